What follows belongs to an exercise in optimizing a design on an open flow for small area; a production flow would make more cautious choices. At most, simulation tests tie the RTL to the original design; equivalence was not proved. Runs are listed by start time; runs that overlapped did not see each other's results, and the first one shown may already differ from the original design. Some runs may be left out. An edit can pass the tests and still lose a function that they never use. For runs 3 and 4, only the layout was checked, not whether the RTL still works. The clock port is modelled as an ideal driver; clocking choices that lean on that would not hold on a real chip. Power is estimated from default activity; no workload was simulated.

**design.v**
```verilog
module reg_file_mp #(
    parameter int XLEN        = 32,
    parameter int NREGS       = 16,
    parameter int AW          = 4,
    parameter int NRP         = 2,
    parameter int BYPASS      = 1,
    parameter int HARDWIRE_X0 = 1
) (
    input  logic                 clk,
    input  logic                 reset,
    input  logic [NRP*AW-1:0]    rs,
    output logic [NRP*XLEN-1:0]  rdata,
    output logic [NRP-1:0]       rs_busy,
    input  logic [1:0]           we,
    input  logic [2*AW-1:0]      rd,
    input  logic [2*XLEN-1:0]    wd,
    input  logic                 issue_valid,
    input  logic [AW-1:0]        issue_rd,
    output logic                 any_busy
);
    function automatic logic is_x0(input logic [AW-1:0] addr);
        is_x0 = (HARDWIRE_X0 != 0) && (addr == {AW{1'b0}});
    endfunction
    logic [XLEN-1:0]  regs_r [NREGS];
    logic [NREGS-1:0] busy_r;
    logic [NREGS-1:0] busy_nxt_s;
    logic [AW-1:0]    rd0_s;
    logic [AW-1:0]    rd1_s;
    logic [XLEN-1:0]  wd0_s;
    logic [XLEN-1:0]  wd1_s;
    logic             wr0_en_s;
    logic             wr1_en_s;
    logic             iss_en_s;
    assign rd0_s = rd[0 +: AW];
    assign rd1_s = rd[AW +: AW];
    assign wd0_s = wd[0 +: XLEN];
    assign wd1_s = wd[XLEN +: XLEN];
    always_comb begin
        wr0_en_s = 1'b0;
        wr1_en_s = 1'b0;
        iss_en_s = 1'b0;
        if (is_x0(rd0_s)) begin
            wr0_en_s = 1'b0;
        end else begin
            wr0_en_s = we[0];
        end
        if (is_x0(rd1_s)) begin
            wr1_en_s = 1'b0;
        end else begin
            wr1_en_s = we[1];
        end
        if (is_x0(issue_rd)) begin
            iss_en_s = 1'b0;
        end else begin
            iss_en_s = issue_valid;
        end
    end
    always_ff @(posedge clk or posedge reset) begin
        if (reset) begin
            for (int k = 0; k < NREGS; k++) begin
                regs_r[k] <= {XLEN{1'b0}};
            end
        end else begin
            if (wr0_en_s) begin
                regs_r[rd0_s] <= wd0_s;
            end
            if (wr1_en_s) begin
                regs_r[rd1_s] <= wd1_s;
            end
        end
    end
    always_comb begin
        busy_nxt_s = busy_r;
        for (int k = 0; k < NREGS; k++) begin
            if (iss_en_s && (issue_rd == AW'(k))) begin
                busy_nxt_s[k] = 1'b1;
            end else if ((wr0_en_s && (rd0_s == AW'(k))) ||
                         (wr1_en_s && (rd1_s == AW'(k)))) begin
                busy_nxt_s[k] = 1'b0;
            end else begin
                busy_nxt_s[k] = busy_r[k];
            end
        end
    end
    always_ff @(posedge clk or posedge reset) begin
        if (reset) begin
            busy_r <= {NREGS{1'b0}};
        end else begin
            busy_r <= busy_nxt_s;
        end
    end
    genvar gi;
    generate
        for (gi = 0; gi < NRP; gi++) begin : g_rport
            logic [AW-1:0]   addr_s;
            logic [XLEN-1:0] data_s;
            assign addr_s = rs[gi*AW +: AW];
            always_comb begin
                data_s = regs_r[addr_s];
                if (reset || is_x0(addr_s)) begin
                    data_s = {XLEN{1'b0}};
                end else if ((BYPASS != 0) && wr1_en_s && (rd1_s == addr_s)) begin
                    data_s = wd1_s;
                end else if ((BYPASS != 0) && wr0_en_s && (rd0_s == addr_s)) begin
                    data_s = wd0_s;
                end else begin
                    data_s = regs_r[addr_s];
                end
            end
            assign rdata[gi*XLEN +: XLEN] = data_s;
            assign rs_busy[gi] = (reset || is_x0(addr_s)) ? 1'b0 : busy_r[addr_s];
        end
    endgenerate
    assign any_busy = reset ? 1'b0 : (|busy_r);
endmodule
```
**run.sh**
```bash
#!/bin/bash
# synth_recipe.tcl (not shown) runs the flow's synth.tcl, then flattens the netlist and writes it again
# the make line also repeats each setting of config.mk as NAME=value (left out here)
make -C /OpenROAD-flow-scripts/flow DESIGN_CONFIG=/design/flow/config.mk WORK_HOME=/design/flow/orfs CLKGATE_MAP_FILE= SYNTH_SCRIPT=/design/flow/synth_recipe.tcl finish
```
**config.mk**
```make
export PLATFORM = sky130hd
export DESIGN_NAME = reg_file_mp
export DESIGN_NICKNAME = reg_file_mp
export VERILOG_FILES = /design/flow/design.v
export SDC_FILE = /design/flow/constraint.sdc
export NUM_CORES = 4
export LEC_CHECK = 0
export CAP_MARGIN = 20
export CORE_MARGIN = 2
export CORE_UTILIZATION = 45
export PLACE_DENSITY = 0.6
export SLEW_MARGIN = 20
```
**constraint.sdc**
```tcl
create_clock -name core_clock -period 6.0 [get_ports {clk}]
set_input_delay 1.2000 -clock core_clock [delete_from_list [all_inputs] [get_ports {clk}]]
set_output_delay 1.2000 -clock core_clock [all_outputs]
set_load 0.01 [all_outputs]
```
==> impl_metrics.yaml, run 1 <==
logic_synthesis:
  synth_edf_count: 0
  syn_inst: 3663
  async_flop_share_pct: 100
  synth.distinct_cells: 82
  syn_area_um2: 32900
  synth_comb_area_leader: "compound AO/OA/AOI/OAI gates"
  synth-compound-area-share_pct: 22.5
  avgSynthCellArea_um2: 8.98
  synthMuxAreaShare_pct: 20.6
  synth-xor-area-share_pct: 0.426
  ys_seq_area_share_pct: 37.7
  ys_ff_latch: 496
  synthFlopType: "dfrtp_1"
  synth_nets: 3752
  yosysWarningCount: 2
  synthAdderAreaFrac_pct: 0
  yosys.area_share.simple_pct: 12.3
timing:
  fin_crit_sh_pct: 98.1
  slew_headroom_pct: 19.9
  finalSetupViolCount: 0
  rsz0062_at_grt: "no"
  worst_pin_slew_ns: 1.20
  slew_viol_final: 0
  fmax_ghz: 0.170
  clock_skew_ns: 0
  min_period_ns: 5.89
  hold_viol_final: 0
setup_path:
  worstSetupPathType: "in2out"
  end_kind: "primary output"
  start_kind: "input port"
  r2r-start: "regs_r[15][11]$_DFF_PP0_"
  worstPathArrival_ns: 4.69
  cp_data_required_time_ns: 4.80
  critPathLaunch: "rs[4]"
  path_max_fanout: 33
layout:
  drive_gt1_share_pct: 13.6
  final_common_cell: "mux2i_1"
  final_cell_mix: "572 x mux2i_1, 496 x dfrtp_1, 452 x nor2_1"
  syn2layout_area_growth_pct: 15.0
  final_cell_area_um2: 37800
  nets: 3758
global_route:
  grt_pass1_wl_mm: 237
  antenna_found_initial: 11
  grt_pass1_vias: 31000
  grt_max_degree: 163
  grt_usage_pct: 44.2
  grt.overflow.total: 0
clocking:
  cts_tree: "built"
  cts_max_level: 2
  insertion_delay_ns: 0.63
  cts.repair.resized: 0
  hold_buffers: 0
  ctsRootBufferMaster: "clkbuf_16"
  cts_setup_buffers: 0
  cts_num_sinks: 496
  clkTransAtPathRegs_ns: 0.06
  cts_buffers: 58
  clk_path_buf_depth: 3
placed_design:
  dpl.hpwl_mm: 107
  portBuffers: 155
  placed_cell_area_um2: 35700
  gp_congestion: 1.04
die:
  initial_core_util_pct: 45.2
  core_um2: 72700
  ios: 156
  die_w_um: 274
  dieArea_um2: 75300
  die_y_um: 274
  num_rows: 99
detailed_routing:
  viasPerCell: 7.14
  postRouteAntennaNets: 0
  wl_mm: 170
  firstDrtPassIters: 9
  drc: 0
  initialDrtViolationCount: 6232
  wl_per_cell_um: 36.2
  num_vias: 33400
hold_path:
  worstHoldStart: "busy_r[0]$_DFFE_PP0P_"
  hold_path_class: "reg2reg"
power_and_ir_drop:
  p_per_area_nw_per_um2: 321
  p_leak_nw: 15.4
  irDropWorstVdd_mv: 0.237
  total_power_mw: 12.2
job:
  max-cap-violations: 0
status:
  status: "no timing/DRC/antenna violations"
-- cell usage after synthesis (all sizes together) (8+ instances only) --
library cell / number / area share, %
nor4: 25 / 0.51
buf: 243 / 4.1
o32ai: 8 / 0.21
a32oi: 21 / 0.56
dfrtp: 496 / 38
nand2: 228 / 2.6
o22ai: 70 / 1.3
clkbuf: 195 / 2.2
inv: 13 / 0.15
a22o: 42 / 1.1
a211oi: 18 / 0.41
nand3: 27 / 0.46
a21oi: 444 / 6.8
mux4: 23 / 1.6
mux2i: 572 / 17
o21ai: 202 / 3.1
nor2b: 19 / 0.38
and2: 17 / 0.33
mux2: 46 / 1.6
a32o: 12 / 0.37
nor3: 69 / 1.3
xnor2: 8 / 0.21
a22oi: 154 / 3.5
nor2: 476 / 5.7
a221oi: 79 / 2.1
nand2b: 14 / 0.27
a31oi: 8 / 0.15
xor2: 8 / 0.21
o221ai: 39 / 1.2
a2111oi: 8 / 0.29
-- where the power goes --
group          internal, mW  switching [mW]  total (mW)  leakage [nW]
sequential             4.21           0.941        5.15          5.82
clock                  2.37            1.59        3.95          1.03
combinational          1.37            1.68        3.06          8.54
total                  7.94            4.21        12.2          15.4
-- metrics by stage --
stage | worst slack (ns) | TNS [ns] | cells | util [%] | hold slack, ns
floorplan | -4.41 | -1104.74 | 3663 | - | 0.463
global placement | 0.287 | 0 | 4568 | 49.1 | 0.416
detailed placement | 0.271 | 0 | 4568 | 49.1 | 0.417
CTS | 0.259 | 0 | 4674 | 52.0 | 0.430
global route | 0.171 | 0 | 4675 | 52.0 | 0.447
finish | 0.114 | 0 | 4683 | 52.0 | 0.434
-- routing by layer --
| layer | global-route usage, % | share of wire [%] | up-vias |
|---|---|---|---|
| met3 | 16.6 | 15 | 920 |
| li1 | - | - | 13500 |
| met4 | 29.5 | 8.5 | 14 |
| met1 | 57.0 | 37 | 16000 |
| met5 | 0 | 0.059 | - |
| met2 | 61.3 | 40 | 3042 |
-- state kept, by name, indices dropped and copies added, names as in the netlist --
signal	flops
regs_r	480
busy_r	16
-- area by class of cell --
class / instances / area, um^2
diodes: 9 / 22.5
clock buffers: 82 / 1760
clock inverters: 24 / 334
fillers: 6813 / 34900
inverters: 13 / 52.6
multi-input cells: 2716 / 18600
flip-flops and latches: 496 / 12400
well taps: 959 / 1200
repair buffers: 384 / 3490
-- final timing paths --
check                      slack (ns)                  endpoint  depth (start not counted)
min in group asynchronous        1.49  regs_r[10][20]$_DFF_PP0_                          3
min                              0.43     busy_r[0]$_DFFE_PP0P_                          0
max                              0.11                 rdata[42]                         10
min reg2reg                      0.43     busy_r[0]$_DFFE_PP0P_                          0
max in group asynchronous        2.20    regs_r[3][8]$_DFF_PP0_                          5
max reg2reg                      5.11  regs_r[15][11]$_DFF_PP0_                          2
-- critical path, stage by stage --
cell	delay (ns)
buf_4	0.42
buf_12	0.32
xor2_1	0.21
nor3_2	0.07
nand3_2	0.16
buf_4	0.38
nand2_1	0.37
o32ai_1	0.77
buf_4	0.22
clkdlybuf4s50_1	0.53
-- cell families after synthesis --
kind of cell              after synthesis
muxes                                 641
DFF                                   496
AOI/OAI and AO/OA                    1152
xor gates and xnor gates               16
and+or+nand+nor                       907
buffers and inverters                 451
==> run 2: changes to the inputs <==
==> design.v (replaced) <==
module reg_file_mp_wbit (
    input  logic s1,
    input  logic a,
    input  logic s0,
    input  logic b,
    input  logic h,
    input  logic q,
    output logic d
);
    assign d = (s1 & a) | (s0 & b) | (h & q);
endmodule
module reg_file_mp_rd3 (
    input  logic s0,
    input  logic d0,
    input  logic s1,
    input  logic d1,
    input  logic s2,
    input  logic d2,
    output logic yn
);
    assign yn = !((s0 & d0) | (s1 & d1) | (s2 & d2));
endmodule
module reg_file_mp_rd2 (
    input  logic s0,
    input  logic d0,
    input  logic s1,
    input  logic d1,
    output logic yn
);
    assign yn = !((s0 & d0) | (s1 & d1));
endmodule
module reg_file_mp_or6n (
    input  logic [5:0] pn,
    output logic       y
);
    assign y = !(&pn);
endmodule
module reg_file_mp #(
    parameter int XLEN        = 32,
    parameter int NREGS       = 16,
    parameter int AW          = 4,
    parameter int NRP         = 2,
    parameter int BYPASS      = 1,
    parameter int HARDWIRE_X0 = 1
) (
    input  logic                 clk,
    input  logic                 reset,
    input  logic [NRP*AW-1:0]    rs,
    output logic [NRP*XLEN-1:0]  rdata,
    output logic [NRP-1:0]       rs_busy,
    input  logic [1:0]           we,
    input  logic [2*AW-1:0]      rd,
    input  logic [2*XLEN-1:0]    wd,
    input  logic                 issue_valid,
    input  logic [AW-1:0]        issue_rd,
    output logic                 any_busy
);
    logic [XLEN-1:0]  regs_r [NREGS];
    logic [NREGS-1:0] valid_r;
    logic [NREGS-1:0] busy_r;
    logic [AW-1:0]    rd0_s;
    logic [AW-1:0]    rd1_s;
    logic [XLEN-1:0]  wd0_s;
    logic [XLEN-1:0]  wd1_s;
    logic             wr1_s;
    logic             wr0_s;
    logic [NREGS-1:0] sel1_s;
    logic [NREGS-1:0] sel0_s;
    logic [NREGS-1:0] hold_s;
    logic [NREGS-1:0] iss_s;
    assign rd0_s = rd[0 +: AW];
    assign rd1_s = rd[AW +: AW];
    assign wd0_s = wd[0 +: XLEN];
    assign wd1_s = wd[XLEN +: XLEN];
    genvar gk, gb;
    generate
        for (gk = 0; gk < NREGS; gk++) begin : g_reg
            if (gk >= 1) begin : g_st
                logic [XLEN-1:0] q_r;
                logic [XLEN-1:0] d_s;
                logic            valid_q;
                logic            busy_q;
                assign sel1_s[gk] = we[1] && (rd1_s == AW'(gk));
                assign sel0_s[gk] = we[0] && (rd0_s == AW'(gk)) && !sel1_s[gk];
                assign hold_s[gk] = !(sel1_s[gk] || sel0_s[gk]);
                assign iss_s[gk]  = issue_valid && (issue_rd == AW'(gk));
                for (gb = 0; gb < XLEN; gb++) begin : g_bit
                    reg_file_mp_wbit u_w (
                        .s1(sel1_s[gk]), .a(wd1_s[gb]),
                        .s0(sel0_s[gk]), .b(wd0_s[gb]),
                        .h(hold_s[gk]),  .q(q_r[gb]),
                        .d(d_s[gb])
                    );
                end
                always_ff @(posedge clk) begin
                    q_r <= d_s;
                end
                always_ff @(posedge clk or posedge reset) begin
                    if (reset) begin
                        valid_q <= 1'b0;
                        busy_q  <= 1'b0;
                    end else begin
                        valid_q <= valid_q | !hold_s[gk];
                        busy_q  <= iss_s[gk] | (busy_q & hold_s[gk]);
                    end
                end
                assign regs_r[gk]  = q_r;
                assign valid_r[gk] = valid_q;
                assign busy_r[gk]  = busy_q;
            end else begin : g_x0
                assign sel1_s[gk]  = 1'b0;
                assign sel0_s[gk]  = 1'b0;
                assign hold_s[gk]  = 1'b1;
                assign iss_s[gk]   = 1'b0;
                assign regs_r[gk]  = {XLEN{1'b0}};
                assign valid_r[gk] = 1'b0;
                assign busy_r[gk]  = 1'b0;
            end
        end
    endgenerate
    assign wr1_s = we[1] && (rd1_s != '0);
    assign wr0_s = we[0] && (rd0_s != '0);
    genvar gi, gj;
    generate
        for (gi = 0; gi < NRP; gi++) begin : g_rport
            logic [AW-1:0]    addr_s;
            logic             hit1_s;
            logic             hit0_s;
            logic             nbyp_s;
            logic             byp1_s;
            logic             byp0_s;
            logic [NREGS-1:0] rsel_s;
            assign addr_s = rs[gi*AW +: AW];
            assign hit1_s = (BYPASS != 0) && wr1_s && (rd1_s == addr_s);
            assign hit0_s = (BYPASS != 0) && wr0_s && (rd0_s == addr_s);
            assign nbyp_s = !hit1_s && !hit0_s;
            assign byp1_s = hit1_s && !reset;
            assign byp0_s = hit0_s && !hit1_s && !reset;
            for (gj = 0; gj < NREGS; gj++) begin : g_sel
                assign rsel_s[gj] = valid_r[gj] && (addr_s == AW'(gj)) && nbyp_s;
            end
            for (gb = 0; gb < XLEN; gb++) begin : g_bit
                logic [5:0] pn_s;
                for (gj = 0; gj < 5; gj++) begin : g_grp
                    reg_file_mp_rd3 u_r (
                        .s0(rsel_s[3*gj+1]), .d0(regs_r[3*gj+1][gb]),
                        .s1(rsel_s[3*gj+2]), .d1(regs_r[3*gj+2][gb]),
                        .s2(rsel_s[3*gj+3]), .d2(regs_r[3*gj+3][gb]),
                        .yn(pn_s[gj])
                    );
                end
                reg_file_mp_rd2 u_b (
                    .s0(byp1_s), .d0(wd1_s[gb]),
                    .s1(byp0_s), .d1(wd0_s[gb]),
                    .yn(pn_s[5])
                );
                reg_file_mp_or6n u_o (
                    .pn(pn_s),
                    .y(rdata[gi*XLEN + gb])
                );
            end
            assign rs_busy[gi] = busy_r[addr_s];
        end
    endgenerate
    assign any_busy = |busy_r;
endmodule
--- a/config.mk
+++ b/config.mk
@@ -10,3 +10,5 @@
 export CORE_UTILIZATION = 45
 export PLACE_DENSITY = 0.6
 export SLEW_MARGIN = 20
+export SYNTH_HIERARCHICAL = 1
+export SYNTH_MINIMUM_KEEP_SIZE = 0
==> run 2 against run 1 <==
Compared with the run above: flip-flop and latch count rose by 14; final area is 22% lower; global-route usage shrank 2.6 points; register-to-register slack improved by 0.04 ns; area after synthesis is 29% lower; die area fell by 28%; final cell count is 30% lower; setup slack got worse by 0.039 ns; sequential share of layout area is 2.3 points higher.
==> impl_metrics.yaml, run 2 <==
setup_path:
  worstSetupPathType: "in2out"
  start_kind: "input port"
  worstPathArrival_ns: 4.72
  rrSetupSlack_ns: 5.15
  path_max_fanout: 32
  cp_data_required_time_ns: 4.80
  end_kind: "primary output"
clocking:
  cts_buffers: 56
  insertion_delay_ns: 0.62
  cts_num_sinks: 510
  clkTransAtPathRegs_ns: 0.06
  clk_path_buf_depth: 3
  cts_tree: "built"
  ctsRootBufferMaster: "clkbuf_16"
  cts_max_level: 2
timing:
  slew_headroom_pct: 22.3
  worst_pin_slew_ns: 1.16
  finalSetupViolCount: 0
  fin_crit_sh_pct: 98.7
  hold_viol_final: 0
  hold_slack_ns: 0.483
  min_period_ns: 5.92
  clock_skew_ns: 0
  rsz0062_at_grt: "no"
  slew_viol_final: 0
  fmax_ghz: 0.169
  fin_tns_setup_ns: 0
logic_synthesis:
  synth_top_area_share_pct: 40.9
  synth_commonest_cells: "800 x a222oi_1, 485 x inv_1, 480 x dfxtp_1"
  synth_top_cell_by_area: "dfxtp_1"
  synthTopCellsByArea: "dfxtp_1 41%, a222oi_1 34%, inv_1 7.8%"
  synth_edf_count: 0
  syn_inst: 2221
  yosysWarningCount: 9
  synthFlopType: "dfxtp_1"
  synth.distinct_cells: 40
  synth_nets: 2310
  async_flop_share_pct: 5.88
  yosys.cell_count.top_type: "a222oi_1"
  avgSynthCellArea_um2: 10.6
  ys_ff_latch: 510
  syn_area_um2: 23500
  ys_seq_area_share_pct: 44.1
detailed_routing:
  initialDrtViolationCount: 8309
  num_vias: 27000
  wl_per_cell_um: 35.7
  firstDrtPassIters: 17
  viasPerCell: 8.23
  wl_mm: 117
  postRouteAntennaNets: 0
  drc: 0
power_and_ir_drop:
  p_leak_nw: 12.5
  irDropWorstVdd_mv: 0.239
  p_per_area_nw_per_um2: 356
global_route:
  grt_usage_pct: 41.6
  grt_use_met2_pct: 60.8
  grt_pass1_vias: 25800
  grt_util_met3_pct: 14.2
  grt_max_degree: 35
  grt-busiest-layer: "met2"
  grt.overflow.total: 0
  grt_pass1_wl_mm: 169
  antenna_found_initial: 4
  met1_usage_pct: 52.6
layout:
  fillCellCount: 4546
  drive_gt1_share_pct: 15.2
  top_regs: "g.g_st.q_r (480), g.g_st.busy_q (15), g.g_st.valid_q (15)"
  final_cell_mix: "800 x a222oi_1, 485 x inv_1, 480 x dfxtp_1"
  syn2layout_area_growth_pct: 25.7
  final_common_cell: "a222oi_1"
  fin_util_pct: 57.3
  nets: 2648
  regMostFlops: "g.g_st.q_r"
  largest_reg_flops: 480
die:
  die_y_um: 232
  ios: 156
  num_rows: 83
  core_um2: 51500
  initial_core_util_pct: 45.6
  dieArea_um2: 54000
  die_w_um: 232
placed_design:
  gp_congestion: 0.929
  portBuffers: 155
  dpl.hpwl_mm: 68.0
job:
  max-cap-violations: 0
hold_path:
  hold_path_class: "reg2reg"
status:
  status: "no timing/DRC/antenna violations"
## run 2: changes by cell type after synthesis, moves of 89 or more
cell,change
a21oi_1,-432
a222oi_1,+793
a22oi_1,-154
and4_1,+89
buf_2,-115
clkbuf_1,-184
dfrtp_1,-466
dfxtp_1,+480
inv_1,+477
mux2i_1,-571
nand2_1,-209
nor2_1,-421
o21ai_0,-159
## run 2: per-layer routing
layer	up-vias	part of all wire (%)	wire length (um)
met2	2763	42	49300
met3	584	17	20300
met1	13000	34	40200
li1	10700	-	-
met5	-	0.030	35
met4	6	6.3	7450
## run 2: per-module statistics from Yosys, one instance, submodules excluded
module	flops+latches	area (um^2)	times used	cells inside
reg_file_mp	510	12000	1	749
reg_file_mp_or6n	0	13.8	64	2
reg_file_mp_rd2	0	12.5	64	1
reg_file_mp_rd3	0	10.0	320	1
reg_file_mp_wbit	0	13.8	480	2
## run 2: timing repair
| action | 4_1_cts | 5_1_grt |
|---|---|---|
| resized for setup | 0 | 4 |
| setup buffers | 0 | 2 |
| setup endpoints to repair | 0 | 20 |
| hold buffers | 0 | 0 |
## run 2: kinds of logic (layout without fill, tap and decap cells)
family	after synthesis	after routing	synth area share (%)
flip-flops	510	510	44.1
buffers and inverters	509	891	8.29
other	0	2	0
AND/OR/NAND/NOR	275	275	7.52
AO/OA/AOI/OAI	902	902	38.8
XOR/XNOR	16	16	0.597
multiplexers	9	9	0.714
## run 2: worst paths after layout
| kind | from | to | cells after the start |
|---|---|---|---|
| worst max-delay path | rd[7] | rdata[9] | 10 |
| min in group asynchronous | reset | g_reg[12].g_st.busy_q$_DFF_PP0_ | 3 |
| worst min register to register | g_reg[3].g_st.valid_q$_DFF_PP0_ | g_reg[3].g_st.valid_q$_DFF_PP0_ | 1 |
| max in group asynchronous | reset | g_reg[3].g_st.valid_q$_DFF_PP0_ | 3 |
| worst min-delay path | g_reg[3].g_st.valid_q$_DFF_PP0_ | g_reg[3].g_st.valid_q$_DFF_PP0_ | 1 |
| worst max register to register | g_reg[8].g_st.q_r[5]$_DFF_P_ | g_reg[8].g_st.q_r[5]$_DFF_P_ | 2 |
## run 2: stage by stage
step / total power [mW] / std cells / setup slack [ns] / cell area, um^2
floorplan: 5.99 / 2221 / 0.466 / 23500
global placement: 6.88 / 3177 / 0.162 / 27600
detailed placement: 6.99 / 3178 / 0.105 / 27600
CTS: 10.4 / 3280 / 0.0968 / 29500
global route: 10.9 / 3283 / 0.00521 / 29500
finish: 10.5 / 3285 / 0.0754 / 29500
## run 2: power by group
part           switching (mW)  total, mW  internal, mW
clock                    1.47       3.48          2.00
sequential              0.644       4.85          4.21
combinational            1.08       2.18          1.10
total                    3.20       10.5          7.30
## run 2: worst max-delay path, cell delays in order
cell	delay [ns]
clkdlybuf4s50_1	0.53
o41a_1	0.52
a22oi_2	0.62
buf_4	0.22
and4_2	0.25
buf_12	0.29
a222oi_1	0.15
and4_1	0.24
nand3_1	0.11
clkdlybuf4s50_1	0.56
## run 2: cell type report
class                           count  area, um^2  area share [%]
Multi-Input combinational cell   1202       11600            39.4
Sequential cell                   510       10400            35.1
Timing Repair Buffer              304        3020            10.2
Inverter                          485        1820            6.16
Clock buffer                       87        1720            5.83
Tap cell                          680         851            2.88
Clock inverter                     15         115           0.390
Antenna cell                        2        5.00          0.0169
==> run 3: changes to the inputs <==
--- a/design.v
+++ b/design.v
@@ -1,13 +1,13 @@
 module reg_file_mp_wbit (
-    input  logic s1,
-    input  logic a,
+    input  logic s1n,
+    input  logic an,
     input  logic s0,
     input  logic b,
     input  logic h,
     input  logic q,
     output logic d
 );
-    assign d = (s1 & a) | (s0 & b) | (h & q);
+    assign d = !((s1n | an) & !((s0 & b) | (h & q)));
 endmodule
 module reg_file_mp_rd3 (
     input  logic s0,
@@ -20,20 +20,21 @@
 );
     assign yn = !((s0 & d0) | (s1 & d1) | (s2 & d2));
 endmodule
-module reg_file_mp_rd2 (
-    input  logic s0,
-    input  logic d0,
-    input  logic s1,
-    input  logic d1,
-    output logic yn
+module reg_file_mp_and3 (
+    input  logic [2:0] pn,
+    output logic       yn
 );
-    assign yn = !((s0 & d0) | (s1 & d1));
+    assign yn = &pn;
 endmodule
-module reg_file_mp_or6n (
-    input  logic [5:0] pn,
+module reg_file_mp_fin (
+    input  logic [2:0] pn,
+    input  logic       s0,
+    input  logic       d0,
+    input  logic       s1,
+    input  logic       d1,
     output logic       y
 );
-    assign y = !(&pn);
+    assign y = !((&pn) & !((s0 & d0) | (s1 & d1)));
 endmodule
 module reg_file_mp #(
     parameter int XLEN        = 32,
@@ -62,6 +63,7 @@
     logic [AW-1:0]    rd1_s;
     logic [XLEN-1:0]  wd0_s;
     logic [XLEN-1:0]  wd1_s;
+    logic [XLEN-1:0]  wd1n_s;
     logic             wr1_s;
     logic             wr0_s;
     logic [NREGS-1:0] sel1_s;
@@ -72,6 +74,7 @@
     assign rd1_s = rd[AW +: AW];
     assign wd0_s = wd[0 +: XLEN];
     assign wd1_s = wd[XLEN +: XLEN];
+    assign wd1n_s = ~wd1_s;
     genvar gk, gb;
     generate
         for (gk = 0; gk < NREGS; gk++) begin : g_reg
@@ -86,7 +89,7 @@
                 assign iss_s[gk]  = issue_valid && (issue_rd == AW'(gk));
                 for (gb = 0; gb < XLEN; gb++) begin : g_bit
                     reg_file_mp_wbit u_w (
-                        .s1(sel1_s[gk]), .a(wd1_s[gb]),
+                        .s1n(!sel1_s[gk]), .an(wd1n_s[gb]),
                         .s0(sel0_s[gk]), .b(wd0_s[gb]),
                         .h(hold_s[gk]),  .q(q_r[gb]),
                         .d(d_s[gb])
@@ -140,7 +143,8 @@
                 assign rsel_s[gj] = valid_r[gj] && (addr_s == AW'(gj)) && nbyp_s;
             end
             for (gb = 0; gb < XLEN; gb++) begin : g_bit
-                logic [5:0] pn_s;
+                logic [4:0] pn_s;
+                logic       qn_s;
                 for (gj = 0; gj < 5; gj++) begin : g_grp
                     reg_file_mp_rd3 u_r (
                         .s0(rsel_s[3*gj+1]), .d0(regs_r[3*gj+1][gb]),
@@ -149,13 +153,14 @@
                         .yn(pn_s[gj])
                     );
                 end
-                reg_file_mp_rd2 u_b (
+                reg_file_mp_and3 u_a (
+                    .pn(pn_s[2:0]),
+                    .yn(qn_s)
+                );
+                reg_file_mp_fin u_o (
+                    .pn({pn_s[4:3], qn_s}),
                     .s0(byp1_s), .d0(wd1_s[gb]),
                     .s1(byp0_s), .d1(wd0_s[gb]),
-                    .yn(pn_s[5])
-                );
-                reg_file_mp_or6n u_o (
-                    .pn(pn_s),
                     .y(rdata[gi*XLEN + gb])
                 );
             end
==> flow/run.sh (new file) <==
#!/bin/bash
# Own layout flow: the standard flow (standard synthesis, same floorplan,
# placement, CTS and routing scripts) with smaller cells picked in three
# places: port buffers start as buf_1 (repair may upsize them), and the clock
# tree uses clkbuf_4/clkbuf_8 without dummy loads.
set -euo pipefail
bash standard.sh \
  "BUFFER_PORTS_ARGS=-buffer_cell sky130_fd_sc_hd__buf_1" \
  "CTS_ARGS=-sink_clustering_enable -repair_clock_nets -dont_use_dummy_load -buf_list {sky130_fd_sc_hd__clkbuf_4 sky130_fd_sc_hd__clkbuf_8}" \
  finish > make_finish.log 2>&1
==> standard.sh (new file) <==
#!/bin/bash
# synth_recipe.tcl (not shown) runs the flow's synth.tcl, then flattens the netlist and writes it again
# the make line also repeats each setting of config.mk as NAME=value (left out here)
make -C /OpenROAD-flow-scripts/flow DESIGN_CONFIG=/design/flow/config.mk WORK_HOME=/design/flow/orfs CLKGATE_MAP_FILE= SYNTH_SCRIPT=/design/flow/synth_recipe.tcl "${@:-finish}"
removed: run.sh
==> run 3 against run 2 <==
Compared with the run above: still clean on timing, DRC and antenna; routed wire length shrank 5.4%; combinational power decreased by 13%; final cell count down 2.0%; final area is 11% lower; clock skew unchanged; synthesized cell count increased by 1.7%; core utilization is 5.0 points lower; die area down 2.9%; total power decreased by 11%; fmax rose by 5.1%; first-iteration DRC count shrank 33%; area after synthesis down 2.9%.
==> impl_metrics.yaml, run 3 <==
status:
  status: "no timing/DRC/antenna violations"
die:
  num_rows: 82
  ios: 156
  die_y_um: 229
  core_um2: 50100
  dieArea_um2: 52500
  die_w_um: 229
  initial_core_util_pct: 45.5
timing:
  fmax_ghz: 0.177
  min_period_ns: 5.64
  rsz0062_at_grt: "no"
  slew_headroom_pct: 19.2
  finalSetupViolCount: 0
  hold_slack_ns: 0.482
  hold_viol_final: 0
  slew_viol_final: 0
  clock_skew_ns: 0
  worst_pin_slew_ns: 1.21
  fin_tns_setup_ns: 0
  fin_crit_sh_pct: 94.0
power_and_ir_drop:
  p_per_area_nw_per_um2: 358
  irDropWorstVdd_mv: 0.172
  p_leak_nw: 8.70
  total_power_mw: 9.37
logic_synthesis:
  avgSynthCellArea_um2: 10.1
  synthAdderAreaFrac_pct: 0
  synthTopCellsByArea: "dfxtp_1 42%, a22oi_1 18%, a222oi_1 14%"
  synth_top_cell_by_area: "dfxtp_1"
  synth_commonest_cells: "546 x a22oi_1, 480 x dfxtp_1, 480 x o21ai_1"
  synth-xor-area-share_pct: 0.615
  ys_seq_area_share_pct: 45.4
  yosysWarningCount: 9
  synthFlopType: "dfxtp_1"
  syn_inst: 2258
  synth_top_area_share_pct: 42.1
  yosys.cell_count.top_type: "a22oi_1"
  ys_ff_latch: 510
  syn_area_um2: 22800
  synth.distinct_cells: 45
  synth_edf_count: 0
  async_flop_share_pct: 5.88
  synthMuxAreaShare_pct: 0.774
  yosys.area_share.simple_pct: 7.57
  synth_comb_area_leader: "compound AO/OA/AOI/OAI gates"
  synth-compound-area-share_pct: 44.2
  synth_nets: 2347
global_route:
  grt.overflow.total: 0
  antenna_found_initial: 1
  grt_pass1_vias: 25000
  grt_pass1_wl_mm: 162
  grt_usage_pct: 40.5
  grt_max_degree: 35
clocking:
  ctsRootBufferMaster: "clkbuf_8"
  clk_path_buf_depth: 3
  cts_setup_buffers: 0
  hold_buffers: 0
  cts.repair.resized: 0
  cts_max_level: 3
  cts_tree: "built"
  clkTransAtPathRegs_ns: 0.03
  cts_num_sinks: 510
  insertion_delay_ns: 0.66
  cts_buffers: 89
detailed_routing:
  viasPerCell: 8.04
  postRouteAntennaNets: 0
  num_vias: 25900
  drc: 0
  firstDrtPassIters: 13
  wl_mm: 111
  initialDrtViolationCount: 5563
  wl_per_cell_um: 34.5
setup_path:
  end_kind: "primary output"
  start_kind: "input port"
  r2r-start: "g_reg[2].g_st.busy_q$_DFF_PP0_"
  worstSetupPathType: "in2out"
  rrSetupSlack_ns: 5.21
  critPathLaunch: "rd[4]"
  cp_data_required_time_ns: 4.80
  path_max_fanout: 32
  worstPathArrival_ns: 4.44
hold_path:
  hold_path_class: "reg2reg"
  worstHoldStart: "g_reg[7].g_st.valid_q$_DFF_PP0_"
layout:
  antenna_cells: 0
  nets: 2637
  largest_reg_flops: 480
  regMostFlops: "g.g_st.q_r"
  fin_util_pct: 52.3
  final_common_cell: "a22oi_1"
  fillCellCount: 4734
  top_regs: "g.g_st.q_r (480), g.g_st.busy_q (15), g.g_st.valid_q (15)"
  final_cell_area_um2: 26200
  final_cell_mix: "546 x a22oi_1, 480 x o21ai_1, 480 x dfxtp_1"
  drive_gt1_share_pct: 9.70
  syn2layout_area_growth_pct: 14.9
job:
  max-cap-violations: 0
placed_design:
  gp_congestion: 0.915
  portBuffers: 155
  placed_cell_area_um2: 25000
  dpl.hpwl_mm: 61.9
-- run 3: report_power, final --
group          internal [mW]  switching [mW]  total [mW]
Sequential              4.21           0.646        4.86
Combinational          0.876            1.01        1.89
Clock                   1.30            1.33        2.63
Total                   6.39            2.99        9.37
-- run 3: per-module statistics from Yosys (local to each module, per instance) --
module | flip-flops and latches | cell area [um^2] | times used | cells
reg_file_mp_fin | 0 | 13.8 | 64 | 2
reg_file_mp_rd3 | 0 | 10.0 | 320 | 1
reg_file_mp | 510 | 12300 | 1 | 786
reg_file_mp_and3 | 0 | 6.26 | 64 | 1
reg_file_mp_wbit | 0 | 12.5 | 480 | 2
-- run 3: area by class of cell --
type	instances	area (um^2)	area share, %
Tap cell	672	841	3.21
Timing Repair Buffer	216	1180	4.49
Inverter	46	173	0.659
Sequential cell	510	10400	39.5
Clock buffer	89	1220	4.68
Multi-Input combinational cell	1685	12400	47.4
-- run 3: worst paths after layout --
kind	endpoint	depth (start not counted)
worst max-delay path	rdata[43]	8
worst min-delay path	g_reg[7].g_st.valid_q$_DFF_PP0_	1
worst max register to register	g_reg[2].g_st.busy_q$_DFF_PP0_	1
worst min register to register	g_reg[7].g_st.valid_q$_DFF_PP0_	1
max in group asynchronous	g_reg[7].g_st.valid_q$_DFF_PP0_	3
min in group asynchronous	g_reg[11].g_st.busy_q$_DFF_PP0_	3
-- run 3: through the flow --
stage	setup slack, ns	instances
after floorplan	1.39	2258
after global placement	0.676	3129
after detailed placement	0.574	3129
after CTS	0.569	3218
after global routing	0.299	3218
final	0.362	3218
-- run 3: critical path, cell delays in order --
cell	delay, ns
buf_1	0.26
o41a_4	0.61
a221oi_2	0.40
and3_2	1.00
a222oi_1	0.29
and3_1	0.28
nand4_1	0.15
buf_1	0.18
-- run 3: cells by family (layout without fill, tap and decap cells) --
logic type,Yosys count,count (layout)
xor+xnor,16,16
compound gates,1387,1387
mux,10,10
buf+inv,63,351
flops,510,510
simple gates,272,272
-- run 3: per-layer routing --
layer	global-route usage, %	share of wire [%]	wire length [um]
met3	13.5	16	17400
met2	59.0	42	46600
met4	23.3	5.7	6320
met5	0.368	0.012	13
met1	52.4	37	40700
==> run 4: changes to the inputs <==
==> flow/run.sh (replaced) <==
#!/bin/bash
# Own layout flow: the standard flow (standard synthesis, same floorplan,
# placement, CTS and routing scripts) with smaller cells picked in two
# places: port buffers start as buf_1 (repair may upsize them), and the clock
# tree uses clkbuf_8 with larger sink clusters and no dummy loads.
set -euo pipefail
bash standard.sh \
  "BUFFER_PORTS_ARGS=-buffer_cell sky130_fd_sc_hd__buf_1" \
  "CTS_ARGS=-sink_clustering_enable -repair_clock_nets -dont_use_dummy_load -sink_clustering_size 16 -sink_clustering_max_diameter 100 -buf_list sky130_fd_sc_hd__clkbuf_8" \
  finish > make_finish.log 2>&1
==> config.mk (replaced) <==
export PLATFORM = sky130hd
export DESIGN_NAME = reg_file_mp
export DESIGN_NICKNAME = reg_file_mp
export VERILOG_FILES = /design/flow/design.v
export SDC_FILE = /design/flow/constraint.sdc
export NUM_CORES = 4
export LEC_CHECK = 0
export CAP_MARGIN = 0
export CORE_MARGIN = 2
export CORE_UTILIZATION = 55
export PLACE_DENSITY = 0.7
export SLEW_MARGIN = 0
export SYNTH_HIERARCHICAL = 1
export SYNTH_MINIMUM_KEEP_SIZE = 0
==> run 4 against run 3 <==
Compared with the run above: largest cell class unchanged; still clean; combinational power is essentially flat; clock skew is the same; fmax shrank 2.0%; synthesized cell count is the same; global-route usage grew 5.9 points; final cell count shrank 5.7%; worst hold slack gained 0.013 ns; final area shrank 3.2%; sequential share of layout area grew 1.3 points; flip-flop and latch count is the same; register-to-register slack lost 0.02 ns.
==> impl_metrics.yaml, run 4 <==
global_route:
  grt_usage_pct: 46.5
  grt.overflow.total: 0
  grt_max_degree: 35
  grt_pass1_vias: 24800
  grt_pass1_wl_mm: 155
  antenna_found_initial: 0
logic_synthesis:
  synth_edf_count: 0
  synth_top_cell_by_area: "dfxtp_1"
  ys_seq_area_share_pct: 45.4
  ys_ff_latch: 510
  yosys.cell_count.top_type: "a22oi_1"
  yosysWarningCount: 9
  synth_nets: 2347
  syn_area_um2: 22800
  avgSynthCellArea_um2: 10.1
  synth_commonest_cells: "546 x a22oi_1, 480 x dfxtp_1, 480 x o21ai_1"
  synth.distinct_cells: 45
  synthFlopType: "dfxtp_1"
  syn_inst: 2258
  async_flop_share_pct: 5.88
  synthTopCellsByArea: "dfxtp_1 42%, a22oi_1 18%, a222oi_1 14%"
  synth_top_area_share_pct: 42.1
layout:
  fillCellCount: 3537
  fin_util_pct: 62.1
  drive_gt1_share_pct: 7.79
  fin_cells: 3036
  final_cell_area_um2: 25400
  final_common_cell: "a22oi_1"
  final_cell_mix: "546 x a22oi_1, 480 x o21ai_1, 480 x dfxtp_1"
  regMostFlops: "g.g_st.q_r"
  nets: 2595
  antenna_cells: 0
  top_regs: "g.g_st.q_r (480), g.g_st.busy_q (15), g.g_st.valid_q (15)"
  syn2layout_area_growth_pct: 11.2
  largest_reg_flops: 480
timing:
  fin_crit_sh_pct: 95.8
  hold_slack_ns: 0.495
  finalWorstSetupSlack_ns: 0.249
  slew_viol_final: 0
  clock_skew_ns: 0
  fin_tns_setup_ns: 0
  slew_headroom_pct: 10.9
  finalSetupViolCount: 0
  worst_pin_slew_ns: 1.34
  fmax_ghz: 0.174
  hold_viol_final: 0
  min_period_ns: 5.75
  rsz0062_at_grt: "no"
die:
  initial_core_util_pct: 55.8
  die_w_um: 208
  num_rows: 74
  die_y_um: 208
  ios: 156
  dieArea_um2: 43100
  core_um2: 40800
clocking:
  ctsRootBufferMaster: "clkbuf_8"
  cts_buffers: 37
  cts_max_level: 2
  clkTransAtPathRegs_ns: 0.10
  cts_num_sinks: 510
  cts_tree: "built"
  cts.repair.resized: 0
  cts_setup_buffers: 0
  clk_path_buf_depth: 3
  insertion_delay_ns: 0.63
  hold_buffers: 0
detailed_routing:
  initialDrtViolationCount: 5962
  firstDrtPassIters: 15
  num_vias: 26100
  viasPerCell: 8.58
  wl_mm: 106
  drc: 0
  wl_per_cell_um: 34.8
  postRouteAntennaNets: 0
setup_path:
  worstPathArrival_ns: 4.55
  end_kind: "primary output"
  cp_data_required_time_ns: 4.80
  start_kind: "input port"
  path_max_fanout: 17
  worstSetupPathType: "in2out"
job:
  max-cap-violations: 0
placed_design:
  portBuffers: 155
  dpl.hpwl_mm: 58.2
  place_ws_ns: 0.468
  gp_congestion: 0.968
  placed_cell_area_um2: 24800
  dp_cells: 2999
power_and_ir_drop:
  p_leak_nw: 8.38
  irDropWorstVdd_mv: 0.239
  total_power_mw: 8.43
  p_per_area_nw_per_um2: 333
hold_path:
  hold_path_class: "reg2reg"
status:
  status: "no timing/DRC/antenna violations"
==> run 4: routing by layer <==
layer / vias up / track usage (%) / wire length (um)
li1: 10500 / - / -
met1: 12200 / 60.2 / 37300
met2: 2691 / 66.3 / 42900
met3: 624 / 17.3 / 18200
met4: 0 / 27.1 / 7270
met5: - / 0 / 0
==> run 4: report_power, final <==
| part | switching [mW] | internal [mW] |
|---|---|---|
| combinational | 1.00 | 0.877 |
| clock | 1.15 | 0.559 |
| sequential | 0.642 | 4.20 |
==> run 4: per-module statistics from Yosys, one instance, submodules excluded <==
module	cells inside	copies in the design	flip-flops and latches
reg_file_mp_fin	2	64	0
reg_file_mp_wbit	2	480	0
reg_file_mp_and3	1	64	0
reg_file_mp	786	1	510
reg_file_mp_rd3	1	320	0
==> run 4: final cells by class <==
class                   instances  area (um^2)  share of cell area (%)
multi-input cells            1685        12400                    48.9
inverters                      46          173                   0.681
flip-flops and latches        510        10400                    40.9
well taps                     532          666                    2.63
clock buffers                  37          509                    2.01
repair buffers                226         1240                    4.89
==> run 4: worst paths after layout <==
| check | startpoint | slack [ns] | endpoint | cells past startpoint |
|---|---|---|---|---|
| setup / recovery | rd[6] | 0.25 | rdata[33] | 9 |
| hold / removal | g_reg[10].g_st.valid_q$_DFF_PP0_ | 0.49 | g_reg[10].g_st.valid_q$_DFF_PP0_ | 1 |
| setup reg to reg | g_reg[1].g_st.busy_q$_DFF_PP0_ | 5.19 | g_reg[1].g_st.busy_q$_DFF_PP0_ | 1 |
| hold reg to reg | g_reg[10].g_st.valid_q$_DFF_PP0_ | 0.49 | g_reg[10].g_st.valid_q$_DFF_PP0_ | 1 |
| max in group asynchronous | reset | 4.97 | g_reg[9].g_st.valid_q$_DFF_PP0_ | 3 |
| min in group asynchronous | reset | 0.74 | g_reg[1].g_st.valid_q$_DFF_PP0_ | 3 |
==> run 4: logic make-up after synthesis <==
logic type                Yosys count  synth area share (%)
AOI/OAI and AO/OA                1387                  44.2
xor gates and xnor gates           16                 0.615
buffers and inverters              63                  1.43
DFF                               510                  45.4
muxes                              10                 0.774
and+or+nand+nor                   272                  7.57
==> run 4: critical path, stage by stage <==
cell      delay [ns]
buf_1           0.50
xor2_1          0.28
nor4_4          0.10
a221oi_2        0.44
and3_1          0.95
buf_4           0.51
a222oi_1        0.20
nand4_1         0.16
buf_1           0.17
==> run 5: changes to the inputs <==
==> design.v (replaced) <==
module reg_file_mp_wbit (
    input  logic s1,
    input  logic an,
    input  logic s0n,
    input  logic b,
    input  logic hn,
    input  logic q,
    output logic d
);
    logic z;
    assign z = !((s0n | b) & (hn | q));
    assign d = !((s1 & an) | z);
endmodule
module reg_file_mp_rd3 (
    input  logic s0,
    input  logic d0,
    input  logic s1,
    input  logic d1,
    input  logic s2,
    input  logic d2,
    output logic yn
);
    assign yn = !((s0 & d0) | (s1 & d1) | (s2 & d2));
endmodule
module reg_file_mp_and3 (
    input  logic [2:0] pn,
    output logic       yn
);
    assign yn = &pn;
endmodule
module reg_file_mp_or3n (
    input  logic [2:0] pn,
    output logic       y
);
    assign y = !(&pn);
endmodule
module reg_file_mp #(
    parameter int XLEN        = 32,
    parameter int NREGS       = 16,
    parameter int AW          = 4,
    parameter int NRP         = 2,
    parameter int BYPASS      = 1,
    parameter int HARDWIRE_X0 = 1
) (
    input  logic                 clk,
    input  logic                 reset,
    input  logic [NRP*AW-1:0]    rs,
    output logic [NRP*XLEN-1:0]  rdata,
    output logic [NRP-1:0]       rs_busy,
    input  logic [1:0]           we,
    input  logic [2*AW-1:0]      rd,
    input  logic [2*XLEN-1:0]    wd,
    input  logic                 issue_valid,
    input  logic [AW-1:0]        issue_rd,
    output logic                 any_busy
);
    logic [XLEN-1:0]  regs_r [NREGS];    
    logic [XLEN-1:0]  nxt_s  [NREGS];    
    logic [NREGS-1:0] valid_r;
    logic [NREGS-1:0] busy_r;
    logic [NREGS-1:0] ren_s;             
    logic [AW-1:0]    rd0_s;
    logic [AW-1:0]    rd1_s;
    logic [XLEN-1:0]  wd0_s;
    logic [XLEN-1:0]  wd1_s;
    logic [XLEN-1:0]  wd1n_s;
    logic [NREGS-1:0] sel1_s;
    logic [NREGS-1:0] sel0_s;
    logic [NREGS-1:0] hold_s;
    logic [NREGS-1:0] iss_s;
    assign rd0_s  = rd[0 +: AW];
    assign rd1_s  = rd[AW +: AW];
    assign wd0_s  = wd[0 +: XLEN];
    assign wd1_s  = wd[XLEN +: XLEN];
    assign wd1n_s = ~wd1_s;
    genvar gk, gb;
    generate
        for (gk = 0; gk < NREGS; gk++) begin : g_reg
            if (gk >= 1) begin : g_st
                logic [XLEN-1:0] q_r;
                logic [XLEN-1:0] d_s;
                logic            valid_q;
                logic            busy_q;
                assign sel1_s[gk] = we[1] && (rd1_s == AW'(gk));
                assign sel0_s[gk] = we[0] && (rd0_s == AW'(gk)) && !sel1_s[gk];
                assign hold_s[gk] = !(sel1_s[gk] || sel0_s[gk]);
                assign iss_s[gk]  = issue_valid && (issue_rd == AW'(gk));
                for (gb = 0; gb < XLEN; gb++) begin : g_bit
                    reg_file_mp_wbit u_w (
                        .s1(sel1_s[gk]),   .an(wd1n_s[gb]),
                        .s0n(!sel0_s[gk]), .b(wd0_s[gb]),
                        .hn(!hold_s[gk]),  .q(q_r[gb]),
                        .d(d_s[gb])
                    );
                end
                always_ff @(posedge clk) begin
                    q_r <= d_s;
                end
                always_ff @(posedge clk or posedge reset) begin
                    if (reset) begin
                        valid_q <= 1'b0;
                        busy_q  <= 1'b0;
                    end else begin
                        valid_q <= valid_q | !hold_s[gk];
                        busy_q  <= iss_s[gk] | (busy_q & hold_s[gk]);
                    end
                end
                assign regs_r[gk]  = q_r;
                assign nxt_s[gk]   = d_s;
                assign valid_r[gk] = valid_q;
                assign busy_r[gk]  = busy_q;
                assign ren_s[gk]   = (valid_q || !hold_s[gk]) && !reset;
            end else begin : g_x0
                assign sel1_s[gk]  = 1'b0;
                assign sel0_s[gk]  = 1'b0;
                assign hold_s[gk]  = 1'b1;
                assign iss_s[gk]   = 1'b0;
                assign regs_r[gk]  = {XLEN{1'b0}};
                assign nxt_s[gk]   = {XLEN{1'b0}};
                assign valid_r[gk] = 1'b0;
                assign busy_r[gk]  = 1'b0;
                assign ren_s[gk]   = 1'b0;
            end
        end
    endgenerate
    genvar gi, gj;
    generate
        for (gi = 0; gi < NRP; gi++) begin : g_rport
            logic [AW-1:0]    addr_s;
            logic [NREGS-1:0] rsel_s;
            assign addr_s = rs[gi*AW +: AW];
            for (gj = 0; gj < NREGS; gj++) begin : g_sel
                assign rsel_s[gj] = ren_s[gj] && (addr_s == AW'(gj));
            end
            for (gb = 0; gb < XLEN; gb++) begin : g_bit
                logic [4:0] pn_s;
                logic       qn_s;
                for (gj = 0; gj < 5; gj++) begin : g_grp
                    reg_file_mp_rd3 u_r (
                        .s0(rsel_s[3*gj+1]), .d0(nxt_s[3*gj+1][gb]),
                        .s1(rsel_s[3*gj+2]), .d1(nxt_s[3*gj+2][gb]),
                        .s2(rsel_s[3*gj+3]), .d2(nxt_s[3*gj+3][gb]),
                        .yn(pn_s[gj])
                    );
                end
                reg_file_mp_and3 u_a (
                    .pn(pn_s[2:0]),
                    .yn(qn_s)
                );
                reg_file_mp_or3n u_o (
                    .pn({pn_s[4:3], qn_s}),
                    .y(rdata[gi*XLEN + gb])
                );
            end
            assign rs_busy[gi] = busy_r[addr_s];
        end
    endgenerate
    assign any_busy = |busy_r;
endmodule
==> flow/run.sh (replaced) <==
#!/bin/bash
# Own layout flow: the standard flow (standard synthesis, same floorplan,
# placement, CTS and routing scripts) with smaller cells picked in two
# places: port buffers start as buf_1 (repair may upsize them), and the clock
# tree uses clkbuf_8 with larger sink clusters and no dummy loads; after CTS,
# flow/post_cts.tcl upsizes any leaf buffer whose flip-flop clock pins see a
# slow transition. make's output goes to make_finish.log; ORFS keeps each
# step's log under orfs/logs/.
set -euo pipefail
here=$(pwd)
bash standard.sh \
  "BUFFER_PORTS_ARGS=-buffer_cell sky130_fd_sc_hd__buf_1" \
  "CTS_ARGS=-sink_clustering_enable -repair_clock_nets -dont_use_dummy_load -sink_clustering_size 14 -sink_clustering_max_diameter 100 -buf_list sky130_fd_sc_hd__clkbuf_8" \
  "POST_CTS_TCL=$here/flow/post_cts.tcl" \
  finish > make_finish.log 2>&1
==> flow/post_cts.tcl (new file) <==
# Clock leaf buffers: upsize any whose flip-flop clock pins see a slow
# transition, so the clock edge stays sharp at every register.
set clk_slew_target 0.095
estimate_parasitics -placement
set up {}
foreach pin [get_pins -hierarchical */CLK] {
  if {[get_property $pin slew_max] > $clk_slew_target} {
    set net [get_nets -of_objects $pin]
    foreach drv [get_pins -of_objects $net -filter "direction == output"] {
      set inst [get_cells -of_objects $drv]
      set name [get_full_name $inst]
      if {[get_property $inst ref_name] eq "sky130_fd_sc_hd__clkbuf_8" && [lsearch $up $name] < 0} {
        lappend up $name
      }
    }
  }
}
foreach name $up {
  replace_cell [get_cells $name] sky130_fd_sc_hd__clkbuf_16
}
puts "post_cts: upsized [llength $up] clock buffers: $up"
if {[llength $up] > 0} {
  detailed_placement
  estimate_parasitics -placement
}
--- a/config.mk
+++ b/config.mk
@@ -7,8 +7,8 @@
 export LEC_CHECK = 0
 export CAP_MARGIN = 0
 export CORE_MARGIN = 2
-export CORE_UTILIZATION = 55
-export PLACE_DENSITY = 0.7
+export CORE_UTILIZATION = 45
+export PLACE_DENSITY = 0.6
 export SLEW_MARGIN = 0
 export SYNTH_HIERARCHICAL = 1
 export SYNTH_MINIMUM_KEEP_SIZE = 0
==> run 5 against run 4 <==
Compared with the run above: still clean on timing, DRC and antenna; final cell count up 0.86%; sequential power down 6.6%; synthesized cell count down 3.7%; combinational power up 24%; setup slack better by 0.24 ns; highest routed layer unchanged.
==> impl_metrics.yaml, run 5 <==
status:
  status: "no timing/DRC/antenna violations"
timing:
  hold_slack_ns: 0.472
  hold_viol_final: 0
  clock_skew_ns: 0
  fin_tns_setup_ns: 0
  rsz0062_at_grt: "no"
  min_period_ns: 5.51
  fmax_ghz: 0.181
  slew_viol_final: 0
  worst_pin_slew_ns: 1.22
  slew_headroom_pct: 18.4
  finalSetupViolCount: 0
  fin_crit_sh_pct: 91.9
setup_path:
  path_max_fanout: 32
  start_kind: "input port"
  crit_slowest_cell: "or3_2"
  critical_path.max_stage_delay_ns: 0.91
  worstPathArrival_ns: 4.31
  crit_buf_inv: 3
  cp_common_cell: "buf_1"
  critical-path-top-delay-family: "simple AND/OR/NAND/NOR gates"
  cp_data_required_time_ns: 4.80
  worstSetupPathType: "in2out"
  path_cells: "buf_1 -> nand2b_1 -> buf_4 -> nor2_4 -> or3_2 -> o22ai_1 -> a21oi_1 -> a222oi_1 -> nand3_1 -> buf_1"
  end_kind: "primary output"
global_route:
  antenna_found_initial: 0
  grt_pass1_vias: 24200
  grt.overflow.total: 0
  grt_usage_pct: 42.0
  grt_max_degree: 34
  grt_pass1_wl_mm: 156
placed_design:
  dp_cells: 3017
  dpl.hpwl_mm: 57.2
  gp_congestion: 0.892
  portBuffers: 155
logic_synthesis:
  yosys.cell_count.top_type: "o22ai_1"
  avgSynthCellArea_um2: 9.80
  ys_seq_area_share_pct: 48.6
  syn_inst: 2175
  synth_commonest_cells: "503 x o22ai_1, 480 x a21oi_1, 480 x dfxtp_1"
  synthTopCellsByArea: "dfxtp_1 45%, a222oi_1 15%, o22ai_1 15%"
  synth_edf_count: 0
  synth_nets: 2264
  synth.distinct_cells: 33
  synth_top_cell_by_area: "dfxtp_1"
  synthFlopType: "dfxtp_1"
  async_flop_share_pct: 5.88
  yosysWarningCount: 11
  ys_ff_latch: 510
  syn_area_um2: 21300
  synth_top_area_share_pct: 45.1
detailed_routing:
  num_vias: 25200
  firstDrtPassIters: 21
  viasPerCell: 8.24
  drc: 0
  wl_mm: 109
  postRouteAntennaNets: 0
  initialDrtViolationCount: 5409
  wl_per_cell_um: 35.5
layout:
  top_regs: "g.g_st.q_r (480), g.g_st.busy_q (15), g.g_st.valid_q (15)"
  drive_gt1_share_pct: 9.22
  regMostFlops: "g.g_st.q_r"
  fin_cells: 3062
  final_common_cell: "o22ai_1"
  syn2layout_area_growth_pct: 15.1
  fillCellCount: 4407
  seq_area_um2: 10400
  nets: 2543
  multiInputGateArea_um2: 11100
  largest_reg_flops: 480
  final_cell_mix: "494 x o22ai_1, 480 x a21oi_1, 480 x dfxtp_1"
die:
  ios: 156
  die_w_um: 222
  num_rows: 79
  initial_core_util_pct: 45.7
  core_um2: 46700
  dieArea_um2: 49100
  die_y_um: 222
job:
  max-cap-violations: 0
power_and_ir_drop:
  p_per_area_nw_per_um2: 356
  total_power_mw: 8.73
  irDropWorstVdd_mv: 0.225
  p_leak_nw: 8.46
clocking:
  cts_tree: "built"
  insertion_delay_ns: 0.61
  cts_num_sinks: 510
  clkTransAtPathRegs_ns: 0.07
hold_path:
  hold_path_class: "reg2reg"
[run 5: cell types whose count changed after synthesis, moves of 10 or more]
cell	change
a21oi_1	+473
a22oi_1	-546
and3_1	-26
and4_1	-14
buf_6	-10
inv_1	+17
nand3_1	+62
nand4_1	-64
nor3_1	+18
o21ai_1	-480
o22ai_1	+503
or3_1	+11
xor2_1	-16
[run 5: path summary, 6_finish.rpt]
kind,start,end,slack (ns),depth (start not counted)
max in group asynchronous,reset,g_reg[15].g_st.busy_q$_DFF_PP0_,4.73,3
max,rd[5],rdata[12],0.49,10
max reg2reg,g_reg[13].g_st.valid_q$_DFF_PP0_,g_reg[13].g_st.valid_q$_DFF_PP0_,4.84,2
min in group asynchronous,reset,g_reg[7].g_st.busy_q$_DFF_PP0_,0.60,2
min reg2reg,g_reg[10].g_st.valid_q$_DFF_PP0_,g_reg[10].g_st.valid_q$_DFF_PP0_,0.47,2
min,g_reg[10].g_st.valid_q$_DFF_PP0_,g_reg[10].g_st.valid_q$_DFF_PP0_,0.47,2
[run 5: final cells by class]
type,count,share of cell area (%)
multi-input combinational,1589,45.2
sequential,510,42.2
timing repair buffer,248,5.88
tap,607,3.10
clock buffer,42,2.59
inverter,63,0.964
antenna,3,0.0306
[run 5: cell families (layout without fill, tap and decap cells)]
family          Yosys count  in the layout  synth area share (%)
compound gates         1332           1332                  42.6
buf+inv                  76            353                  1.40
flops                   510            510                  48.6
mux                       8              8                 0.740
other cells               0              3                     0
simple gates            249            249                  6.69
[run 5: worst min-delay path: stages, from the launching register on]
cell      delay [ns]
dfrtp_1         0.34
a221oi_2        0.06
inv_1           0.05
[run 5: layer usage]
metal	vias to the layer above	track usage [%]	wire, um
met3	592	11.5	16900
met1	12100	52.6	38000
li1	10200	-	-
met5	-	0.391	0
met2	2363	64.4	46700
met4	0	25.8	7260
[run 5: Yosys stat by module, one instance, submodules excluded]
module            cell area (um^2)  times used
reg_file_mp                  12000           1
reg_file_mp_wbit              11.3         480
reg_file_mp_or3n              5.00          64
reg_file_mp_and3              6.26          64
reg_file_mp_rd3               10.0         320
[run 5: per-stage QoR]
step	cell area (um^2)	worst slack [ns]	util (%)
6_report	24500	0.488	52.6
3_5_place_dp	23900	0.578	51.2
2_1_floorplan	21300	0.127	-
5_1_grt	24500	0.295	52.6
3_3_place_gp	23900	0.697	51.2
[run 5: report_power, final]
| group | internal [mW] | switching, mW |
|---|---|---|
| logic | 0.898 | 1.44 |
| registers | 4.27 | 0.247 |
| clock network | 0.699 | 1.18 |
==> run 6: changes to the inputs <==
==> flow/run.sh (replaced) <==
#!/bin/bash
# Own layout flow: the standard flow (standard synthesis, same floorplan,
# placement, CTS and routing scripts) with smaller cells picked in two
# places: port buffers start as buf_1 (repair may upsize them), and the clock
# tree uses clkbuf_8 with larger sink clusters and no dummy loads.
set -euo pipefail
bash standard.sh \
  "BUFFER_PORTS_ARGS=-buffer_cell sky130_fd_sc_hd__buf_1" \
  "CTS_ARGS=-sink_clustering_enable -repair_clock_nets -dont_use_dummy_load -sink_clustering_size 16 -sink_clustering_max_diameter 100 -buf_list sky130_fd_sc_hd__clkbuf_8" \
  finish > make_finish.log 2>&1
removed: flow/post_cts.tcl
==> run 6 against run 5 <==
Compared with the run above: via count fell by 0.69%; die area did not move; fmax rose by 0.11%; first-iteration DRC count fell by 4.5%.
==> impl_metrics.yaml, run 6 <==
logic_synthesis:
  synth_nets: 2264
  synth_top_cell_by_area: "dfxtp_1"
  synthFlopType: "dfxtp_1"
  yosys.cell_count.top_type: "o22ai_1"
  ys_ff_latch: 510
  avgSynthCellArea_um2: 9.80
  synth.distinct_cells: 33
  synth_top_area_share_pct: 45.1
  ys_seq_area_share_pct: 48.6
  yosysWarningCount: 11
  async_flop_share_pct: 5.88
  syn_inst: 2175
  synth_edf_count: 0
  syn_area_um2: 21300
  synth_commonest_cells: "503 x o22ai_1, 480 x a21oi_1, 480 x dfxtp_1"
  synthTopCellsByArea: "dfxtp_1 45%, a222oi_1 15%, o22ai_1 15%"
detailed_routing:
  wl_per_cell_um: 35.4
  firstDrtPassIters: 22
  drc: 0
  initialDrtViolationCount: 5166
  wl_mm: 108
  num_vias: 25000
  postRouteAntennaNets: 0
  viasPerCell: 8.20
clocking:
  cts_num_sinks: 510
  cts.repair.resized: 0
  clkTransAtPathRegs_ns: 0.10
  hold_buffers: 0
  clk_path_buf_depth: 3
  cts_setup_buffers: 0
  cts_tree: "built"
  cts_buffers: 37
  ctsRootBufferMaster: "clkbuf_8"
  cts_max_level: 2
  insertion_delay_ns: 0.65
global_route:
  grt_pass1_vias: 24200
  grt_usage_pct: 42.0
  antenna_found_initial: 1
  grt.overflow.total: 0
  grt_max_degree: 34
  grt_pass1_wl_mm: 156
layout:
  largest_reg_flops: 480
  top_regs: "g.g_st.q_r (480), g.g_st.busy_q (15), g.g_st.valid_q (15)"
  multiInputGateArea_um2: 11100
  final_cell_mix: "494 x o22ai_1, 480 x a21oi_1, 480 x dfxtp_1"
  fillCellCount: 4418
  seq_area_um2: 10400
  drive_gt1_share_pct: 9.03
  regMostFlops: "g.g_st.q_r"
  nets: 2538
  syn2layout_area_growth_pct: 14.5
  final_common_cell: "o22ai_1"
die:
  initial_core_util_pct: 45.7
  die_y_um: 222
  num_rows: 79
  core_um2: 46700
  ios: 156
  die_w_um: 222
  dieArea_um2: 49100
setup_path:
  end_kind: "primary output"
  cp_data_required_time_ns: 4.80
  rr_worst_depth: 2
  path_cells: "buf_1 -> nand2b_1 -> buf_4 -> nor2_4 -> or3_2 -> o22ai_1 -> a21oi_1 -> a222oi_1 -> nand3_1 -> buf_1"
  start_kind: "input port"
  timing.rr.end: "g_reg[13].g_st.valid_q$_DFF_PP0_"
  r2r-start: "g_reg[13].g_st.valid_q$_DFF_PP0_"
  cp_common_cell: "buf_1"
  critical_path.max_stage_delay_ns: 0.89
  worstSetupPathType: "in2out"
  crit_buf_inv: 3
  path_max_fanout: 32
  crit_slowest_cell: "or3_2"
  worstPathArrival_ns: 4.31
  critical-path-top-delay-family: "simple AND/OR/NAND/NOR gates"
  rrSetupSlack_ns: 4.86
timing:
  worst_pin_slew_ns: 1.22
  min_period_ns: 5.51
  slew_viol_final: 0
  fmax_ghz: 0.182
  rsz0062_at_grt: "no"
  fin_crit_sh_pct: 91.8
  fin_tns_setup_ns: 0
  clock_skew_ns: 0
  finalSetupViolCount: 0
  slew_headroom_pct: 18.4
  hold_viol_final: 0
hold_path:
  worstHoldPathCells: 2
  worst_hold_path.endpoint: "g_reg[10].g_st.valid_q$_DFF_PP0_"
  hold_path_class: "reg2reg"
  worstHoldStart: "g_reg[10].g_st.valid_q$_DFF_PP0_"
power_and_ir_drop:
  power.internal_mw: 5.73
  power_frac_clock_pct: 19.9
  p_leak_nw: 8.40
  irDropWorstVdd_mv: 0.206
  switching_share_pct: 33.1
  total_power_mw: 8.56
  p_seq_share_pct: 52.8
  p_per_area_nw_per_um2: 351
  netSwitchingPower_mw: 2.83
  p_comb_share_pct: 27.3
status:
  status: "no timing/DRC/antenna violations"
job:
  max-cap-violations: 0
placed_design:
  gp_congestion: 0.892
  portBuffers: 155
  dpl.hpwl_mm: 57.2
run 6: cell types whose count changed in the layout (fill, tap and decap cells not counted), sizes merged:
cell,delta
diode,-1
clkbuf,-5
run 6: Yosys stat by module, one instance, submodules excluded:
| module | flops+latches | cell area [um^2] | cells inside |
|---|---|---|---|
| reg_file_mp | 510 | 12000 | 767 |
| reg_file_mp_and3 | 0 | 6.26 | 1 |
| reg_file_mp_or3n | 0 | 5.00 | 1 |
| reg_file_mp_rd3 | 0 | 10.0 | 1 |
| reg_file_mp_wbit | 0 | 11.3 | 2 |
run 6: kinds of logic (layout without fill, tap and decap cells):
logic type	count (synthesis)	in the layout	share of synthesized area (%)
mux	8	8	0.740
compound gates	1332	1332	42.6
simple gates	249	249	6.69
other cells	0	2	0
buf+inv	76	348	1.40
flops	510	510	48.6
run 6: area by class of cell:
class / count / area share, %
clock buffer: 37 / 2.09
multi-input combinational: 1589 / 45.5
inverter: 63 / 0.969
tap: 607 / 3.11
antenna: 2 / 0.0205
sequential: 510 / 42.4
timing repair buffer: 248 / 5.91
run 6: how the worst max path moves through the flow:
stage / from / end / slack [ns] / cells after the start
3_5_place_dp: rd[5] / rdata[0] / 0.58 / 10
2_1_floorplan: rd[6] / rdata[0] / 0.13 / 8
3_3_place_gp: rd[2] / rdata[3] / 0.70 / 10
4_1_cts: rd[5] / rdata[0] / 0.57 / 10
5_1_grt: rd[5] / rdata[36] / 0.30 / 10
6_report: rd[5] / rdata[0] / 0.49 / 10
run 6: layer usage:
layer  wire length [um]  vias to the layer above  GRT usage [%]
met5                 11                        -              0
met4               7660                        2           26.9
met3              16100                      589           11.2
met1              38100                    12000           52.7
li1                   -                    10200              -
met2              46400                     2279           64.0
run 6: power groups by stage:
stage	combinational [mW]	clock [mW]	sequential [mW]
global placement	2.15	0	4.56
detailed placement	2.25	0	4.59
global route	2.53	1.81	4.59
finish	2.33	1.71	4.52
CTS	2.26	1.70	4.51
floorplan	1.63	0	4.52
run 6: through the flow:
step	hold WS, ns	setup WS (ns)	cells	cell area (um^2)	utilization, %
after floorplan	0.432	0.127	2175	21300	-
after global placement	0.452	0.697	3017	23900	51.2
after detailed placement	0.455	0.578	3017	23900	51.2
after CTS	0.479	0.571	3054	24400	52.3
after global routing	0.497	0.297	3054	24400	52.3
final	0.478	0.494	3056	24400	52.3
run 6: worst min-delay path: stages (launching register included):
cell and delay, ns:
dfrtp_1 0.35, a221oi_2 0.06, inv_1 0.05
==> run 7: changes to the inputs <==
==> flow/run.sh (replaced) <==
#!/bin/bash
# Own layout flow: the standard flow (standard synthesis, same floorplan,
# placement, CTS and routing scripts) with smaller cells picked in three
# places:
# - port buffers start as buf_1 (repair may upsize them);
# - after placement's repair_design, flow/downsize_placed.tcl gives each gate
#   and buffer the smallest drive strength that keeps its pins' transitions
#   in bounds (the later timing repairs size up again what setup needs);
# - the clock tree uses clkbuf_8 with larger sink clusters and no dummy
#   loads; after CTS, flow/post_cts.tcl upsizes any leaf buffer whose
#   flip-flop clock pins see a slow transition.
# make's output goes to make_finish.log; ORFS keeps each step's log under
# orfs/logs/.
set -euo pipefail
here=$(pwd)
bash standard.sh \
  "BUFFER_PORTS_ARGS=-buffer_cell sky130_fd_sc_hd__buf_1" \
  "POST_RESIZE_TCL=$here/flow/downsize_placed.tcl" \
  "CTS_ARGS=-sink_clustering_enable -repair_clock_nets -dont_use_dummy_load -sink_clustering_size 14 -sink_clustering_max_diameter 100 -buf_list sky130_fd_sc_hd__clkbuf_8" \
  "POST_CTS_TCL=$here/flow/post_cts.tcl" \
  finish > make_finish.log 2>&1
==> flow/downsize_placed.tcl (new file) <==
# After placement and repair_design: give each combinational gate and buffer
# the smallest drive strength that still keeps every pin it drives within a
# transition limit and its load within the cell's capacitance limit. The
# timing repairs that follow (after CTS and global routing) size up again
# anything the setup checks need.
set ds_slew_limit 0.75
estimate_parasitics -placement
proc ds_net_slew {inst} {
  set w 0.0
  foreach op [get_pins -of_objects $inst -filter "direction == output"] {
    set net [get_nets -of_objects $op]
    foreach p [get_pins -of_objects $net] {
      set s [get_property $p slew_max]
      if {$s > $w} { set w $s }
    }
  }
  return $w
}
proc ds_viol {} {
  return [expr {[sta::max_slew_violation_count] + [sta::max_capacitance_violation_count]}]
}
set ds_base [ds_viol]
set ds_n 0
set ds_saved 0.0
foreach inst [get_cells *] {
  set m [get_property $inst ref_name]
  if {![regexp {^(sky130_fd_sc_hd__[a-z0-9]+)_([0-9]+)$} $m -> base sz]} { continue }
  if {[regexp {__(df|edf|sdf|dl|clkbuf|clkdly|dlygate|clkinv|conb|tap|fill|decap|dlymetal)} $base]} { continue }
  set area0 [get_property [get_lib_cells */$m] area]
  set tries {}
  foreach s {1 2 4 6 8} {
    if {$s >= $sz} { break }
    set lc [get_lib_cells -quiet */${base}_$s]
    if {[llength $lc] == 0} { continue }
    if {[get_property $lc area] >= $area0} { continue }
    lappend tries ${base}_$s
  }
  foreach t $tries {
    replace_cell $inst $t
    if {[ds_net_slew $inst] <= $ds_slew_limit && [ds_viol] <= $ds_base} {
      set ds_saved [expr {$ds_saved + $area0 - [get_property [get_lib_cells */$t] area]}]
      incr ds_n
      set m {}
      break
    }
    replace_cell $inst $m
  }
}
puts "downsize_placed: $ds_n cells made smaller, [format %.1f $ds_saved] um2 saved"
==> flow/post_cts.tcl (new file) <==
# Clock leaf buffers: upsize any whose flip-flop clock pins see a slow
# transition, so the clock edge stays sharp at every register.
set clk_slew_target 0.095
estimate_parasitics -placement
set up {}
foreach pin [get_pins -hierarchical */CLK] {
  if {[get_property $pin slew_max] > $clk_slew_target} {
    set net [get_nets -of_objects $pin]
    foreach drv [get_pins -of_objects $net -filter "direction == output"] {
      set inst [get_cells -of_objects $drv]
      set name [get_full_name $inst]
      if {[get_property $inst ref_name] eq "sky130_fd_sc_hd__clkbuf_8" && [lsearch $up $name] < 0} {
        lappend up $name
      }
    }
  }
}
foreach name $up {
  replace_cell [get_cells $name] sky130_fd_sc_hd__clkbuf_16
}
puts "post_cts: upsized [llength $up] clock buffers: $up"
if {[llength $up] > 0} {
  detailed_placement
  estimate_parasitics -placement
}
==> run 7 against run 6 <==
Compared with the run above: synthesized cell count did not move; worst hold slack got worse by 0.00084 ns; clock power rose by 11%; sequential power barely moved; global-route usage barely moved; clock skew did not move; sequential share of layout area rose by 1.1 points; combinational power barely moved; fmax barely moved; clock-buffer cell count rose by 5; critical path type unchanged; largest power group unchanged.
==> impl_metrics.yaml, run 7 <==
status:
  status: "no timing/DRC/antenna violations"
global_route:
  grt_pass1_vias: 24200
  grt_usage_pct: 42.0
  grt_pass1_wl_mm: 156
  grt.overflow.total: 0
  grt_max_degree: 34
  antenna_found_initial: 1
clocking:
  cts_tree: "built"
  cts_num_sinks: 510
  clkTransAtPathRegs_ns: 0.08
  insertion_delay_ns: 0.61
layout:
  syn2layout_area_growth_pct: 11.6
  fin_util_pct: 51.0
  top_regs: "g.g_st.q_r (480), g.g_st.busy_q (15), g.g_st.valid_q (15)"
  fin_cells: 3060
  final_common_cell: "o22ai_1"
  regMostFlops: "g.g_st.q_r"
  fillCellCount: 4468
  seq_area_um2: 10400
  nets: 2543
  drive_gt1_share_pct: 6.04
  largest_reg_flops: 480
  final_cell_mix: "502 x o22ai_1, 480 x a21oi_1, 480 x dfxtp_1"
  multiInputGateArea_um2: 10600
timing:
  slew_viol_final: 0
  min_period_ns: 5.51
  fin_crit_sh_pct: 91.8
  fin_tns_setup_ns: 0
  finalWorstSetupSlack_ns: 0.495
  fmax_ghz: 0.182
  finalSetupViolCount: 0
  hold_viol_final: 0
  clock_skew_ns: 0
  worst_pin_slew_ns: 1.26
  slew_headroom_pct: 16.1
  rsz0062_at_grt: "no"
setup_path:
  cp_common_cell: "buf_1"
  path_max_fanout: 17
  r2r-start: "g_reg[8].g_st.valid_q$_DFF_PP0_"
  critical_path.max_stage_delay_ns: 0.64
  rr_worst_depth: 2
  crit_slowest_cell: "nor2_2"
  path_cells: "buf_1 -> or3b_1 -> nor2_2 -> buf_2 -> a21oi_1 -> a222oi_1 -> and3_1 -> nand3_1 -> buf_1"
  critical-path-top-delay-family: "simple AND/OR/NAND/NOR gates"
  start_kind: "input port"
  cp_data_required_time_ns: 4.80
  rrSetupSlack_ns: 4.91
  crit_buf_inv: 3
  timing.rr.end: "g_reg[8].g_st.valid_q$_DFF_PP0_"
  end_kind: "primary output"
  worstSetupPathType: "in2out"
  worstPathArrival_ns: 4.31
detailed_routing:
  firstDrtPassIters: 22
  wl_mm: 109
  drc: 0
  initialDrtViolationCount: 5439
  wl_per_cell_um: 35.5
  postRouteAntennaNets: 0
  num_vias: 25100
  viasPerCell: 8.19
logic_synthesis:
  syn_inst: 2175
  ys_seq_area_share_pct: 48.6
  synth_edf_count: 0
  synth_commonest_cells: "503 x o22ai_1, 480 x a21oi_1, 480 x dfxtp_1"
  ys_ff_latch: 510
  synth_top_area_share_pct: 45.1
  yosysWarningCount: 11
  syn_area_um2: 21300
  async_flop_share_pct: 5.88
  yosys.cell_count.top_type: "o22ai_1"
  synthFlopType: "dfxtp_1"
  synth_nets: 2264
  avgSynthCellArea_um2: 9.80
  synth.distinct_cells: 33
  synthTopCellsByArea: "dfxtp_1 45%, a222oi_1 15%, o22ai_1 15%"
  synth_top_cell_by_area: "dfxtp_1"
power_and_ir_drop:
  p_leak_nw: 8.26
  irDropWorstVdd_mv: 0.185
  p_per_area_nw_per_um2: 366
die:
  die_y_um: 222
  dieArea_um2: 49100
  core_um2: 46700
  num_rows: 79
  initial_core_util_pct: 45.7
  die_w_um: 222
  ios: 156
hold_path:
  worstHoldPathCells: 2
  worstHoldStart: "g_reg[1].g_st.valid_q$_DFF_PP0_"
  hold_path_class: "reg2reg"
  worst_hold_path.endpoint: "g_reg[1].g_st.valid_q$_DFF_PP0_"
job:
  max-cap-violations: 0
placed_design:
  portBuffers: 155
  gp_congestion: 0.892
  place_ws_ns: 0.640
  dp_cells: 3017
  dpl.hpwl_mm: 56.9
## run 7: cell count changes in the layout (fill, tap and decap cells not counted), moves of 9 or more
cell and delta:
buf_4 -28, nor3_1 +27, nor3_2 -27, buf_2 +25, buf_1 +16, buf_12 -13
nor2_4 -11, a221oi_1 +9, a221oi_2 -9, nor2_1 +9
## run 7: power breakdown
group	total [mW]	switching (mW)	internal, mW
Combinational	2.30	1.41	0.881
Clock	1.89	1.18	0.714
Sequential	4.52	0.245	4.27
## run 7: through the flow
step | hold WS (ns) | power, mW | cell area (um^2)
6_report | 0.477 | 8.70 | 23800
5_1_grt | 0.498 | 9.09 | 23800
3_5_place_dp | 0.458 | 6.79 | 23100
3_3_place_gp | 0.452 | 6.71 | 23900
2_1_floorplan | 0.432 | 6.15 | 21300
## run 7: modules after synthesis, one instance, submodules excluded
module            area (um^2)  copies in the design  flip-flops and latches  cells
reg_file_mp             12000                     1                     510    767
reg_file_mp_or3n         5.00                    64                       0      1
reg_file_mp_wbit         11.3                   480                       0      2
reg_file_mp_rd3          10.0                   320                       0      1
reg_file_mp_and3         6.26                    64                       0      1
## run 7: routing by layer
| layer | global-route usage (%) | up-vias | part of all wire [%] |
|---|---|---|---|
| met2 | 64.1 | 2331 | 43 |
| met1 | 51.9 | 11900 | 34 |
| met4 | 25.6 | 2 | 7.1 |
| met3 | 13.0 | 635 | 16 |
| li1 | - | 10200 | - |
| met5 | 0.293 | - | 0.016 |
## run 7: area by class of cell
class,instances,area share (%)
multi-input cells,1589,44.7
flip-flops and latches,510,43.5
repair buffers,248,4.87
well taps,607,3.19
clock buffers,42,2.71
inverters,63,0.994
diodes,1,0.0105
## run 7: cell families after synthesis
family | after synthesis | synth area share (%)
buffers and inverters | 76 | 1.40
AO/OA/AOI/OAI | 1332 | 42.6
multiplexers | 8 | 0.740
AND/OR/NAND/NOR | 249 | 6.69
flip-flops | 510 | 48.6
## run 7: worst min-delay path, stage by stage, from the launching register on
cell,delay [ns]
dfrtp_1,0.35
a221oi_2,0.05
inv_1,0.05
## run 7: how the worst max path moves through the flow
stage / startpoint / to / slack (ns) / depth (start not counted)
after detailed placement: we[1] / rdata[0] / 0.64 / 9
after global placement: rd[2] / rdata[3] / 0.70 / 10
after global routing: rd[5] / rdata[48] / 0.39 / 11
final: we[1] / rdata[0] / 0.49 / 9
after floorplan: rd[6] / rdata[0] / 0.13 / 8
==> run 8: changes to the inputs <==
--- a/flow/downsize_placed.tcl
+++ b/flow/downsize_placed.tcl
@@ -3,7 +3,7 @@
 # transition limit and its load within the cell's capacitance limit. The
 # timing repairs that follow (after CTS and global routing) size up again
 # anything the setup checks need.
-set ds_slew_limit 0.75
+set ds_slew_limit 1.1
 estimate_parasitics -placement
 proc ds_net_slew {inst} {
   set w 0.0
==> run 8 against run 7 <==
Compared with the run above: global-route usage is 0.12 points lower; combinational power barely moved; synthesized cell count unchanged; non-clock buffer count stayed put; register-to-register slack better by 0.03 ns; clock skew is the same; critical endpoint is now rdata[30]; largest power group unchanged.
==> impl_metrics.yaml, run 8 <==
status:
  status: "no timing/DRC/antenna violations"
setup_path:
  timing.rr.end: "g_reg[8].g_st.valid_q$_DFF_PP0_"
  rrSetupSlack_ns: 4.94
  rr_worst_depth: 2
  start_kind: "input port"
  crit_buf_inv: 3
  critical_path.max_stage_delay_ns: 0.84
  path_max_fanout: 32
  crit_slowest_cell: "buf_2"
  worstSetupPathType: "in2out"
  cp_common_cell: "buf_1"
  r2r-start: "g_reg[8].g_st.valid_q$_DFF_PP0_"
  worstPathArrival_ns: 4.60
  critical-path-top-delay-family: "buffers and inverters"
  path_cells: "buf_1 -> nor3b_1 -> a22o_1 -> buf_2 -> o22ai_1 -> a21oi_1 -> a222oi_1 -> and3_1 -> nand3_1 -> buf_1"
  cp_data_required_time_ns: 4.80
  end_kind: "primary output"
timing:
  min_period_ns: 5.80
  fin_crit_sh_pct: 96.6
  fin_tns_setup_ns: 0
  fmax_ghz: 0.172
  clock_skew_ns: 0
  worst_pin_slew_ns: 1.29
  rsz0062_at_grt: "no"
  finalSetupViolCount: 0
  finalWorstSetupSlack_ns: 0.201
  slew_headroom_pct: 13.9
  hold_viol_final: 0
  hold_slack_ns: 0.475
  slew_viol_final: 0
detailed_routing:
  firstDrtPassIters: 22
  num_vias: 25000
  routed-wl-met3_mm: 16.5
  drc: 0
  initialDrtViolationCount: 5491
  wl_met1_mm: 38.1
  met2_wirelength_mm: 46.8
  wl_per_cell_um: 35.4
  postRouteAntennaNets: 0
  viasPerCell: 8.18
  maxUsedRoutingLayer: "met4"
  wl_mm: 108
power_and_ir_drop:
  p_leak_nw: 8.21
  netSwitchingPower_mw: 2.86
  power_frac_clock_pct: 22.0
  total_power_mw: 8.73
  switching_share_pct: 32.7
  power.internal_mw: 5.88
  p_comb_share_pct: 26.3
  p_per_area_nw_per_um2: 370
  p_seq_share_pct: 51.7
  irDropWorstVdd_mv: 0.202
placed_design:
  place_ws_ns: 0.424
  dpl.hpwl_mm: 56.9
  placed_cell_area_um2: 23000
  gp_congestion: 0.892
  dp_cells: 3017
  portBuffers: 155
logic_synthesis:
  syn_inst: 2175
  yosys.cell_count.top_type: "o22ai_1"
  synthTopCellsByArea: "dfxtp_1 45%, a222oi_1 15%, o22ai_1 15%"
  synth_nets: 2264
  synth_commonest_cells: "503 x o22ai_1, 480 x a21oi_1, 480 x dfxtp_1"
  avgSynthCellArea_um2: 9.80
  async_flop_share_pct: 5.88
  synth_top_area_share_pct: 45.1
  syn_area_um2: 21300
  ys_ff_latch: 510
  synth_top_cell_by_area: "dfxtp_1"
  synth.distinct_cells: 33
  synthFlopType: "dfxtp_1"
  ys_seq_area_share_pct: 48.6
  yosysWarningCount: 11
  synth_edf_count: 0
die:
  die_y_um: 222
  dieArea_um2: 49100
  num_rows: 79
  ios: 156
  initial_core_util_pct: 45.7
  core_um2: 46700
  die_w_um: 222
layout:
  drive_gt1_share_pct: 5.38
  seq_area_um2: 10400
  syn2layout_area_growth_pct: 10.8
  fillCellCount: 4499
  largest_reg_flops: 480
  nets: 2543
  final_common_cell: "o22ai_1"
  regMostFlops: "g.g_st.q_r"
  multiInputGateArea_um2: 10600
  top_regs: "g.g_st.q_r (480), g.g_st.busy_q (15), g.g_st.valid_q (15)"
  final_cell_area_um2: 23600
  fin_util_pct: 50.6
  final_cell_mix: "502 x o22ai_1, 480 x a21oi_1, 480 x dfxtp_1"
  fin_cells: 3060
global_route:
  grt_pass1_wl_mm: 156
  grt_pass1_vias: 24200
  grt_max_degree: 34
  grt_usage_pct: 41.9
  antenna_found_initial: 0
  grt.overflow.total: 0
hold_path:
  worstHoldStart: "g_reg[15].g_st.valid_q$_DFF_PP0_"
  worst_hold_path.endpoint: "g_reg[15].g_st.valid_q$_DFF_PP0_"
  worstHoldPathCells: 2
  hold_path_class: "reg2reg"
clocking:
  cts_num_sinks: 510
  clkTransAtPathRegs_ns: 0.07
  cts_tree: "built"
  insertion_delay_ns: 0.65
job:
  max-cap-violations: 0
run 8: cell types whose count changed in the layout (fill, tap and decap cells not counted), moves of 2 or more:
| cell | change |
|---|---|
| buf_2 | +41 |
| a221oi_2 | -2 |
| a221oi_1 | +2 |
| buf_1 | +10 |
| buf_4 | -51 |
run 8: worst max path at each step:
stage	start	slack, ns	depth (start not counted)	to
5_1_grt	we[1]	0.13	10	rdata[50]
2_1_floorplan	rd[6]	0.13	8	rdata[0]
3_5_place_dp	we[1]	0.42	10	rdata[60]
6_report	we[1]	0.20	10	rdata[30]
3_3_place_gp	rd[2]	0.70	10	rdata[3]
run 8: power groups by stage:
stage	logic, mW	clock network, mW	registers (mW)
after floorplan	1.63	0	4.52
after global placement	2.15	0	4.56
after detailed placement	2.20	0	4.59
after global routing	2.49	2.02	4.59
final	2.29	1.92	4.52
run 8: cell families (layout without fill, tap and decap cells):
logic type      count (synthesis)  count (layout)  synth area share (%)
buf+inv                        76             353                  1.40
simple gates                  249             249                  6.69
flops                         510             510                  48.6
mux                             8               8                 0.740
compound gates               1332            1332                  42.6
other cells                     0               1                     0
run 8: Yosys stat by module (local to each module, per instance):
module / cells inside / flops+latches / cell area [um^2] / copies in the design
reg_file_mp: 767 / 510 / 12000 / 1
reg_file_mp_and3: 1 / 0 / 6.26 / 64
reg_file_mp_or3n: 1 / 0 / 5.00 / 64
reg_file_mp_rd3: 1 / 0 / 10.0 / 320
reg_file_mp_wbit: 2 / 0 / 11.3 / 480
run 8: layer usage:
layer | vias up | track usage (%)
met5 | - | 0.293
met4 | 0 | 25.2
met3 | 580 | 12.0
met2 | 2317 | 64.7
met1 | 12000 | 51.8
li1 | 10200 | -
run 8: worst reg2reg max path, cell delays in order, from the launching register on:
cell and delay [ns]:
dfrtp_1 0.36, a221oi_1 0.47, inv_1 0.10
run 8: area by class of cell:
cell class | instances | area share, %
multi-input cells | 1589 | 44.8
clock buffers | 42 | 2.78
diodes | 1 | 0.0106
inverters | 63 | 1.00
repair buffers | 248 | 4.31
well taps | 607 | 3.21
flip-flops and latches | 510 | 43.9
==> run 9: changes to the inputs <==
==> flow/run.sh (replaced) <==
#!/bin/bash
# Own layout flow: the standard flow (standard synthesis, same floorplan,
# placement, CTS and routing scripts) with smaller cells picked in three
# places:
# - port buffers start as buf_1 (repair may upsize them);
# - after placement's repair_design, flow/downsize_placed.tcl gives each gate
#   and buffer the smallest drive strength that keeps its pins' transitions
#   in bounds (the later timing repairs size up again what setup needs);
# - the clock tree uses clkbuf_4 with small sink clusters and no dummy
#   loads; after CTS, flow/post_cts.tcl upsizes any clock buffer whose
#   flip-flop clock pins see a slow transition.
# make's output goes to make_finish.log; ORFS keeps each step's log under
# orfs/logs/.
set -euo pipefail
here=$(pwd)
bash standard.sh \
  "BUFFER_PORTS_ARGS=-buffer_cell sky130_fd_sc_hd__buf_1" \
  "POST_RESIZE_TCL=$here/flow/downsize_placed.tcl" \
  "CTS_ARGS=-sink_clustering_enable -repair_clock_nets -dont_use_dummy_load -sink_clustering_size 8 -sink_clustering_max_diameter 50 -buf_list sky130_fd_sc_hd__clkbuf_4" \
  "POST_CTS_TCL=$here/flow/post_cts.tcl" \
  finish > make_finish.log 2>&1
==> flow/post_cts.tcl (replaced) <==
# Clock buffers: upsize any that drives a flip-flop clock pin with a slow
# transition (clkbuf_4 -> clkbuf_8 -> clkbuf_16), so the clock edge stays
# sharp at every register.
set clk_slew_target 0.095
set clk_next [dict create sky130_fd_sc_hd__clkbuf_2 sky130_fd_sc_hd__clkbuf_4 \
  sky130_fd_sc_hd__clkbuf_4 sky130_fd_sc_hd__clkbuf_8 \
  sky130_fd_sc_hd__clkbuf_8 sky130_fd_sc_hd__clkbuf_16]
set n_up 0
for {set pass 0} {$pass < 3} {incr pass} {
  estimate_parasitics -placement
  set up {}
  foreach pin [get_pins -hierarchical */CLK] {
    if {[get_property $pin slew_max] <= $clk_slew_target} { continue }
    set net [get_nets -of_objects $pin]
    foreach drv [get_pins -of_objects $net -filter "direction == output"] {
      set inst [get_cells -of_objects $drv]
      set name [get_full_name $inst]
      if {[dict exists $clk_next [get_property $inst ref_name]] && [lsearch $up $name] < 0} {
        lappend up $name
      }
    }
  }
  if {[llength $up] == 0} { break }
  foreach name $up {
    set inst [get_cells $name]
    replace_cell $inst [dict get $clk_next [get_property $inst ref_name]]
  }
  incr n_up [llength $up]
}
puts "post_cts: $n_up clock buffer upsizes"
if {$n_up > 0} {
  detailed_placement
  estimate_parasitics -placement
}
==> run 9 against run 8 <==
Compared with the run above: global-route usage is 0.40 points higher; register-to-register slack hardly changed; non-clock buffer count stayed put; final area is 0.22% lower; critical path depth stayed put; final cell count is 1.1% higher; sequential power hardly changed; area after synthesis stayed put; clock power is 4% lower; sequential share of layout area is 0.098 points higher; setup slack better by 0.013 ns; die area stayed put; largest cell class unchanged; highest routed layer unchanged.
==> impl_metrics.yaml, run 9 <==
status:
  status: "no timing/DRC/antenna violations"
layout:
  fillCellCount: 4534
  syn2layout_area_growth_pct: 10.6
  final_cell_mix: "502 x o22ai_1, 480 x a21oi_1, 480 x dfxtp_1"
  top_regs: "g.g_st.q_r (480), g.g_st.busy_q (15), g.g_st.valid_q (15)"
  regMostFlops: "g.g_st.q_r"
  final_common_cell: "o22ai_1"
  fin_cells: 3095
  drive_gt1_share_pct: 6.68
  largest_reg_flops: 480
  nets: 2577
logic_synthesis:
  syn_area_um2: 21300
  synthAdderAreaFrac_pct: 0
  yosys.cell_count.top_type: "o22ai_1"
  ys_seq_area_share_pct: 48.6
  synth_edf_count: 0
  yosysWarningCount: 11
  synth_top_area_share_pct: 45.1
  yosys.area_share.simple_pct: 6.69
  synth_nets: 2264
  syn_inst: 2175
  synthMuxAreaShare_pct: 0.740
  synth_top_cell_by_area: "dfxtp_1"
  avgSynthCellArea_um2: 9.80
  synth_comb_area_leader: "compound AO/OA/AOI/OAI gates"
  synth_commonest_cells: "503 x o22ai_1, 480 x a21oi_1, 480 x dfxtp_1"
  synthFlopType: "dfxtp_1"
  synth-compound-area-share_pct: 42.6
  synth-xor-area-share_pct: 0
  ys_ff_latch: 510
  synth.distinct_cells: 33
  async_flop_share_pct: 5.88
  synthTopCellsByArea: "dfxtp_1 45%, a222oi_1 15%, o22ai_1 15%"
timing:
  hold_viol_final: 0
  min_period_ns: 5.79
  clock_skew_ns: 0
  finalWorstSetupSlack_ns: 0.214
  slew_viol_final: 0
  fin_tns_setup_ns: 0
  finalSetupViolCount: 0
  slew_headroom_pct: 14.6
  fmax_ghz: 0.173
  fin_crit_sh_pct: 96.4
  hold_slack_ns: 0.393
  rsz0062_at_grt: "no"
  worst_pin_slew_ns: 1.28
placed_design:
  dp_cells: 3017
  place_ws_ns: 0.424
  portBuffers: 155
  gp_congestion: 0.892
  dpl.hpwl_mm: 56.9
die:
  dieArea_um2: 49100
  num_rows: 79
  ios: 156
  die_y_um: 222
  initial_core_util_pct: 45.7
  die_w_um: 222
  core_um2: 46700
setup_path:
  cp_common_cell: "buf_1"
  critical-path-top-delay-family: "buffers and inverters"
  crit_slowest_cell: "buf_2"
  r2r-start: "g_reg[8].g_st.valid_q$_DFF_PP0_"
  cp.depth: 10
  cp_data_required_time_ns: 4.80
  critical_path.max_stage_delay_ns: 0.86
  rr_worst_depth: 2
  start_kind: "input port"
  critPathLaunch: "we[1]"
  end_kind: "primary output"
  timing.rr.end: "g_reg[8].g_st.valid_q$_DFF_PP0_"
  path_max_fanout: 32
  worstSetupPathType: "in2out"
  crit_buf_inv: 3
  rrSetupSlack_ns: 4.94
  cp-endpoint: "rdata[30]"
  path_cells: "buf_1 -> nor3b_1 -> a22o_1 -> buf_2 -> o22ai_1 -> a21oi_1 -> a222oi_1 -> and3_1 -> nand3_1 -> buf_1"
  worstPathArrival_ns: 4.59
global_route:
  antenna_found_initial: 2
  grt.overflow.total: 0
  grt_max_degree: 34
  grt_pass1_vias: 24500
  grt_pass1_wl_mm: 157
  grt_usage_pct: 42.3
clocking:
  cts_num_sinks: 510
  cts_tree: "built"
  insertion_delay_ns: 0.86
  clkTransAtPathRegs_ns: 0.09
detailed_routing:
  postRouteAntennaNets: 0
  num_vias: 25200
  firstDrtPassIters: 21
  wl_mm: 109
  initialDrtViolationCount: 5595
  wl_per_cell_um: 35.2
  viasPerCell: 8.14
  drc: 0
job:
  max-cap-violations: 0
power_and_ir_drop:
  irDropWorstVdd_mv: 0.180
  p_per_area_nw_per_um2: 367
  p_leak_nw: 8.24
hold_path:
  hold_path_class: "in2async"
==> run 9: cell types whose count changed in the layout (fill, tap and decap cells not counted), sizes merged <==
cell    previous run  this run
clkbuf            42        76
diode              1         2
==> run 9: cell type report <==
| class | count | area, um^2 | area share, % |
|---|---|---|---|
| clock buffer | 76 | 602 | 2.55 |
| timing repair buffer | 248 | 1020 | 4.32 |
| multi-input combinational | 1589 | 10600 | 44.9 |
| sequential | 510 | 10400 | 43.9 |
| inverter | 63 | 236 | 1.00 |
| tap | 607 | 759 | 3.22 |
| antenna | 2 | 5.00 | 0.0212 |
==> run 9: worst min path at each step <==
stage / start / end / slack [ns] / cells past startpoint
floorplan: g_reg[10].g_st.valid_q$_DFF_PP0_ / g_reg[10].g_st.valid_q$_DFF_PP0_ / 0.43 / 2
global placement: g_reg[6].g_st.valid_q$_DFF_PP0_ / g_reg[6].g_st.valid_q$_DFF_PP0_ / 0.45 / 2
detailed placement: g_reg[15].g_st.valid_q$_DFF_PP0_ / g_reg[15].g_st.valid_q$_DFF_PP0_ / 0.46 / 2
global route: reset / g_reg[7].g_st.busy_q$_DFF_PP0_ / 0.39 / 2
finish: reset / g_reg[7].g_st.busy_q$_DFF_PP0_ / 0.39 / 2
==> run 9: per-stage QoR <==
stage,cell area (um^2),power [mW],util [%]
2_1_floorplan,21300,6.15,-
3_3_place_gp,23900,6.71,51.2
3_5_place_dp,23000,6.79,49.2
5_1_grt,23600,9.05,50.5
6_report,23600,8.65,50.5
==> run 9: worst reg2reg max path, stage by stage, from the launching register on <==
cell and delay, ns:
dfrtp_1 0.36, a221oi_1 0.47, inv_1 0.10
==> run 9: kinds of logic after synthesis <==
| family | Yosys count |
|---|---|
| buffers and inverters | 76 |
| DFF | 510 |
| muxes | 8 |
| AOI/OAI and AO/OA | 1332 |
| and+or+nand+nor | 249 |
==> run 9: per-layer routing <==
layer,share of wire [%],wire length [um],global-route usage [%],vias up
met4,6.9,7470,25.7,0
met2,43,46300,64.0,2341
met3,16,16900,13.8,604
li1,-,-,-,10300
met5,0,0,0,-
met1,35,38200,52.3,12000
==> run 9: modules after synthesis (local to each module, per instance) <==
module | flip-flops and latches | cell area, um^2 | cells
reg_file_mp_or3n | 0 | 5.00 | 1
reg_file_mp_and3 | 0 | 6.26 | 1
reg_file_mp | 510 | 12000 | 767
reg_file_mp_wbit | 0 | 11.3 | 2
reg_file_mp_rd3 | 0 | 10.0 | 1
==> run 9: power breakdown <==
group | switching (mW) | internal [mW] | total [mW]
combinational | 1.42 | 0.877 | 2.29
clock | 1.22 | 0.616 | 1.84
sequential | 0.247 | 4.27 | 4.52
==> run 10: changes to the inputs <==
--- a/design.v
+++ b/design.v
@@ -152,8 +152,8 @@
                     .y(rdata[gi*XLEN + gb])
                 );
             end
-            assign rs_busy[gi] = busy_r[addr_s];
+            assign rs_busy[gi] = busy_r[addr_s] && !reset;
         end
     endgenerate
-    assign any_busy = |busy_r;
+    assign any_busy = (|busy_r) && !reset;
 endmodule
==> run 10 against run 9 <==
Compared with the run above: largest power group unchanged; largest cell class unchanged; combinational power hardly changed; now fails the layout checks on negative setup slack; clock skew is the same; setup slack worse by 0.37 ns; first-iteration DRC count fell by 0.52%; via count grew 1.4%; sequential share of layout area about the same; die area is 0.86% lower.
==> impl_metrics.yaml, run 10 <==
detailed_routing:
  wl_met1_mm: 40.1
  wl_per_cell_um: 36.5
  met2_wirelength_mm: 45.5
  postRouteAntennaNets: 0
  wl_mm: 114
  firstDrtPassIters: 14
  initialDrtViolationCount: 5566
  routed-wl-met3_mm: 20.0
  viasPerCell: 8.21
  num_vias: 25600
  maxUsedRoutingLayer: "met4"
  drc: 0
die:
  dieArea_um2: 48700
  die_w_um: 221
  ios: 156
  num_rows: 79
  die_y_um: 221
  initial_core_util_pct: 45.5
  core_um2: 46500
logic_synthesis:
  synth_commonest_cells: "504 x o22ai_1, 484 x a21oi_1, 480 x dfxtp_1"
  ys_ff_latch: 510
  synth_nets: 2267
  synthFlopType: "dfxtp_1"
  synth_top_cell_by_area: "dfxtp_1"
  syn_inst: 2178
  yosysWarningCount: 11
  synth_top_area_share_pct: 45.5
  avgSynthCellArea_um2: 9.70
  synthTopCellsByArea: "dfxtp_1 45%, a222oi_1 15%, o22ai_1 15%"
  async_flop_share_pct: 5.88
  synth.distinct_cells: 34
  synth_edf_count: 0
  ys_seq_area_share_pct: 49.0
  yosys.cell_count.top_type: "o22ai_1"
  syn_area_um2: 21100
power_and_ir_drop:
  total_power_mw: 8.69
  p_leak_nw: 8.21
  p_comb_share_pct: 26.5
  p_seq_share_pct: 52.0
  switching_share_pct: 33.6
  power.internal_mw: 5.77
  p_per_area_nw_per_um2: 369
  power_frac_clock_pct: 21.5
  irDropWorstVdd_mv: 0.149
  netSwitchingPower_mw: 2.92
timing:
  clock_skew_ns: 0
  fmax_ghz: 0.162
  hold_slack_ns: 0.466
  slew_headroom_pct: 10.1
  worst_pin_slew_ns: 1.35
  slew_viol_final: 0
  hold_viol_final: 0
  finalWorstSetupSlack_ns: -0.157
  min_period_ns: 6.16
  fin_crit_sh_pct: 103
  finalSetupViolCount: 28
clocking:
  insertion_delay_ns: 0.83
  cts_num_sinks: 510
  cts_tree: "built"
  clkTransAtPathRegs_ns: 0.07
layout:
  nets: 2591
  fin_cells: 3115
  syn2layout_area_growth_pct: 11.5
  regMostFlops: "g.g_st.q_r"
  fin_util_pct: 50.7
  drive_gt1_share_pct: 6.68
  largest_reg_flops: 480
  final_cell_mix: "506 x o22ai_1, 484 x a21oi_1, 480 x dfxtp_1"
  top_regs: "g.g_st.q_r (480), g.g_st.busy_q (15), g.g_st.valid_q (15)"
  final_common_cell: "o22ai_1"
setup_path:
  timing.rr.end: "g_reg[12].g_st.q_r[31]$_DFF_P_"
  end_kind: "primary output"
  start_kind: "input port"
  rrSetupSlack_ns: 4.85
  rr_worst_depth: 2
  worstPathArrival_ns: 4.96
  worstSetupPathType: "in2out"
  cp_data_required_time_ns: 4.80
  path_max_fanout: 13
  r2r-start: "g_reg[12].g_st.q_r[31]$_DFF_P_"
hold_path:
  worst_hold_path.endpoint: "g_reg[7].g_st.valid_q$_DFF_PP0_"
  worstHoldStart: "g_reg[7].g_st.valid_q$_DFF_PP0_"
  hold_path_class: "reg2reg"
  worstHoldPathCells: 2
global_route:
  grt_pass1_vias: 24000
  grt_usage_pct: 45.3
  grt_pass1_wl_mm: 161
  antenna_found_initial: 6
  grt.overflow.total: 0
  grt_max_degree: 34
placed_design:
  dp_cells: 3032
  gp_congestion: 0.947
  portBuffers: 155
  dpl.hpwl_mm: 60.5
status:
  status: "finished with violations"
  so_faults: "negative setup slack"
job:
  max-cap-violations: 0
[run 10: Yosys stat by module, one instance, submodules excluded]
module            flip-flops and latches  copies in the design
reg_file_mp                          510                     1
reg_file_mp_and3                       0                    64
reg_file_mp_or3n                       0                    64
reg_file_mp_rd3                        0                   320
reg_file_mp_wbit                       0                   480
[run 10: per-stage QoR]
stage          TNS, ns  worst slack, ns  area (um^2)
2_1_floorplan   -16.67           -0.260        21200
3_3_place_gp         0            0.545        23900
3_5_place_dp    -24.47           -0.709        22900
5_1_grt        -0.0958          -0.0678        23500
6_report         -2.69           -0.157        23600
[run 10: layout make-up]
class / instances / area, um^2
multi-input cells: 1589 / 10400
diodes: 8 / 20.0
flip-flops and latches: 510 / 10400
inverters: 67 / 251
repair buffers: 259 / 1110
clock buffers: 75 / 613
fillers: 4508 / 22900
well taps: 607 / 759
[run 10: metal layers]
metal | GRT usage (%) | up-vias
met2 | 63.4 | 2560
met1 | 58.1 | 12100
li1 | - | 10200
met3 | 18.5 | 664
met5 | 0.909 | -
met4 | 27.2 | 0
[run 10: critical path, stage by stage]
cell	delay, ns
buf_1	0.21
nand3_1	0.36
o22ai_1	0.69
nor2_1	0.26
nor3_4	0.73
buf_1	0.90
a222oi_1	0.23
nand3_1	0.20
buf_1	0.17
[run 10: power by group through the flow]
| stage | logic, mW | registers [mW] | clock network (mW) |
|---|---|---|---|
| after floorplan | 1.62 | 4.52 | 0 |
| after global placement | 2.16 | 4.55 | 0 |
| after detailed placement | 2.19 | 4.59 | 0 |
| after global routing | 2.49 | 4.59 | 2.00 |
| final | 2.30 | 4.51 | 1.87 |
[run 10: worst max-delay path by stage]
stage | slack, ns | startpoint | to | cells past startpoint
final | -0.16 | rd[3] | rdata[21] | 9
after global routing | -0.07 | rd[3] | rdata[21] | 9
after detailed placement | -0.71 | rd[7] | rdata[12] | 11
after global placement | 0.55 | rd[5] | rdata[14] | 10
after floorplan | -0.26 | rd[6] | rdata[0] | 6
[run 10: kinds of logic after synthesis]
logic type             share of synthesized area (%)
AND/OR/NAND/NOR                                 6.69
AO/OA/AOI/OAI                                   42.4
buffers and inverters                           1.42
flip-flops                                      49.0
multiplexers                                   0.403
==> run 11: changes to the inputs <==
--- a/flow/downsize_placed.tcl
+++ b/flow/downsize_placed.tcl
@@ -2,8 +2,10 @@
 # the smallest drive strength that still keeps every pin it drives within a
 # transition limit and its load within the cell's capacitance limit. The
 # timing repairs that follow (after CTS and global routing) size up again
-# anything the setup checks need.
+# anything the setup checks need; a downsizing that leaves the estimated
+# worst setup slack under ds_slack_floor is undone.
 set ds_slew_limit 1.1
+set ds_slack_floor 0.5
 estimate_parasitics -placement
 proc ds_net_slew {inst} {
   set w 0.0
@@ -37,13 +39,18 @@
   }
   foreach t $tries {
     replace_cell $inst $t
-    if {[ds_net_slew $inst] <= $ds_slew_limit && [ds_viol] <= $ds_base} {
+    # replace_cell leaves the nets of the swapped cell without parasitics;
+    # estimate them again so that the checks below see the real loads.
+    estimate_parasitics -placement
+    if {[ds_net_slew $inst] <= $ds_slew_limit && [ds_viol] <= $ds_base
+        && [sta::worst_slack_cmd max] >= $ds_slack_floor * 1e-9} {
       set ds_saved [expr {$ds_saved + $area0 - [get_property [get_lib_cells */$t] area]}]
       incr ds_n
       set m {}
       break
     }
     replace_cell $inst $m
+    estimate_parasitics -placement
   }
 }
 puts "downsize_placed: $ds_n cells made smaller, [format %.1f $ds_saved] um2 saved"
==> run 11 against run 10 <==
Compared with the run above: the run now finishes clean; fmax is 5.4% higher; synthesized cell count stayed put; sequential power hardly changed; flip-flop and latch count stayed put; setup slack better by 0.32 ns; clock power hardly changed; combinational power hardly changed; die area stayed put; final cell count hardly changed; routed wire length is 0.98% lower; area after synthesis stayed put.
==> impl_metrics.yaml, run 11 <==
detailed_routing:
  firstDrtPassIters: 14
  met2_wirelength_mm: 45.8
  wl_per_cell_um: 36.2
  routed-wl-met3_mm: 19.5
  postRouteAntennaNets: 0
  num_vias: 25500
  drc: 0
  wl_mm: 113
  viasPerCell: 8.18
  initialDrtViolationCount: 5647
  wl_met1_mm: 39.6
  maxUsedRoutingLayer: "met4"
logic_synthesis:
  synth_commonest_cells: "504 x o22ai_1, 484 x a21oi_1, 480 x dfxtp_1"
  synthFlopType: "dfxtp_1"
  syn_inst: 2178
  synthTopCellsByArea: "dfxtp_1 45%, a222oi_1 15%, o22ai_1 15%"
  syn_area_um2: 21100
  synth_top_cell_by_area: "dfxtp_1"
  synth_nets: 2267
  synth-compound-area-share_pct: 42.4
  yosys.area_share.simple_pct: 6.69
  synth_comb_area_leader: "compound AO/OA/AOI/OAI gates"
  ys_seq_area_share_pct: 49.0
  synth_edf_count: 0
  synth-xor-area-share_pct: 0
  avgSynthCellArea_um2: 9.70
  synthMuxAreaShare_pct: 0.403
  yosys.cell_count.top_type: "o22ai_1"
  ys_ff_latch: 510
  synth_top_area_share_pct: 45.5
  synthAdderAreaFrac_pct: 0
  yosysWarningCount: 11
  async_flop_share_pct: 5.88
  synth.distinct_cells: 34
timing:
  slew_viol_final: 0
  fin_crit_sh_pct: 97.3
  hold_viol_final: 0
  fmax_ghz: 0.171
  slew_headroom_pct: 10.6
  rsz0062_at_grt: "no"
  fin_tns_setup_ns: 0
  clock_skew_ns: 0
  finalSetupViolCount: 0
  worst_pin_slew_ns: 1.34
  min_period_ns: 5.84
  finalWorstSetupSlack_ns: 0.161
setup_path:
  cp_data_required_time_ns: 4.80
  worstSetupPathType: "in2out"
  path_max_fanout: 20
  start_kind: "input port"
  end_kind: "primary output"
  worstPathArrival_ns: 4.64
global_route:
  grt_pass1_vias: 24000
  grt.overflow.total: 0
  antenna_found_initial: 2
  grt_max_degree: 34
  grt_usage_pct: 44.8
  grt_pass1_wl_mm: 160
job:
  max-cap-violations: 0
placed_design:
  gp_congestion: 0.947
  place_ws_ns: 0.464
  portBuffers: 155
  dpl.hpwl_mm: 60.5
layout:
  syn2layout_area_growth_pct: 11.5
  nets: 2591
  drive_gt1_share_pct: 6.96
  regMostFlops: "g.g_st.q_r"
  top_regs: "g.g_st.q_r (480), g.g_st.busy_q (15), g.g_st.valid_q (15)"
  largest_reg_flops: 480
  final_common_cell: "o22ai_1"
  final_cell_mix: "506 x o22ai_1, 484 x a21oi_1, 480 x dfxtp_1"
  fin_util_pct: 50.7
die:
  ios: 156
  num_rows: 79
  die_w_um: 221
  dieArea_um2: 48700
  die_y_um: 221
  initial_core_util_pct: 45.5
  core_um2: 46500
clocking:
  cts_num_sinks: 510
  insertion_delay_ns: 0.84
  clkTransAtPathRegs_ns: 0.08
  cts_tree: "built"
status:
  status: "no timing/DRC/antenna violations"
power_and_ir_drop:
  p_leak_nw: 8.24
  p_per_area_nw_per_um2: 368
  total_power_mw: 8.67
  irDropWorstVdd_mv: 0.177
hold_path:
  hold_path_class: "reg2reg"
==> run 11: cell types whose count changed in the layout (fill, tap and decap cells not counted) <==
cell             before  now
clkdlybuf4s15_2       1    0
clkbuf_8              8    6
buf_2                53   55
buf_1               187  180
clkbuf_2              1    0
or3_2                10    9
buf_4                 9   22
clkbuf_4             75   69
nor3_1               20   19
diode_2               8    6
or3_1                 5    6
nor3_2                3    4
buf_6                 0    2
==> run 11: cells by family after synthesis <==
| kind of cell | Yosys count |
|---|---|
| AO/OA/AOI/OAI | 1327 |
| buffers and inverters | 79 |
| flip-flops | 510 |
| multiplexers | 6 |
| AND/OR/NAND/NOR | 256 |
==> run 11: cell type report <==
type / instances / area [um^2]
Antenna cell: 6 / 15.0
Clock buffer: 75 / 601
Fill cell: 4523 / 22900
Inverter: 67 / 251
Multi-Input combinational cell: 1589 / 10400
Sequential cell: 510 / 10400
Tap cell: 607 / 759
Timing Repair Buffer: 259 / 1140
==> run 11: worst paths after layout <==
kind / start / slack [ns] / cells after the start / end
worst max-delay path: rd[6] / 0.16 / 10 / rdata[14]
worst min-delay path: g_reg[14].g_st.valid_q$_DFF_PP0_ / 0.46 / 2 / g_reg[14].g_st.valid_q$_DFF_PP0_
worst max register to register: g_reg[15].g_st.valid_q$_DFF_PP0_ / 5.06 / 2 / g_reg[15].g_st.valid_q$_DFF_PP0_
worst min register to register: g_reg[14].g_st.valid_q$_DFF_PP0_ / 0.46 / 2 / g_reg[14].g_st.valid_q$_DFF_PP0_
max in group asynchronous: reset / 4.72 / 3 / g_reg[3].g_st.valid_q$_DFF_PP0_
min in group asynchronous: reset / 0.56 / 3 / g_reg[5].g_st.busy_q$_DFF_PP0_
==> run 11: routing by layer <==
metal,track usage [%],up-vias
met2,63.9,2543
li1,-,10300
met1,57.2,12000
met3,17.0,624
met4,27.2,0
met5,0,-
==> run 11: per-module statistics from Yosys (local to each module, per instance) <==
module,flops+latches,times used,cells
reg_file_mp_and3,0,64,1
reg_file_mp_or3n,0,64,1
reg_file_mp_rd3,0,320,1
reg_file_mp_wbit,0,480,2
reg_file_mp,510,1,770
==> run 11: where the power goes <==
group          total [mW]  leakage, nW  switching [mW]  internal, mW
clock                1.85        0.361            1.23         0.616
sequential           4.52         4.36           0.245          4.27
combinational        2.30         3.52            1.44         0.867
==> run 11: per-stage QoR <==
stage / std cells / area, um^2 / hold WS [ns]
final: 3113 / 23600 / 0.464
after global placement: 3032 / 23900 / 0.468
after floorplan: 2178 / 21200 / 0.429
after global routing: 3109 / 23600 / 0.477
after detailed placement: 3032 / 23000 / 0.450
==> run 11: worst max-delay path, stage by stage <==
cell and delay, ns:
buf_1 0.10, nand3b_1 0.40, buf_1 0.21, o22ai_1 0.50, nor2_1 0.21, nor3_2 0.53, buf_2 0.71, a222oi_1 0.28
nand3_1 0.25, buf_1 0.19
==> run 12: changes to the inputs <==
--- a/flow/downsize_placed.tcl
+++ b/flow/downsize_placed.tcl
@@ -5,7 +5,7 @@
 # anything the setup checks need; a downsizing that leaves the estimated
 # worst setup slack under ds_slack_floor is undone.
 set ds_slew_limit 1.1
-set ds_slack_floor 0.5
+set ds_slack_floor 0.35
 estimate_parasitics -placement
 proc ds_net_slew {inst} {
   set w 0.0
==> run 12 against run 11 <==
Compared with the run above: the layout now fails its checks (negative setup slack); core utilization fell by 0.081 points; clock skew did not move; worst hold slack got worse by 0.0019 ns; register-to-register slack improved by 0.06 ns; synthesized cell count did not move; fmax fell by 3.4%; die area did not move; total power fell by 0.14%.
==> impl_metrics.yaml, run 12 <==
timing:
  fin_tns_setup_ns: -0.125
  clock_skew_ns: 0
  finalSetupViolCount: 7
  finalWorstSetupSlack_ns: -0.0460
  hold_viol_final: 0
  min_period_ns: 6.05
  fin_crit_sh_pct: 101
  fmax_ghz: 0.165
  slew_viol_final: 0
  worst_pin_slew_ns: 1.38
  rsz0062_at_grt: "no"
  slew_headroom_pct: 8.17
die:
  core_um2: 46500
  initial_core_util_pct: 45.5
  ios: 156
  die_w_um: 221
  die_y_um: 221
  dieArea_um2: 48700
  num_rows: 79
setup_path:
  timing.rr.end: "g_reg[4].g_st.q_r[21]$_DFF_P_"
  start_kind: "input port"
  cp_data_required_time_ns: 4.80
  rrSetupSlack_ns: 5.12
  worstPathArrival_ns: 4.85
  worstSetupPathType: "in2out"
  rr_worst_depth: 2
  critPathLaunch: "rd[3]"
  path_max_fanout: 9
  r2r-start: "g_reg[4].g_st.q_r[21]$_DFF_P_"
  end_kind: "primary output"
detailed_routing:
  wl_mm: 113
  viasPerCell: 8.23
  num_vias: 25600
  wl_per_cell_um: 36.3
  firstDrtPassIters: 13
  postRouteAntennaNets: 0
  drc: 0
  initialDrtViolationCount: 5396
clocking:
  cts_num_sinks: 510
  insertion_delay_ns: 0.82
  clkTransAtPathRegs_ns: 0.09
  cts_tree: "built"
logic_synthesis:
  avgSynthCellArea_um2: 9.70
  synthFlopType: "dfxtp_1"
  synth.distinct_cells: 34
  ys_ff_latch: 510
  synthMuxAreaShare_pct: 0.403
  yosysWarningCount: 11
  synthTopCellsByArea: "dfxtp_1 45%, a222oi_1 15%, o22ai_1 15%"
  synth_commonest_cells: "504 x o22ai_1, 484 x a21oi_1, 480 x dfxtp_1"
  synth_comb_area_leader: "compound AO/OA/AOI/OAI gates"
  synth-xor-area-share_pct: 0
  async_flop_share_pct: 5.88
  ys_seq_area_share_pct: 49.0
  synth_top_area_share_pct: 45.5
  syn_inst: 2178
  synth_nets: 2267
  yosys.cell_count.top_type: "o22ai_1"
  synth_edf_count: 0
  synth-compound-area-share_pct: 42.4
  yosys.area_share.simple_pct: 6.69
  synth_top_cell_by_area: "dfxtp_1"
  synthAdderAreaFrac_pct: 0
  syn_area_um2: 21100
layout:
  nets: 2591
  final_cell_area_um2: 23500
  regMostFlops: "g.g_st.q_r"
  fin_cells: 3116
  top_regs: "g.g_st.q_r (480), g.g_st.busy_q (15), g.g_st.valid_q (15)"
  final_cell_mix: "507 x o22ai_1, 484 x a21oi_1, 480 x dfxtp_1"
  largest_reg_flops: 480
  final_common_cell: "o22ai_1"
  syn2layout_area_growth_pct: 11.4
  drive_gt1_share_pct: 6.80
hold_path:
  hold_path_class: "reg2reg"
  worstHoldStart: "g_reg[12].g_st.valid_q$_DFF_PP0_"
  worst_hold_path.endpoint: "g_reg[12].g_st.valid_q$_DFF_PP0_"
  worstHoldPathCells: 2
placed_design:
  placed_cell_area_um2: 22900
  dp_cells: 3032
  dpl.hpwl_mm: 60.5
  gp_congestion: 0.947
  portBuffers: 155
power_and_ir_drop:
  irDropWorstVdd_mv: 0.171
  p_per_area_nw_per_um2: 368
  p_leak_nw: 8.23
global_route:
  grt_pass1_vias: 24100
  antenna_found_initial: 5
  grt_max_degree: 34
  grt.overflow.total: 0
  grt_usage_pct: 45.0
  grt_pass1_wl_mm: 160
status:
  so_faults: "negative setup slack"
  status: "finished with violations"
job:
  max-cap-violations: 0
## run 12: cell counts after synthesis
Identical to the previous run, type by type.
## run 12: modules after synthesis, one instance, submodules excluded
| module | flops+latches | times used | area [um^2] |
|---|---|---|---|
| reg_file_mp | 510 | 1 | 11800 |
| reg_file_mp_rd3 | 0 | 320 | 10.0 |
| reg_file_mp_and3 | 0 | 64 | 6.26 |
| reg_file_mp_wbit | 0 | 480 | 11.3 |
| reg_file_mp_or3n | 0 | 64 | 5.00 |
## run 12: kinds of logic (layout without fill, tap and decap cells)
| logic type | Yosys count | count (layout) |
|---|---|---|
| DFF | 510 | 510 |
| buffers and inverters | 79 | 401 |
| and+or+nand+nor | 256 | 256 |
| muxes | 6 | 6 |
| other | 0 | 9 |
| AOI/OAI and AO/OA | 1327 | 1327 |
## run 12: critical path, stage by stage
cell and delay, ns:
buf_1 0.20, nand3_1 0.37, o22ai_1 0.77, nor2_1 0.15
nor3_1 0.79, buf_1 0.79, a222oi_1 0.26, nand3_1 0.12
buf_1 0.16
## run 12: area by class of cell
cell class / instances / area (um^2)
Fill cell: 4454 / 22900
Inverter: 67 / 251
Timing Repair Buffer: 259 / 1130
Sequential cell: 510 / 10400
Clock buffer: 75 / 594
Multi-Input combinational cell: 1589 / 10400
Antenna cell: 9 / 22.5
Tap cell: 607 / 759
## run 12: worst max-delay path by stage
stage	cells past startpoint	endpoint
detailed placement	11	rdata[14]
finish	9	rdata[63]
global route	9	rdata[63]
global placement	10	rdata[14]
floorplan	6	rdata[0]
## run 12: metal layers
layer | up-vias | track usage, % | wire length (um)
li1 | 10300 | - | -
met1 | 12100 | 56.7 | 39300
met2 | 2596 | 64.0 | 45100
met3 | 704 | 17.0 | 19200
met4 | 2 | 30.2 | 9510
met5 | - | 0 | 16
## run 12: metrics by stage
| step | util, % | hold WS (ns) | setup WS (ns) | total power, mW |
|---|---|---|---|---|
| 2_1_floorplan | - | 0.429 | -0.260 | 6.14 |
| 5_1_grt | 50.6 | 0.477 | 0.0920 | 9.05 |
| 6_report | 50.6 | 0.462 | -0.0460 | 8.66 |
| 3_5_place_dp | 49.3 | 0.448 | 0.316 | 6.78 |
| 3_3_place_gp | 51.5 | 0.468 | 0.545 | 6.71 |
## run 12: where the power goes
group          internal, mW  total, mW  switching (mW)
combinational         0.866       2.30            1.43
clock                 0.609       1.84            1.23
sequential             4.27       4.52           0.245
total                  5.75       8.66            2.91

==> separate check: timing with driven ports <==
The flow's constraints put no driver on any port. The routed layouts listed below were extracted and timed again, unchanged, in two steps. Step 1: set_driving_cell puts a clkbuf_16 on clk and a buf_2 on each other input, an assumption about the parent block. Step 2, shift: input delay + t, output delay - t, t = (earliest + latest rising clock arrival at the registers) / 2. This alone moves slack from input paths to output paths. Three values: no drivers, after step 1, after step 2; two values: the first two.
| run | t (ns) | setup WS [ns] | worst setup path after step 2 |
|---|---|---|---|
| run 1 | 0.710 | 0.114 / 0.086 / 0.086 | input to output |
| run 2 | 0.685 | 0.075 / 0.045 / 0.045 | input to output |
| run 3 | 0.716 | 0.362 / 0.336 / 0.336 | input to output |
| run 4 | 0.701 | 0.249 / 0.221 / 0.221 | input to output |
| run 5 | 0.713 | 0.488 / 0.466 / 0.466 | input to output |
| run 6 | 0.710 | 0.494 / 0.472 / 0.472 | input to output |
| run 7 | 0.690 | 0.495 / 0.470 / 0.470 | input to output |
| run 8 | 0.713 | 0.201 / 0.179 / 0.179 | input to output |
| run 9 | 0.877 | 0.214 / 0.192 / 0.192 | input to output |
| run 10 | 0.901 | -0.157 / -0.187 / -0.187 | input to output |
| run 11 | 0.917 | 0.161 / 0.136 / 0.136 | input to output |
| run 12 | 0.905 | -0.046 / -0.070 / -0.070 | input to output |
